Context: an optimization exercise on an open-source flow, tuned for small area and a short achievable clock period. The choices shown serve that exercise and are no tape-out recipe.
Where RTL was checked, it was by simulation tests only, not by an equivalence proof against the original.
Runs are listed by start time; runs that overlapped did not see each other's results, and the first one shown may already differ from the original design.
Some runs may be left out. An edit can pass the tests and still lose a function that they never use.
Only the layout flow was run in run 2; the RTL was not checked for function there.
Power figures rest on the tool's default switching activity, not on a simulated workload.

<file path="design/flow/constraint.sdc">
create_clock -name core_clock -period 5.0 [get_ports {clk}]
set_input_delay 1.0000 -clock core_clock [delete_from_list [all_inputs] [get_ports {clk}]]
set_output_delay 1.0000 -clock core_clock [all_outputs]
set_load 0.01 [all_outputs]
</file>
<file path="design/flow/config.mk">
export PLATFORM = sky130hd
export DESIGN_NAME = load_store_unit
export DESIGN_NICKNAME = load_store_unit
export VERILOG_FILES = /design/flow/design.v
export SDC_FILE = /design/flow/constraint.sdc
export NUM_CORES = 8
export LEC_CHECK = 0
export CAP_MARGIN = 20
export CORE_MARGIN = 2
export CORE_UTILIZATION = 45
export SLEW_MARGIN = 20
export SYNTH_MEMORY_MAX_BITS = 16384
</file>
<file path="design/flow/design.v">
package lsu_pkg;
	typedef enum logic [3:0] {
		LSU_LB  = 4'b0000,  
		LSU_LH  = 4'b0001,  
		LSU_LW  = 4'b0010,  
		LSU_LBU = 4'b0100,  
		LSU_LHU = 4'b0101,  
		LSU_SB  = 4'b1000,
		LSU_SH  = 4'b1001,
		LSU_SW  = 4'b1010
	} lsu_op_e;
	typedef enum logic [1:0] {
		FAULT_NONE  = 2'd0,
		FAULT_RANGE = 2'd1,  
		FAULT_ALIGN = 2'd2   
	} lsu_fault_e;
endpackage
`timescale 1ns/1ns
import lsu_pkg::*;
module lsu_access_check
(
	input  logic                   clk,
	input  logic                   arst_n_i,
	input  logic                   req_i,       
	input  logic [3:0]                op_i,
	input  logic [32-1:0]   addr_i,      
	input  logic [32-1:0]   wdata_i,     
	output logic                   valid_o,     
	output logic [3:0]                op_o,
	output logic [1:0]             byte_off_o,
	output logic [1:0]             fault_o,
	output logic [($clog2(1024 / 4))-1:0] word_idx_o,
	output logic [3:0]             wr_be_o,     
	output logic [32-1:0]   wr_data_o    
);
	logic [2:0]           acc_bytes;   
	logic [1:0]           off;
	logic                 mis_align;
	logic [32:0]   last_byte;   
	logic [32:0]   mem_end;     
	logic                 in_range;
	logic [1:0]           fault_d;
	logic [3:0]           be_d;
	logic [32-1:0] data_d;
	assign off = addr_i[1:0];
	always_comb begin
		case (op_i)
			LSU_LB, LSU_LBU, LSU_SB: acc_bytes = 3'd1;
			LSU_LH, LSU_LHU, LSU_SH: acc_bytes = 3'd2;
			default:                 acc_bytes = 3'd4;
		endcase
	end
	assign mis_align = ((acc_bytes == 3'd2) && off[0]) ||
		((acc_bytes == 3'd4) && (off != 2'b00));
	assign last_byte = {1'b0, addr_i} + {{(32-2){1'b0}}, acc_bytes} - 1'b1;
	assign mem_end   = {1'b0, 32'h0100_0000} + 1024;
	assign in_range  = (addr_i >= 32'h0100_0000) && (last_byte < mem_end);
	always_comb begin
		if (mis_align) begin
			fault_d = FAULT_ALIGN;
		end else if (!in_range) begin
			fault_d = FAULT_RANGE;
		end else begin
			fault_d = FAULT_NONE;
		end
	end
	assign data_d = wdata_i << {off, 3'b000};
	always_comb begin
		case (op_i)
			LSU_SB:  be_d = 4'b0001 << off;
			LSU_SH:  be_d = 4'b0011 << off;
			LSU_SW:  be_d = 4'b1111;
			default: be_d = 4'b0000;  
		endcase
	end
	always_ff @(posedge clk or negedge arst_n_i) begin
		if (!arst_n_i) begin
			valid_o <= 1'b0;
		end else begin
			valid_o <= req_i;
		end
	end
	always_ff @(posedge clk) begin
		if (req_i) begin
			op_o       <= op_i;
			byte_off_o <= off;
			fault_o    <= fault_d;
			word_idx_o <= addr_i[($clog2(1024 / 4))+1:2];  
			wr_be_o    <= be_d;
			wr_data_o  <= data_d;
		end
	end
endmodule
`timescale 1ns/1ns
module lsu_data_ram (
	input  logic                   clk,
	input  logic                   req_i,      
	input  logic [32-1:0]   addr_i,     
	input  logic                   commit_i,   
	input  logic [($clog2(1024 / 4))-1:0] wr_idx_i,
	input  logic [3:0]             wr_be_i,
	input  logic [32-1:0]   wr_data_i,  
	output logic [32-1:0]   rd_word_o   
);
	logic [7:0] bank [0:3][0:(1024 / 4)-1];
	logic [($clog2(1024 / 4))-1:0] rd_idx;
	logic                   same_word;  
	assign rd_idx = addr_i[($clog2(1024 / 4))+1:2];
	assign same_word = commit_i && (wr_idx_i == rd_idx);
	always_ff @(posedge clk) begin
		for (int b = 0; b < 4; b++) begin
			if (commit_i && wr_be_i[b]) begin
				bank[b][wr_idx_i] <= wr_data_i[8*b +: 8];
			end
			if (req_i) begin
				if (same_word && wr_be_i[b]) begin
					rd_word_o[8*b +: 8] <= wr_data_i[8*b +: 8];  
				end else begin
					rd_word_o[8*b +: 8] <= bank[b][rd_idx];
				end
			end
		end
	end
endmodule
`timescale 1ns/1ns
import lsu_pkg::*;
module lsu_response
(
	input  logic                 valid_i,       
	input  logic [3:0]              op_i,
	input  logic [1:0]           byte_off_i,
	input  logic [1:0]           fault_i,
	input  logic [32-1:0] rd_word_i,     
	output logic                 resp_valid_o,
	output logic [1:0]           resp_fault_o,
	output logic [32-1:0] resp_rdata_o,
	output logic                 commit_o       
);
	logic [32-1:0] lane_word;  
	logic [7:0]           ld_byte;
	logic [15:0]          ld_half;
	logic [32-1:0] ld_data;
	logic                 is_store;
	logic                 clean;      
	assign lane_word = rd_word_i >> {byte_off_i, 3'b000};
	assign ld_byte   = lane_word[7:0];
	assign ld_half   = lane_word[15:0];
	assign is_store = (op_i == LSU_SB) || (op_i == LSU_SH) || (op_i == LSU_SW);
	assign clean    = valid_i && (fault_i == FAULT_NONE);
	always_comb begin
		case (op_i)
			LSU_LB: begin
				ld_data = {{(32-8){ld_byte[7]}}, ld_byte};
			end
			LSU_LH: begin
				ld_data = {{(32-16){ld_half[15]}}, ld_half};
			end
			LSU_LBU: begin
				ld_data = {{(32-8){1'b0}}, ld_byte};
			end
			LSU_LHU: begin
				ld_data = {{(32-16){1'b0}}, ld_half};
			end
			LSU_LW: begin
				ld_data = rd_word_i;  
			end
			default: begin
				ld_data = '0;  
			end
		endcase
	end
	assign resp_valid_o = valid_i;
	assign resp_fault_o = valid_i ? fault_i : FAULT_NONE;
	assign resp_rdata_o = clean ? ld_data : '0;  
	assign commit_o = clean && is_store;
endmodule
`timescale 1ns/1ns
import lsu_pkg::*;
module load_store_unit
(
	input  logic                 clk,
	input  logic                 arst_n_i,
	input  logic                 req_i,         
	input  logic [3:0]              op_i,
	input  logic [32-1:0] addr_i,
	input  logic [32-1:0] wdata_i,
	output logic                 resp_valid_o,  
	output logic [1:0]           resp_fault_o,
	output logic [32-1:0] resp_rdata_o
);
	logic                   chk_valid;
	logic [3:0]                chk_op;
	logic [1:0]             chk_off;
	logic [1:0]             chk_fault;
	logic [($clog2(1024 / 4))-1:0] chk_idx;
	logic [3:0]             chk_be;
	logic [32-1:0]   chk_data;
	logic [32-1:0]   ram_word;  
	logic                   commit;    
	lsu_access_check u_check (
		.clk        (clk),
		.arst_n_i   (arst_n_i),
		.req_i      (req_i),
		.op_i       (op_i),
		.addr_i     (addr_i),
		.wdata_i    (wdata_i),
		.valid_o    (chk_valid),
		.op_o       (chk_op),
		.byte_off_o (chk_off),
		.fault_o    (chk_fault),
		.word_idx_o (chk_idx),
		.wr_be_o    (chk_be),
		.wr_data_o  (chk_data)
	);
	lsu_data_ram u_ram (
		.clk       (clk),
		.req_i     (req_i),
		.addr_i    (addr_i),
		.commit_i  (commit),
		.wr_idx_i  (chk_idx),
		.wr_be_i   (chk_be),
		.wr_data_i (chk_data),
		.rd_word_o (ram_word)
	);
	lsu_response u_resp (
		.valid_i      (chk_valid),
		.op_i         (chk_op),
		.byte_off_i   (chk_off),
		.fault_i      (chk_fault),
		.rd_word_i    (ram_word),
		.resp_valid_o (resp_valid_o),
		.resp_fault_o (resp_fault_o),
		.resp_rdata_o (resp_rdata_o),
		.commit_o     (commit)
	);
endmodule
</file>
<file path="design/flow/run.sh">
#!/bin/bash
# synth_recipe.tcl (not shown) runs the flow's synth.tcl, then flattens the netlist and writes it again
# the make line also repeats each setting of config.mk as NAME=value (left out here)
make -C /OpenROAD-flow-scripts/flow DESIGN_CONFIG=/design/flow/config.mk WORK_HOME=/design/flow/orfs CLKGATE_MAP_FILE= SYNTH_SCRIPT=/design/flow/synth_recipe.tcl finish
</file>
==> metrics.log, run 1 <==
INFO  metric sequential_to_total_area_share_from_yosys_stat = between 70 and 80%
INFO  metric layout_worst_path_cycle_share = 96.6%
INFO  metric synth_cell_type_count = between 60 and 70
INFO  metric wire_length_per_cell = 33.3 microns
INFO  metric total_power = 0.147 W
INFO  metric setup_repair_after_global_routing_missed_its_margin = false
INFO  metric fin_skew = 0.0568 ns
INFO  metric critical_path.slowest_cell = edfxtp_1
INFO  metric fill_cells = 54.4k
INFO  metric cts_root_buf = clkbuf_16
INFO  metric synthesis.yosys.warnings = 3
INFO  metric slew_viol_final = 0
INFO  metric finalWeightedCongestion = ~0.85
INFO  metric first_global_vias = 154k
INFO  metric main_flop_type_after_synthesis = edfxtp_1
INFO  metric finalWorstSetupSlack = 0.172 ns
INFO  metric area_growth = 16.4%
INFO  metric rows = 310
INFO  metric floorplan.core_area = 713000 sq um
INFO  metric total_of_max_cap_violations = 0
INFO  metric syn_area_per_cell = 23.5 sq um
INFO  metric worst_skew_pair.late_latency = 1.15 ns
INFO  metric grt_pass1_wl = 1200000 microns
INFO  metric cells_traversed_along_the_worst_timing_path = mux2_2 > o211ai_1 > or3_1 > o21a_1 > a21oi_1 > clkdlybuf4s50_1
INFO  metric postSynthCellCount = 13.7k
INFO  metric multi_input_comb_area = 70200 sq um
INFO  metric postPlaceCellArea = 348000 sq um
INFO  metric crit_family = flip-flops
INFO  metric die_area = 722000 sq um
INFO  metric ys_seq_elements = 8277
INFO  metric die_w = approximately 850 microns
INFO  metric drtPass1Iterations = 6
INFO  metric async_reset_ff_share = 0.0121%
INFO  metric wl_met1 = 348000 microns
INFO  metric hold_class = in2reg
INFO  metric vdd_ir_drop_max = 384 uV
INFO  metric final_core_utilization = 52.6%
INFO  metric drt_iter0_drc = 19.8k
INFO  metric worst_ep_arrival_time = 3.83 ns
INFO  metric synth_enable_flop_cells = 8276
INFO  metric numClockSinks = a little over 8k
INFO  metric dieHeight = 850 microns
INFO  metric port-buffer-count = roughly 110
INFO  metric drt.antenna.violating_nets = 0
INFO  metric seq_area = 249000 sq um
INFO  metric grt_max_degree = 200
INFO  metric critPathBufInv = 1
INFO  metric total_leakage_power = ~120 nW
INFO  metric final_layout_size_suffix_gt1_share = between 30% and 40%
INFO  metric crit_required = ~4.0 ns
INFO  metric starting_density = 45.2%
INFO  metric cp_max_fo = 16
INFO  metric max_slew_headroom_at_the_worst_pin = 12.4%
INFO  metric finalCriticalPeriod = 4.83 ns
INFO  metric met3WireLength = ~75000 microns
INFO  metric ios = 106
INFO  metric post-route-cell-area = 375000 sq um
INFO  metric numCtsBuffers = 816
INFO  metric post-place-ws = -0.783 ns
INFO  metric worstSetupEndpointType = output pin
INFO  metric cts_max_level = 6
INFO  metric met2RoutedLength = 408000 microns
INFO  metric finalNetCount = 15.6k
INFO  metric setup_violations = 0
INFO  metric power.density_cell_area = 392 nW/um^2
INFO  metric outcome = finished clean
INFO  metric layout.cells.most_common = edfxtp_1
INFO  metric number_of_antenna_violations_at_the_first_check_in_global_routing = about 80
INFO  metric highest-signal-layer = met5
INFO  metric slowest_delay = 0.69 ns
INFO  metric remaining_drc_errors = 0
INFO  metric mostFrequentLayoutCells = edfxtp_1 (8276), mux4_2 (2720), buf_4 (1393)
INFO  metric dp_hpwl = 577000 microns
INFO  metric cts.path.max_buffers = 4
INFO  metric clk_pin_slew = 0.07 ns
INFO  metric vias_per_cell = 5.97
INFO  metric route.vias.total = roughly 150k
INFO  metric gr-usage-all-layers = 23.4%
INFO  metric timing.critical_path.from_type = flop
INFO  metric grt_overflow_total = 0
INFO  metric syn_area = 322000 sq um
INFO  metric final_count_of_hold_timing_violations = 0
INFO  metric tritoncts = built
INFO  metric critical_path_class = reg2out
INFO  metric fmax = 207 MHz
INFO  metric transition_time_of_the_tightest_slew_check_pin = around 1.3 ns
INFO  metric route.final.wire_length = 860000 microns
-- synthesized netlist by cell type (3+ instances only) --
cell       number  area, sq um
a211o_1         9         78.8
a211oi_1       11         82.6
a21o_1          7         52.6
a21oi_1        65          325
a22oi_1         8         60.1
a31oi_1         4         25.0
a32oi_1         7         61.3
and2_1         16          100
and3_1          5         31.3
and3b_1         3         26.3
buf_1          94          353
buf_2         156          781
clkbuf_1      528         1980
edfxtp_1     8276       249000
ha_1           48          601
inv_1          55          206
mux2_2         33          372
mux2i_1        27          270
mux4_2       2720        61300
nand2_1       324         1220
nand2b_1       11         68.8
nand3_1        14         70.1
nand3b_1        5         37.5
nand4_1         6         37.5
nor2_1       1093         4100
nor2b_1        26          163
nor3_1          4         20.0
nor3b_1         7         52.6
nor4_1          3         18.8
o2111ai_1       3         26.3
o211ai_1        7         52.6
o21ai_0        26          130
o21bai_1        4         30.0
o22ai_1         8         50.1
o31a_1          3         26.3
o31ai_1         5         37.5
or2_2           3         18.8
or3_1           4         25.0
xnor2_1        14          123
xor2_1          4         35.0
-- path summary, 6_finish.rpt --
kind	from	end	slack [ns]	cells after the start
worst max-delay path	u_ram.rd_word_o[23]	resp_rdata_o[24]	0.17	6
worst min-delay path	req_i	u_check.wr_data_o[23]	0.46	1
worst max register to register	u_check.word_idx_o[5]	u_ram.bank[426][6]	0.94	4
worst min register to register	u_check.wr_data_o[24]	u_ram.bank[993][0]	0.78	1
max in group asynchronous	arst_n_i	u_check.valid_o	4.35	2
min in group asynchronous	arst_n_i	u_check.valid_o	0.55	2
-- registers in the layout, indices dropped and copies added, names as in the netlist --
register            flops
u_ram.bank           8192
u_check.wr_data_o      32
u_ram.rd_word_o        32
u_check.word_idx_o      8
u_check.op_o            4
u_check.wr_be_o         4
u_check.byte_off_o      2
u_check.fault_o         2
u_check.valid_o         1
-- area by class of cell --
type                            count  area share, %
Clock inverter                    506           1.20
Tap cell                         9516           3.18
Antenna cell                       71         0.0474
Clock buffer                     1004           5.71
Multi-Input combinational cell   4562           18.7
Timing Repair Buffer             1801           4.70
Sequential cell                  8277           66.4
Inverter                           58         0.0621
-- worst register-to-register path, stage by stage, from the launching register on --
cell and delay, ns:
edfxtp_1 1.00, and3b_1 1.00, nand2_1 0.91, nor2_1 0.58
buf_4 0.24
-- cell families after synthesis --
family | after synthesis | synth area share, %
flip-flops | 8277 | 77.2
multiplexers | 2780 | 19.2
AND/OR/NAND/NOR | 1529 | 1.88
buffers and inverters | 836 | 1.04
AO/OA/AOI/OAI | 187 | 0.379
adder cells (fa/ha/maj) | 48 | 0.187
XOR/XNOR | 18 | 0.0490
-- timing repair --
action / CTS / global route
setup endpoints to repair: 10 / 16
endpoints found under the hold margin: 1 / 0
hold buffers: 1 / 0
gates resized for setup: 1 / 1
gates cloned: 0 / 0
pin swaps: 0 / 0
setup buffers: 0 / 4
-- layer usage --
layer	track usage [%]	vias up
li1	-	62100
met1	33.5	83900
met2	36.9	6806
met3	4.90	1114
met4	6.79	42
met5	0.387	-
-- per-stage QoR --
step                hold WS (ns)  TNS, ns  cells
floorplan                  0.704        0  13700
finish                     0.457        0  25800
global placement           0.750    -1.13  24200
detailed placement         0.750   -0.997  24200
global route               0.459        0  25800
CTS                        0.402        0  25700
-- report_power, final --
part	switching (W)	internal [W]
registers	0.000215	0.0773
clock network	0.0262	0.0338
logic	0.00584	0.00352
==> inputs of run 2 (changes only) <==
==> design/flow/design.v (replaced) <==
package lsu_pkg;
	typedef enum logic [3:0] {
		LSU_LB  = 4'b0000,  
		LSU_LH  = 4'b0001,  
		LSU_LW  = 4'b0010,  
		LSU_LBU = 4'b0100,  
		LSU_LHU = 4'b0101,  
		LSU_SB  = 4'b1000,
		LSU_SH  = 4'b1001,
		LSU_SW  = 4'b1010
	} lsu_op_e;
	typedef enum logic [1:0] {
		FAULT_NONE  = 2'd0,
		FAULT_RANGE = 2'd1,  
		FAULT_ALIGN = 2'd2   
	} lsu_fault_e;
endpackage
`timescale 1ns/1ns
import lsu_pkg::*;
module lsu_access_check
(
	input  logic                 req_i,      
	input  logic [3:0]           op_i,
	input  logic [32-1:0] addr_i,
	input  logic [32-1:0] wdata_i,
	output logic [1:0]           fault_o,    
	output logic                 wr_o,       
	output logic [3:0]           wr_be_o,    
	output logic [32-1:0] wr_data_o,  
	output logic [4:0]           ld_o        
);
	logic is_b, is_h, is_st;
	logic mis_align, in_range;
	logic [1:0] off;
	assign off = addr_i[1:0];
	assign is_b  = (op_i == LSU_LB) || (op_i == LSU_LBU) || (op_i == LSU_SB);
	assign is_h  = (op_i == LSU_LH) || (op_i == LSU_LHU) || (op_i == LSU_SH);
	assign is_st = (op_i == LSU_SB) || (op_i == LSU_SH) || (op_i == LSU_SW);
	assign mis_align = is_h ? off[0] : (!is_b && (off != 2'b00));
	assign in_range = (addr_i[32-1:10] == (32'h0100_0000 >> 10));
	assign fault_o = mis_align ? FAULT_ALIGN : (in_range ? FAULT_NONE : FAULT_RANGE);
	assign wr_o = req_i && is_st && !mis_align && in_range;
	always_comb begin
		if (is_b)      wr_be_o = 4'b0001 << off;
		else if (is_h) wr_be_o = off[1] ? 4'b1100 : 4'b0011;
		else           wr_be_o = 4'b1111;
	end
	assign wr_data_o[7:0]   = wdata_i[7:0];
	assign wr_data_o[15:8]  = is_b ? wdata_i[7:0] : wdata_i[15:8];
	assign wr_data_o[23:16] = (is_b || is_h) ? wdata_i[7:0] : wdata_i[23:16];
	assign wr_data_o[31:24] = is_b ? wdata_i[7:0] : (is_h ? wdata_i[15:8] : wdata_i[31:24]);
	logic clean_ld;
	assign clean_ld = req_i && !mis_align && in_range;
	assign ld_o[0] = clean_ld && (op_i == LSU_LB);
	assign ld_o[1] = clean_ld && (op_i == LSU_LH);
	assign ld_o[2] = clean_ld && (op_i == LSU_LW);
	assign ld_o[3] = clean_ld && (op_i == LSU_LBU);
	assign ld_o[4] = clean_ld && (op_i == LSU_LHU);
endmodule
`timescale 1ns/1ns
module lsu_rd_aoi3 (
	input  logic [2:0] sel_i,
	input  logic [2:0] d_i,
	output logic       y_no
);
	assign y_no = !((sel_i[0] && d_i[0]) || (sel_i[1] && d_i[1]) || (sel_i[2] && d_i[2]));
endmodule
module lsu_rd_nand2 (
	input  logic sel_i,
	input  logic d_i,
	output logic y_no
);
	assign y_no = !(sel_i && d_i);
endmodule
module lsu_rd_grp (
	input  logic        hi_i,   
	input  logic [15:0] lo_i,   
	input  logic [15:0] d_i,
	output logic        y_no
);
	logic [5:0] part_n;
	for (genvar g = 0; g < 5; g++) begin : g_aoi3
		lsu_rd_aoi3 u_aoi (.sel_i(lo_i[3*g +: 3]), .d_i(d_i[3*g +: 3]), .y_no(part_n[g]));
	end
	lsu_rd_nand2 u_nand (.sel_i(lo_i[15]), .d_i(d_i[15]), .y_no(part_n[5]));
	assign y_no = !(hi_i && !(&part_n));
endmodule
module lsu_data_ram (
	input  logic [15:0]               hi_i,
	input  logic [15:0]               lo_i,
	input  logic [(1024 / 4)-1:0] d_i,   
	output logic                      q_o
);
	logic [15:0] grp_n;
	for (genvar h = 0; h < 16; h++) begin : g_grp
		lsu_rd_grp u_grp (
			.hi_i (hi_i[h]),
			.lo_i (lo_i),
			.d_i  (d_i[16*h +: 16]),
			.y_no (grp_n[h])
		);
	end
	assign q_o = !(&grp_n);
endmodule
`timescale 1ns/1ns
module lsu_response
(
	input  logic [1:0]           off_i,
	input  logic [4:0]           ld_i,       
	input  logic [32-1:0] rd_word_i,
	output logic [32-1:0] ld_data_o
);
	logic [7:0]  ld_byte;
	logic [15:0] ld_half;
	logic        ld_b, ld_h;
	assign ld_byte = rd_word_i[8*off_i +: 8];
	assign ld_half = off_i[1] ? rd_word_i[31:16] : rd_word_i[15:0];
	assign ld_b    = ld_i[0] || ld_i[3];
	assign ld_h    = ld_i[1] || ld_i[4];
	assign ld_data_o[7:0]   = ({8{ld_b}} & ld_byte) | ({8{ld_h}} & ld_half[7:0]) |
		({8{ld_i[2]}} & rd_word_i[7:0]);
	assign ld_data_o[15:8]  = ({8{ld_i[0] && ld_byte[7]}}) | ({8{ld_h}} & ld_half[15:8]) |
		({8{ld_i[2]}} & rd_word_i[15:8]);
	assign ld_data_o[31:16] = ({16{ld_i[0] && ld_byte[7]}}) | ({16{ld_i[1] && ld_half[15]}}) |
		({16{ld_i[2]}} & rd_word_i[31:16]);
endmodule
`timescale 1ns/1ns
import lsu_pkg::*;
module load_store_unit
(
	input  logic                 clk,
	input  logic                 arst_n_i,
	input  logic                 req_i,         
	input  logic [3:0]           op_i,
	input  logic [32-1:0] addr_i,
	input  logic [32-1:0] wdata_i,
	output logic                 resp_valid_o,  
	output logic [1:0]           resp_fault_o,
	output logic [32-1:0] resp_rdata_o
);
	localparam int NW = (1024 / 4);
	logic                 req;       
	logic [1:0]           fault;
	logic                 wr;
	logic [3:0]           wr_be;
	logic [32-1:0] wr_data;
	logic [4:0]           ld;
	logic [32-1:0] rd_word;
	logic [32-1:0] ld_data;
	assign req = req_i && arst_n_i;
	lsu_access_check u_check (
		.req_i     (req),
		.op_i      (op_i),
		.addr_i    (addr_i),
		.wdata_i   (wdata_i),
		.fault_o   (fault),
		.wr_o      (wr),
		.wr_be_o   (wr_be),
		.wr_data_o (wr_data),
		.ld_o      (ld)
	);
	logic [32-1:0] mem [0:NW-1];
	logic [15:0]          dec_hi, dec_lo;
	logic [15:0]          wen_lo [0:3];
	assign dec_hi = 16'b1 << addr_i[9:6];
	assign dec_lo = 16'b1 << addr_i[5:2];
	always_comb begin
		for (int b = 0; b < 4; b++) begin
			wen_lo[b] = dec_lo & {16{wr && wr_be[b]}};
		end
	end
	for (genvar w = 0; w < NW; w++) begin : g_word
		for (genvar b = 0; b < 4; b++) begin : g_lane
			always_ff @(posedge clk) begin
				if (dec_hi[w / 16] && wen_lo[b][w % 16]) begin
					mem[w][8*b +: 8] <= wr_data[8*b +: 8];
				end
			end
		end
	end
	for (genvar j = 0; j < 32; j++) begin : g_rd
		logic [NW-1:0] col;
		for (genvar w = 0; w < NW; w++) begin : g_col
			assign col[w] = mem[w][j];
		end
		lsu_data_ram u_rd (
			.hi_i  (dec_hi),
			.lo_i  (dec_lo),
			.d_i   (col),
			.q_o   (rd_word[j])
		);
	end
	lsu_response u_fmt (
		.off_i     (addr_i[1:0]),
		.ld_i      (ld),
		.rd_word_i (rd_word),
		.ld_data_o (ld_data)
	);
	always_ff @(posedge clk or negedge arst_n_i) begin
		if (!arst_n_i) begin
			resp_valid_o <= 1'b0;
			resp_fault_o <= FAULT_NONE;
			resp_rdata_o <= '0;
		end else begin
			resp_valid_o <= req;
			resp_fault_o <= req ? fault : FAULT_NONE;
			resp_rdata_o <= ld_data;
		end
	end
endmodule
--- a/design/flow/config.mk
+++ b/design/flow/config.mk
@@ -10,3 +10,4 @@
 export CORE_UTILIZATION = 45
 export SLEW_MARGIN = 20
+export SYNTH_HIERARCHICAL = 1
 export SYNTH_MEMORY_MAX_BITS = 16384
==> run 2 against run 1 <==
Compared with the run above:
- still clean
- register-to-register slack improved by 0.43 ns
- total power is 3.5% lower
- worst hold slack lost 0.25 ns
- combinational power down 31%
- flip-flop and latch count down 50
- sequential power fell by 1%
- sequential share of layout area is 3.2 points higher
- critical path depth up 10
- via count grew 14%
- synthesized cell count grew 6.9%
- setup slack got worse by 0.010 ns
- design area shrank 5.2%
- critical path type is now in2reg
- largest cell class unchanged
- largest power group unchanged
- highest routed layer unchanged
==> metrics.log, run 2 <==
INFO  metric outcome = finished clean
INFO  metric drtPass1Iterations = 10 (+4)
INFO  metric floorplan.core_area = 646000 sq um (-9.3%)
INFO  metric synth_cell_type_count = 47 (-24%)
INFO  metric flop_to_flop_setup_slack = 1.37 ns (+0.43 ns)
INFO  metric setup_repair_after_global_routing_missed_its_margin = false
INFO  metric layout.cells.most_common = edfxtp_1
INFO  metric post-route-cell-area = 355000 sq um (-5.2%)
INFO  metric seq_area = 247000 sq um (-0.67%)
INFO  metric synth_comb_area_leader = compound AO/OA/AOI/OAI gates
INFO  metric synthDominantCellAreaShare = 84.2% (+7.0 points)
INFO  metric power_frac_clock = 41.5% (+0.6 points)
INFO  metric post_synth_xor_area_fraction = 0% (-0.049 points)
INFO  metric dieHeight = 810 microns (-4.7%)
INFO  metric multi_input_comb_area = 44200 sq um (-37%)
INFO  metric gr-usage-all-layers = 25.4% (+2.0 points)
INFO  metric hold_start = wdata_i[5]
INFO  metric critical_path_class = in2reg
INFO  metric area_growth = 21.6%
INFO  metric rows = 295 (-4.8%)
INFO  metric remaining_drc_errors = 0 (unchanged)
INFO  metric postSynthCellCount = 14.6k (+6.9%)
INFO  metric fin_skew = 0.0820 ns (+0.0251 ns)
INFO  metric largest_registers = mem: 8192 flops, resp_rdata_o: 32 flops, resp_fault_o: 2 flops
INFO  metric cellInternalPower = 0.111 W (-3.0%)
INFO  metric cts.path.max_buffers = 4 (unchanged)
INFO  metric finalWorstSetupSlack = 0.162 ns (-0.0101 ns)
INFO  metric power.switching = 0.0305 W (-5.4%)
INFO  metric final_count_of_hold_timing_violations = 0 (unchanged)
INFO  metric post_synth_fa_ha_maj_area_fraction = 0% (-0.19 points)
INFO  metric power.density_cell_area = 399 nW/um^2 (+1.8%)
INFO  metric final_core_utilization = 55.0% (+2.4 points)
INFO  metric die_w = 810 microns (-4.7%)
INFO  metric drt_iter0_drc = 32.1k (+62%)
INFO  metric grt_pass1_wl = 1230000 microns (+2.1%)
INFO  metric first_global_vias = 170k (+11%)
INFO  metric clk_pin_slew = 0.06 ns (about the same)
INFO  metric setup_violations = 0 (unchanged)
INFO  metric postPlaceCellArea = 330000 sq um (-5.4%)
INFO  metric yosys-top-cells-area = edfxtp_1 (84%), a222oi_1 (8.8%), nor3_1 (1.6%), nand4_1 (1.4%), nand2_1 (1.4%)
INFO  metric slew_viol_final = 0 (unchanged)
INFO  metric numCtsBuffers = 801 (-1.8%)
INFO  metric post-place-ws = -1.16 ns (-0.376 ns)
INFO  metric route.final.wire_length = 864000 microns (+0.48%)
INFO  metric finalWeightedCongestion = 0.863 (+1.4%)
INFO  metric synth_largest_area_cell = edfxtp_1
INFO  metric finalCriticalPeriod = 4.84 ns (+0.0101 ns)
INFO  metric synth_most_common_cell = edfxtp_1
INFO  metric tritoncts = built
INFO  metric final_layout_size_suffix_gt1_share = 22.8% (-12 points)
INFO  metric max_flop_register = mem
INFO  metric synth_enable_flop_cells = 8192 (-1.0%)
INFO  metric hold_class = in2reg
INFO  metric yosys-mux-area-fraction = 0.0921% (-19 points)
INFO  metric vdd_ir_drop_max = 477 uV (+24%)
INFO  metric worstSetupEndpointType = flop
INFO  metric synth_top_cells_by_count = edfxtp_1 (8192), a222oi_1 (2560), nand2_1 (1063)
INFO  metric number_of_antenna_violations_at_the_first_check_in_global_routing = 48 (-39%)
INFO  metric timing.critical_path.from_type = input port
INFO  metric worst_ep_arrival_time = 5.88 ns (+2.05 ns)
INFO  metric syn_area_per_cell = 20.0 sq um (-15%)
INFO  metric synth-compound-area-share = 9.82% (+9.4 points)
INFO  metric mostFrequentLayoutCells = edfxtp_1 (8192), buf_4 (2671), a222oi_1 (2560)
INFO  metric port-buffer-count = 105 (unchanged)
INFO  metric worst_reg2reg_path_endpoint = resp_rdata_o[16]
INFO  metric slowest_delay = 0.78 ns (+0.09 ns)
INFO  metric synthSimpleGateAreaFrac = 4.98% (+3.1 points)
INFO  metric die_area = 655000 sq um (-9.2%)
INFO  metric vias_per_cell = 6.40 (+7.3%)
INFO  metric cells_traversed_along_the_worst_timing_path = clkdlybuf4s50_1 > or2_4 > buf_4 > nor2_4 > buf_4 > buf_4 > a222oi_1 > nand4_1 > o21ai_1 > nand4_1 > buf_4 > or4_1 > mux2i_2 > buf_4 > o22ai_4 > a21o_1
INFO  metric placed_cells_incl_taps = 26.0k (+7.3%)
INFO  metric route.vias.total = 176k (+14%)
INFO  metric wire_length_per_cell = 31.5 microns (-5.6%)
INFO  metric grt_overflow_total = 0 (unchanged)
INFO  metric syn_area = 292000 sq um (-9.2%)
INFO  metric total_power = 0.142 W (-3.5%)
INFO  metric async_reset_ff_share = 0.425% (+0.41 points)
INFO  metric worstRegToRegCells = 11 (+7)
INFO  metric drt.antenna.violating_nets = 0 (unchanged)
INFO  metric total_leakage_power = 114 nW (-2.6%)
INFO  metric crit_required = 6.04 ns (+2.04 ns)
INFO  metric ios = 106 (unchanged)
INFO  metric sequential_to_total_area_share_from_yosys_stat = 84.5% (+7.3 points)
INFO  metric layout_worst_path_cycle_share = 96.8% (+0.20 points)
INFO  metric transition_time_of_the_tightest_slew_check_pin = 1.23 ns (-0.0812 ns)
INFO  metric finalNetCount = 18.2k (+17%)
INFO  metric post_layout_nonfiller_instances = 27.5k (+6.5%)
INFO  metric ys_seq_elements = 8227 (-0.60%)
INFO  metric main_flop_type_after_synthesis = edfxtp_1
INFO  metric cts_root_buf = clkbuf_16
INFO  metric numClockSinks = 8227 (-0.60%)
INFO  metric fill_cells = 49.5k (-9.0%)
INFO  metric worst_skew_pair.late_latency = 1.16 ns (about the same)
INFO  metric seq_power_share = 53.9% (+1.1 points)
INFO  metric total_of_max_cap_violations = 0 (unchanged)
INFO  metric switching_share = 21.5% (-0.43 points)
INFO  metric fmax = 207 MHz (-0.21%)
INFO  metric power_frac_comb = 4.6% (-1.8 points)
INFO  metric max_reg_flops = 8192 (unchanged)
INFO  metric worst_hold_path.num_cells = 1 (unchanged)
INFO  metric critical_path.slowest_cell = clkdlybuf4s50_1
INFO  metric regToRegStartpoint = mem[236][15]
INFO  metric max_slew_headroom_at_the_worst_pin = 17.5% (+5.1 points)
INFO  metric dp_hpwl = 532000 microns (-7.8%)
INFO  metric cts_max_level = 6 (unchanged)
INFO  metric synthesis.yosys.warnings = 10 (+7)
INFO  metric grt_max_degree = 184 (-8.0%)
INFO  metric starting_density = 45.2% (+0.049 points)
INFO  metric timing.hold.worst_endpoint = mem[56][5]
INFO  metric cp_max_fo = 16 (unchanged)
INFO  metric cell_repeated_most_along_the_worst_path = buf_4
run 2: cell types whose count changed after synthesis, moves of 48 or more:
cell	previous run	this run
mux4_2	2720	0
buf_2	156	92
o21ai_1	0	513
a21oi_1	65	4
nor2_1	1093	18
ha_1	48	0
nor3_1	4	930
nand2_1	324	1063
a222oi_1	0	2560
nor3_2	0	98
edfxtp_1	8276	8192
clkbuf_1	528	177
nand4_1	6	642
run 2: worst max path at each step:
stage / from / end / slack, ns
after floorplan: addr_i[5] / resp_rdata_o[21] / -6.90
after global placement: addr_i[4] / resp_rdata_o[2] / -1.19
after detailed placement: addr_i[4] / resp_rdata_o[28] / -1.16
after CTS: addr_i[4] / resp_rdata_o[15] / 0.07
after global routing: addr_i[5] / resp_rdata_o[20] / 0.12
final: addr_i[5] / resp_rdata_o[16] / 0.16
run 2: stage by stage:
step / TNS, ns / hold WS [ns]
6_report: 0 / 0.212
3_3_place_gp: -87.21 / 0.975
2_1_floorplan: -5131.47 / 0.704
4_1_cts: 0 / 0.126
5_1_grt: 0 / 0.169
3_5_place_dp: -114.36 / 0.978
run 2: what timing repair did:
item                                    in CTS  in global routing
endpoints found under the setup margin       0                 25
hold buffers                                 1                  0
endpoints found under the hold margin       35                  0
setup buffers                                0                  0
resized for setup                            0                  1
run 2: critical path: cells and delay by family:
kind / cells / cell delay (ns)
muxes: 1 / 0.32
AOI/OAI and AO/OA: 4 / 1.08
buffers and inverters: 6 / 1.89
and+or+nand+nor: 5 / 1.51
run 2: cells by family (layout without fill, tap and decap cells):
| group | Yosys count | count (layout) |
|---|---|---|
| flops | 8227 | 8227 |
| compound gates | 3132 | 3132 |
| buf+inv | 382 | 4592 |
| simple gates | 2848 | 2848 |
| mux | 25 | 25 |
| other cells | 0 | 24 |
run 2: routing by layer:
metal  GRT usage, %  wire [microns]  vias to the layer above
met1           36.1          335000                    90600
met2           40.0          401000                    10700
met3           5.61          102000                     1229
met4           7.04           26000                       20
met5              0             328                        -
li1               -               -                    73300
run 2: Yosys stat by module (local to each module, per instance):
module	cells	area, sq um	flip-flops and latches	times used
load_store_unit	9669	254000	8227	1
lsu_access_check	109	712	0	1
lsu_data_ram	5	32.5	0	32
lsu_rd_aoi3	1	10.0	0	2560
lsu_rd_grp	3	15.0	0	512
lsu_rd_nand2	1	3.75	0	512
lsu_response	68	574	0	1
run 2: area by class of cell:
class,instances,area share (%)
Multi-Input combinational cell,6005,12.4
Tap cell,8613,3.03
Inverter,18,0.0190
Clock buffer,993,5.88
Timing Repair Buffer,3102,7.79
Clock inverter,479,1.31
Antenna cell,24,0.0169
Sequential cell,8227,69.5
run 2: power groups by stage:
stage | registers, W | logic, W | clock network [W]
floorplan | 0.0782 | 0.00269 | 0
global placement | 0.0779 | 0.00633 | 0
detailed placement | 0.0779 | 0.00642 | 0
CTS | 0.0764 | 0.00643 | 0.0594
global route | 0.0764 | 0.00675 | 0.0621
finish | 0.0764 | 0.00650 | 0.0588
==> inputs of run 3 (changes only) <==
--- a/design/flow/design.v
+++ b/design/flow/design.v
@@ -28,10 +28,19 @@
 	output logic [3:0]           wr_be_o,    
 	output logic [32-1:0] wr_data_o,  
-	output logic [4:0]           ld_o        
+	output logic [3:0]           c_l_o,      
+	output logic                 c_h0_o,     
+	output logic                 c_h2_o,     
+	output logic [3:0]           c_sb_o,     
+	output logic                 c_s15_o,    
+	output logic                 c_s31_o,    
+	output logic                 c_w_o       
 );
 	logic is_b, is_h, is_st;
-	logic mis_align, in_range;
+	logic mis_align, in_range, clean;
+	logic ld_b, ld_bs, ld_h, ld_hs, ld_w;
+	logic [3:0] off_1h;
 	logic [1:0] off;
 	assign off = addr_i[1:0];
+	assign off_1h = 4'b0001 << off;
 	assign is_b  = (op_i == LSU_LB) || (op_i == LSU_LBU) || (op_i == LSU_SB);
 	assign is_h  = (op_i == LSU_LH) || (op_i == LSU_LHU) || (op_i == LSU_SH);
@@ -42,5 +51,5 @@
 	assign wr_o = req_i && is_st && !mis_align && in_range;
 	always_comb begin
-		if (is_b)      wr_be_o = 4'b0001 << off;
+		if (is_b)      wr_be_o = off_1h;
 		else if (is_h) wr_be_o = off[1] ? 4'b1100 : 4'b0011;
 		else           wr_be_o = 4'b1111;
@@ -50,26 +59,69 @@
 	assign wr_data_o[23:16] = (is_b || is_h) ? wdata_i[7:0] : wdata_i[23:16];
 	assign wr_data_o[31:24] = is_b ? wdata_i[7:0] : (is_h ? wdata_i[15:8] : wdata_i[31:24]);
-	logic clean_ld;
-	assign clean_ld = req_i && !mis_align && in_range;
-	assign ld_o[0] = clean_ld && (op_i == LSU_LB);
-	assign ld_o[1] = clean_ld && (op_i == LSU_LH);
-	assign ld_o[2] = clean_ld && (op_i == LSU_LW);
-	assign ld_o[3] = clean_ld && (op_i == LSU_LBU);
-	assign ld_o[4] = clean_ld && (op_i == LSU_LHU);
+	assign clean = req_i && !mis_align && in_range;
+	assign ld_bs = clean && (op_i == LSU_LB);
+	assign ld_b  = clean && ((op_i == LSU_LB) || (op_i == LSU_LBU));
+	assign ld_hs = clean && (op_i == LSU_LH);
+	assign ld_h  = clean && ((op_i == LSU_LH) || (op_i == LSU_LHU));
+	assign ld_w  = clean && (op_i == LSU_LW);
+	assign c_l_o[0] = ld_w || ((ld_b || ld_h) && off_1h[0]);
+	assign c_l_o[1] = ld_b && off_1h[1];
+	assign c_l_o[2] = (ld_b || ld_h) && off_1h[2];
+	assign c_l_o[3] = ld_b && off_1h[3];
+	assign c_h0_o   = ld_w || (ld_h && off_1h[0]);
+	assign c_h2_o   = ld_h && off_1h[2];
+	assign c_sb_o   = {4{ld_bs}} & off_1h;
+	assign c_s15_o  = (ld_bs && off_1h[1]) || (ld_hs && off_1h[0]);
+	assign c_s31_o  = (ld_bs && off_1h[3]) || (ld_hs && off_1h[2]);
+	assign c_w_o    = ld_w;
 endmodule
 `timescale 1ns/1ns
-module lsu_rd_aoi3 (
-	input  logic [2:0] sel_i,
-	input  logic [2:0] d_i,
-	output logic       y_no
-);
-	assign y_no = !((sel_i[0] && d_i[0]) || (sel_i[1] && d_i[1]) || (sel_i[2] && d_i[2]));
-endmodule
-module lsu_rd_nand2 (
-	input  logic sel_i,
-	input  logic d_i,
-	output logic y_no
-);
-	assign y_no = !(sel_i && d_i);
+module lsu_g_aoi222 (
+	input  logic a1, a2, b1, b2, c1, c2,
+	output logic y
+);
+	assign y = !((a1 && a2) || (b1 && b2) || (c1 && c2));
+endmodule
+module lsu_g_aoi22 (
+	input  logic a1, a2, b1, b2,
+	output logic y
+);
+	assign y = !((a1 && a2) || (b1 && b2));
+endmodule
+module lsu_g_ao21 (
+	input  logic a1, a2, b1,
+	output logic y
+);
+	assign y = (a1 && a2) || b1;
+endmodule
+module lsu_g_oai21 (
+	input  logic a1, a2, b1,
+	output logic y
+);
+	assign y = !((a1 || a2) && b1);
+endmodule
+module lsu_g_nand2 (
+	input  logic a, b,
+	output logic y
+);
+	assign y = !(a && b);
+endmodule
+module lsu_g_nand3 (
+	input  logic a, b, c,
+	output logic y
+);
+	assign y = !(a && b && c);
+endmodule
+module lsu_g_nand4 (
+	input  logic a, b, c, d,
+	output logic y
+);
+	assign y = !(a && b && c && d);
+endmodule
+module lsu_g_nor2 (
+	input  logic a, b,
+	output logic y
+);
+	assign y = !(a || b);
 endmodule
 module lsu_rd_grp (
@@ -79,10 +131,18 @@
 	output logic        y_no
 );
-	logic [5:0] part_n;
-	for (genvar g = 0; g < 5; g++) begin : g_aoi3
-		lsu_rd_aoi3 u_aoi (.sel_i(lo_i[3*g +: 3]), .d_i(d_i[3*g +: 3]), .y_no(part_n[g]));
-	end
-	lsu_rd_nand2 u_nand (.sel_i(lo_i[15]), .d_i(d_i[15]), .y_no(part_n[5]));
-	assign y_no = !(hi_i && !(&part_n));
+	logic [5:0] p_n;
+	logic [1:0] s;
+	for (genvar g = 0; g < 5; g++) begin : g_aoi
+		lsu_g_aoi222 u_aoi (
+			.a1 (lo_i[3*g]),     .a2 (d_i[3*g]),
+			.b1 (lo_i[3*g + 1]), .b2 (d_i[3*g + 1]),
+			.c1 (lo_i[3*g + 2]), .c2 (d_i[3*g + 2]),
+			.y  (p_n[g])
+		);
+	end
+	lsu_g_nand2 u_last (.a(lo_i[15]), .b(d_i[15]), .y(p_n[5]));
+	lsu_g_nand3 u_s0 (.a(p_n[0]), .b(p_n[1]), .c(p_n[2]), .y(s[0]));
+	lsu_g_nand3 u_s1 (.a(p_n[3]), .b(p_n[4]), .c(p_n[5]), .y(s[1]));
+	lsu_g_oai21 u_sel (.a1(s[0]), .a2(s[1]), .b1(hi_i), .y(y_no));
 endmodule
 module lsu_data_ram (
@@ -92,5 +152,7 @@
 	output logic                      q_o
 );
-	logic [15:0] grp_n;
+	logic [15:0] g_n;
+	logic [3:0]  n4;
+	logic [1:0]  r_n;
 	for (genvar h = 0; h < 16; h++) begin : g_grp
 		lsu_rd_grp u_grp (
@@ -98,30 +160,62 @@
 			.lo_i (lo_i),
 			.d_i  (d_i[16*h +: 16]),
-			.y_no (grp_n[h])
+			.y_no (g_n[h])
 		);
 	end
-	assign q_o = !(&grp_n);
+	for (genvar i = 0; i < 4; i++) begin : g_n4
+		lsu_g_nand4 u_n4 (.a(g_n[4*i]), .b(g_n[4*i + 1]), .c(g_n[4*i + 2]), .d(g_n[4*i + 3]), .y(n4[i]));
+	end
+	lsu_g_nor2 u_r0 (.a(n4[0]), .b(n4[1]), .y(r_n[0]));
+	lsu_g_nor2 u_r1 (.a(n4[2]), .b(n4[3]), .y(r_n[1]));
+	lsu_g_nand2 u_q (.a(r_n[0]), .b(r_n[1]), .y(q_o));
 endmodule
 `timescale 1ns/1ns
 module lsu_response
 (
-	input  logic [1:0]           off_i,
-	input  logic [4:0]           ld_i,       
-	input  logic [32-1:0] rd_word_i,
+	input  logic [32-1:0] w_i,        
+	input  logic [3:0]           c_l_i,
+	input  logic                 c_h0_i,
+	input  logic                 c_h2_i,
+	input  logic [3:0]           c_sb_i,
+	input  logic                 c_s15_i,
+	input  logic                 c_s31_i,
+	input  logic                 c_w_i,
 	output logic [32-1:0] ld_data_o
 );
-	logic [7:0]  ld_byte;
-	logic [15:0] ld_half;
-	logic        ld_b, ld_h;
-	assign ld_byte = rd_word_i[8*off_i +: 8];
-	assign ld_half = off_i[1] ? rd_word_i[31:16] : rd_word_i[15:0];
-	assign ld_b    = ld_i[0] || ld_i[3];
-	assign ld_h    = ld_i[1] || ld_i[4];
-	assign ld_data_o[7:0]   = ({8{ld_b}} & ld_byte) | ({8{ld_h}} & ld_half[7:0]) |
-		({8{ld_i[2]}} & rd_word_i[7:0]);
-	assign ld_data_o[15:8]  = ({8{ld_i[0] && ld_byte[7]}}) | ({8{ld_h}} & ld_half[15:8]) |
-		({8{ld_i[2]}} & rd_word_i[15:8]);
-	assign ld_data_o[31:16] = ({16{ld_i[0] && ld_byte[7]}}) | ({16{ld_i[1] && ld_half[15]}}) |
-		({16{ld_i[2]}} & rd_word_i[31:16]);
+	for (genvar k = 0; k < 8; k++) begin : g_b0
+		logic x_n, y_n;
+		lsu_g_aoi22 u_x (.a1(c_l_i[0]), .a2(w_i[k]),      .b1(c_l_i[1]), .b2(w_i[8 + k]),  .y(x_n));
+		lsu_g_aoi22 u_y (.a1(c_l_i[2]), .a2(w_i[16 + k]), .b1(c_l_i[3]), .b2(w_i[24 + k]), .y(y_n));
+		lsu_g_nand2 u_o (.a(x_n), .b(y_n), .y(ld_data_o[k]));
+	end
+	logic sb_n;
+	lsu_g_aoi222 u_sb (
+		.a1 (c_sb_i[1]), .a2 (w_i[15]),
+		.b1 (c_sb_i[2]), .b2 (w_i[23]),
+		.c1 (c_sb_i[3]), .c2 (w_i[31]),
+		.y  (sb_n)
+	);
+	for (genvar k = 8; k < 16; k++) begin : g_b1
+		logic x_n;
+		lsu_g_aoi222 u_x (
+			.a1 (c_h0_i),    .a2 (w_i[k]),
+			.b1 (c_h2_i),    .b2 (w_i[k + 16]),
+			.c1 (c_sb_i[0]), .c2 (w_i[7]),
+			.y  (x_n)
+		);
+		lsu_g_nand2 u_o (.a(x_n), .b(sb_n), .y(ld_data_o[k]));
+	end
+	logic sx_n, sy_n, sgn;
+	lsu_g_aoi222 u_sx (
+		.a1 (c_sb_i[0]), .a2 (w_i[7]),
+		.b1 (c_s15_i),   .b2 (w_i[15]),
+		.c1 (c_sb_i[2]), .c2 (w_i[23]),
+		.y  (sx_n)
+	);
+	lsu_g_nand2 u_sy (.a(c_s31_i), .b(w_i[31]), .y(sy_n));
+	lsu_g_nand2 u_sg (.a(sx_n), .b(sy_n), .y(sgn));
+	for (genvar k = 16; k < 32; k++) begin : g_b2
+		lsu_g_ao21 u_o (.a1(c_w_i), .a2(w_i[k]), .b1(sgn), .y(ld_data_o[k]));
+	end
 endmodule
 `timescale 1ns/1ns
@@ -145,5 +239,6 @@
 	logic [3:0]           wr_be;
 	logic [32-1:0] wr_data;
-	logic [4:0]           ld;
+	logic [3:0]           c_l, c_sb;
+	logic                 c_h0, c_h2, c_s15, c_s31, c_w;
 	logic [32-1:0] rd_word;
 	logic [32-1:0] ld_data;
@@ -158,5 +253,11 @@
 		.wr_be_o   (wr_be),
 		.wr_data_o (wr_data),
-		.ld_o      (ld)
+		.c_l_o     (c_l),
+		.c_h0_o    (c_h0),
+		.c_h2_o    (c_h2),
+		.c_sb_o    (c_sb),
+		.c_s15_o   (c_s15),
+		.c_s31_o   (c_s31),
+		.c_w_o     (c_w)
 	);
 	logic [32-1:0] mem [0:NW-1];
@@ -185,14 +286,19 @@
 		end
 		lsu_data_ram u_rd (
-			.hi_i  (dec_hi),
-			.lo_i  (dec_lo),
-			.d_i   (col),
-			.q_o   (rd_word[j])
+			.hi_i (dec_hi),
+			.lo_i (dec_lo),
+			.d_i  (col),
+			.q_o  (rd_word[j])
 		);
 	end
 	lsu_response u_fmt (
-		.off_i     (addr_i[1:0]),
-		.ld_i      (ld),
-		.rd_word_i (rd_word),
+		.w_i       (rd_word),
+		.c_l_i     (c_l),
+		.c_h0_i    (c_h0),
+		.c_h2_i    (c_h2),
+		.c_sb_i    (c_sb),
+		.c_s15_i   (c_s15),
+		.c_s31_i   (c_s31),
+		.c_w_i     (c_w),
 		.ld_data_o (ld_data)
 	);
--- a/design/flow/config.mk
+++ b/design/flow/config.mk
@@ -8,5 +8,6 @@
 export CAP_MARGIN = 20
 export CORE_MARGIN = 2
-export CORE_UTILIZATION = 45
+export CORE_UTILIZATION = 60
+export SETUP_SLACK_MARGIN = 2.0
 export SLEW_MARGIN = 20
 export SYNTH_HIERARCHICAL = 1
==> run 3 against run 2 <==
Compared with the run above:
- flip-flop and latch count unchanged
- critical path type unchanged
- area after synthesis about the same
- clock skew decreased by 0.050 ns
- largest power group unchanged
- still clean
- setup slack improved by 0.98 ns
- critical endpoint is now resp_rdata_o[23]
- largest cell class unchanged
- first-iteration DRC count increased by 13%
==> metrics.log, run 3 <==
INFO  metric regToRegStartpoint = mem[88][15]
INFO  metric synth_enable_flop_cells = 8192 (unchanged)
INFO  metric cp_max_fo = 8 (-8)
INFO  metric timing_startpoint_of_the_critical_path = addr_i[2]
INFO  metric transition_time_of_the_tightest_slew_check_pin = 1.30 ns (+0.0717 ns)
INFO  metric layout.cells.most_common = edfxtp_1
INFO  metric synth_comb_area_leader = compound AO/OA/AOI/OAI gates
INFO  metric synth_cell_type_count = 42 (-11%)
INFO  metric mostFrequentLayoutCells = edfxtp_1 (8192), a222oi_1 (2570), buf_4 (2144)
INFO  metric post_synth_fa_ha_maj_area_fraction = 0% (unchanged)
INFO  metric number_of_antenna_violations_at_the_first_check_in_global_routing = 44 (-8.3%)
INFO  metric flop_to_flop_setup_slack = 1.39 ns (+0.02 ns)
INFO  metric post_layout_nonfiller_instances = 25.0k (-9.1%)
INFO  metric dp_hpwl = 543000 microns (+2.1%)
INFO  metric route.final.wire_length = 893000 microns (+3.3%)
INFO  metric gr-usage-all-layers = 35.3% (+9.9 points)
INFO  metric floorplan.core_area = 486000 sq um (-25%)
INFO  metric clk_pin_slew = 0.06 ns (about the same)
INFO  metric cells_traversed_along_the_worst_timing_path = buf_8 > buf_12 > nand2b_4 > buf_12 > nor2_4 > buf_12 > buf_12 > a222oi_1 > nand3_1 > o21ai_2 > nand4_1 > buf_4 > nor2_4 > nand2_8 > a222oi_1 > nand2_2 > clkbuf_16 > a21o_1
INFO  metric synth-compound-area-share = 9.83% (+0.013 points)
INFO  metric crit_required = 6.01 ns (-0.03 ns)
INFO  metric wire_length_per_cell = 35.8 microns (+14%)
INFO  metric ys_seq_elements = 8227 (unchanged)
INFO  metric postSynthCellCount = 14.7k (+0.43%)
INFO  metric critical_path_class = in2reg
INFO  metric rows = 256 (-13%)
INFO  metric die_w = 702 microns (-13%)
INFO  metric hold_class = in2reg
INFO  metric grt_max_degree = 212 (+15%)
INFO  metric setup_violations = 0 (unchanged)
INFO  metric numCtsBuffers = 789 (-1.5%)
INFO  metric fin_skew = 0.0320 ns (-0.0500 ns)
INFO  metric finalWorstSetupSlack = 1.14 ns (+0.979 ns)
INFO  metric finalCriticalPeriod = 3.86 ns (-0.979 ns)
INFO  metric grt_pass1_wl = 1250000 microns (+1.5%)
INFO  metric synth_most_common_cell = edfxtp_1
INFO  metric worstRegToRegCells = 11 (unchanged)
INFO  metric main_flop_type_after_synthesis = edfxtp_1
INFO  metric largest_registers = mem: 8192 flops, resp_rdata_o: 32 flops, resp_fault_o: 2 flops
INFO  metric setup_repair_after_global_routing_missed_its_margin = true
INFO  metric numClockSinks = 8227 (unchanged)
INFO  metric timing.critical_path.from_type = input port
INFO  metric tritoncts = built
INFO  metric cts_max_level = 6 (unchanged)
INFO  metric final_layout_size_suffix_gt1_share = 24.1% (+1.4 points)
INFO  metric worstSetupEndpointType = flop
INFO  metric drtPass1Iterations = 11 (+1)
INFO  metric worst_skew_pair.late_latency = 1.13 ns (-0.03 ns)
INFO  metric yosys-mux-area-fraction = 0.0925% (+0.00039 points)
INFO  metric die_area = 493000 sq um (-25%)
INFO  metric worst_ep_arrival_time = 4.87 ns (-1.01 ns)
INFO  metric finalNetCount = 17.9k (-1.8%)
INFO  metric cts_root_buf = clkbuf_16
INFO  metric slew_viol_final = 0 (unchanged)
INFO  metric cts.path.max_buffers = 4 (unchanged)
INFO  metric synthesis.yosys.warnings = 10 (unchanged)
INFO  metric async_reset_ff_share = 0.425% (unchanged)
INFO  metric total_leakage_power = 117 nW (+2.5%)
INFO  metric cts.hold.buffers_added = 0 (-1)
INFO  metric starting_density = 60.2% (+15 points)
INFO  metric synthDominantCellAreaShare = 84.2% (about the same)
INFO  metric syn_area = 292000 sq um (about the same)
INFO  metric placed_cells_incl_taps = 23.3k (-10%)
INFO  metric drt_iter0_drc = 36.3k (+13%)
INFO  metric outcome = finished clean
INFO  metric synth_largest_area_cell = edfxtp_1
INFO  metric dieHeight = 702 microns (-13%)
INFO  metric first_global_vias = 173k (+1.4%)
INFO  metric final_count_of_hold_timing_violations = 0 (unchanged)
INFO  metric area_growth = 21.1%
INFO  metric vdd_ir_drop_max = 397 uV (-17%)
INFO  metric cell_repeated_most_along_the_worst_path = buf_12
INFO  metric remaining_drc_errors = 0 (unchanged)
INFO  metric critical_path.slowest_cell = a222oi_1
INFO  metric post_synth_xor_area_fraction = 0.00300% (+0.0030 points)
INFO  metric route.vias.total = 178k (+1.5%)
INFO  metric fin_worst_hold_slack = 0.295 ns (+0.0828 ns)
INFO  metric total_of_max_cap_violations = 0 (unchanged)
INFO  metric fill_cells = 29.1k (-41%)
INFO  metric grt_overflow_total = 0 (unchanged)
INFO  metric post-place-ws = -0.778 ns (+0.382 ns)
INFO  metric worst_reg2reg_path_endpoint = resp_rdata_o[23]
INFO  metric slowest_delay = 0.80 ns (+0.02 ns)
INFO  metric fmax = 259 MHz (+25%)
INFO  metric sequential_to_total_area_share_from_yosys_stat = 84.5% (about the same)
INFO  metric port-buffer-count = 105 (unchanged)
INFO  metric ios = 106 (unchanged)
INFO  metric synth_top_cells_by_count = edfxtp_1 (8192), a222oi_1 (2570), nand3_1 (1028)
INFO  metric final_core_utilization = 72.9% (+18 points)
INFO  metric vias_per_cell = 7.15 (+12%)
INFO  metric max_reg_flops = 8192 (unchanged)
INFO  metric max_flop_register = mem
INFO  metric finalWeightedCongestion = 0.913 (+5.8%)
INFO  metric yosys-top-cells-area = edfxtp_1 (84%), a222oi_1 (8.8%), nand3_1 (1.8%), nor3_1 (1.6%), o21ai_1 (0.88%)
INFO  metric total_power = 0.140 W (-1.4%)
INFO  metric layout_worst_path_cycle_share = 77.2% (-20 points)
INFO  metric synthSimpleGateAreaFrac = 5.00% (+0.028 points)
INFO  metric syn_area_per_cell = 19.9 sq um (-0.39%)
INFO  metric critical_path.endpoint = resp_rdata_o[23]
INFO  metric drt.antenna.violating_nets = 0 (unchanged)
INFO  metric power.density_cell_area = 395 nW/um^2 (-0.99%)
INFO  metric max_slew_headroom_at_the_worst_pin = 13.0% (-4.5 points)
## run 3: cell families (layout without fill, tap and decap cells)
group	after synthesis	after routing
flip-flops	8227	8227
AO/OA/AOI/OAI	3131	3131
AND/OR/NAND/NOR	2911	2911
buffers and inverters	382	4167
multiplexers	25	30
XOR/XNOR	1	1
other	0	44
## run 3: repair_timing
item                                     CTS  global route
cloned                                    22            17
resized for setup                        740           371
endpoints found under the setup margin  7660          7008
pin swaps                                171           155
setup buffers                            105            88
## run 3: layout make-up
cell class                      count  area, sq um  area share [%]
Antenna cell                       44          110          0.0311
Clock buffer                      991        20800            5.89
Clock inverter                    433         3410           0.964
Inverter                           21         81.3          0.0230
Multi-Input combinational cell   6073        48400            13.7
Sequential cell                  8227       247000            69.8
Tap cell                         6450         8070            2.28
Timing Repair Buffer             2722        25900            7.33
## run 3: per-layer routing
layer	GRT usage [%]	vias up	wire length, microns	share of wire [%]
met1	50.1	91300	325000	36
met3	8.39	1580	118000	13
met5	0	-	228	0.026
li1	-	72900	-	-
met4	13.2	30	36400	4.1
met2	54.3	12600	413000	46
## run 3: per-stage QoR
| step | instance area (sq um) | setup TNS [ns] |
|---|---|---|
| after global placement | 322000 | -22.02 |
| after detailed placement | 322000 | -19.71 |
| after CTS | 350000 | 0 |
| final | 354000 | 0 |
| after global routing | 354000 | 0 |
| after floorplan | 292000 | - |
## run 3: how the worst min path moves through the flow
stage,to,cells past startpoint,startpoint,slack [ns]
4_1_cts,mem[214][0],1,wdata_i[0],0.22
6_report,mem[198][0],1,wdata_i[0],0.30
3_5_place_dp,resp_rdata_o[1],8,mem[39][9],1.0
2_1_floorplan,resp_fault_o[0],0,arst_n_i,0.70
3_3_place_gp,resp_rdata_o[1],8,mem[39][9],0.99
5_1_grt,mem[198][0],1,wdata_i[0],0.27
## run 3: power breakdown
part | total (W) | internal, W | leakage (nW) | switching [W]
sequential | 0.0764 | 0.0764 | 74.6 | 0.00000198
combinational | 0.00668 | 0.00179 | 30.5 | 0.00489
clock | 0.0567 | 0.0320 | 11.9 | 0.0247
## run 3: worst max-delay path: cells and delay by family
family                 cells  cell delay, ns
AND/OR/NAND/NOR            7            1.16
AO/OA/AOI/OAI              4            1.57
buffers and inverters      7            1.11
## run 3: Yosys stat by module, one instance, submodules excluded, excerpt
module	cell area (sq um)	copies in the design	flops+latches	cells inside
load_store_unit	254000	1	8227	9669
lsu_access_check	807	1	0	116
lsu_g_ao21	7.51	16	0	1
lsu_g_aoi22	12.5	16	0	1
lsu_g_aoi222	10.0	2570	0	1
lsu_g_nand2	3.75	562	0	1
lsu_g_nand3	5.00	1024	0	1
lsu_g_nand4	6.26	128	0	1
lsu_g_nor2	3.75	64	0	1
lsu_g_oai21	5.00	512	0	1
==> inputs of run 4 (changes only) <==
--- a/design/flow/design.v
+++ b/design/flow/design.v
@@ -89,4 +89,16 @@
 	assign y = !((a1 && a2) || (b1 && b2));
 endmodule
+module lsu_g_ao22 (
+	input  logic a1, a2, b1, b2,
+	output logic y
+);
+	assign y = (a1 && a2) || (b1 && b2);
+endmodule
+module lsu_g_or2 (
+	input  logic a, b,
+	output logic y
+);
+	assign y = a || b;
+endmodule
 module lsu_g_ao21 (
 	input  logic a1, a2, b1,
@@ -125,4 +137,46 @@
 	assign y = !(a || b);
 endmodule
+module lsu_g_oai41 (
+	input  logic a1, a2, a3, a4, b1,
+	output logic y
+);
+	assign y = !((a1 || a2 || a3 || a4) && b1);
+endmodule
+module lsu_g_and2 (
+	input  logic a, b,
+	output logic y
+);
+	assign y = a && b;
+endmodule
+module lsu_g_and4 (
+	input  logic a, b, c, d,
+	output logic y
+);
+	assign y = a && b && c && d;
+endmodule
+module lsu_pre4 (
+	input  logic [1:0] a_i,
+	output logic [3:0] y_o
+);
+	assign y_o = 4'b1 << a_i;
+endmodule
+module lsu_dec16 (
+	input  logic [3:0]  p0_i,   
+	input  logic [3:0]  p1_i,   
+	output logic [15:0] y_o
+);
+	for (genvar k = 0; k < 16; k++) begin : g_k
+		lsu_g_and2 u_a (.a(p0_i[k % 4]), .b(p1_i[k / 4]), .y(y_o[k]));
+	end
+endmodule
+module lsu_dec16n (
+	input  logic [3:0]  p0_i,
+	input  logic [3:0]  p1_i,
+	output logic [15:0] y_no
+);
+	for (genvar k = 0; k < 16; k++) begin : g_k
+		lsu_g_nand2 u_a (.a(p0_i[k % 4]), .b(p1_i[k / 4]), .y(y_no[k]));
+	end
+endmodule
 module lsu_rd_grp (
 	input  logic        hi_i,   
@@ -131,17 +185,15 @@
 	output logic        y_no
 );
-	logic [5:0] p_n;
+	logic [7:0] p_n;
 	logic [1:0] s;
-	for (genvar g = 0; g < 5; g++) begin : g_aoi
-		lsu_g_aoi222 u_aoi (
-			.a1 (lo_i[3*g]),     .a2 (d_i[3*g]),
-			.b1 (lo_i[3*g + 1]), .b2 (d_i[3*g + 1]),
-			.c1 (lo_i[3*g + 2]), .c2 (d_i[3*g + 2]),
+	for (genvar g = 0; g < 8; g++) begin : g_aoi
+		lsu_g_aoi22 u_aoi (
+			.a1 (lo_i[2*g]),     .a2 (d_i[2*g]),
+			.b1 (lo_i[2*g + 1]), .b2 (d_i[2*g + 1]),
 			.y  (p_n[g])
 		);
 	end
-	lsu_g_nand2 u_last (.a(lo_i[15]), .b(d_i[15]), .y(p_n[5]));
-	lsu_g_nand3 u_s0 (.a(p_n[0]), .b(p_n[1]), .c(p_n[2]), .y(s[0]));
-	lsu_g_nand3 u_s1 (.a(p_n[3]), .b(p_n[4]), .c(p_n[5]), .y(s[1]));
+	lsu_g_nand4 u_s0 (.a(p_n[0]), .b(p_n[1]), .c(p_n[2]), .d(p_n[3]), .y(s[0]));
+	lsu_g_nand4 u_s1 (.a(p_n[4]), .b(p_n[5]), .c(p_n[6]), .d(p_n[7]), .y(s[1]));
 	lsu_g_oai21 u_sel (.a1(s[0]), .a2(s[1]), .b1(hi_i), .y(y_no));
 endmodule
@@ -150,9 +202,7 @@
 	input  logic [15:0]               lo_i,
 	input  logic [(1024 / 4)-1:0] d_i,   
-	output logic                      q_o
+	output logic [3:0]                q_o
 );
 	logic [15:0] g_n;
-	logic [3:0]  n4;
-	logic [1:0]  r_n;
 	for (genvar h = 0; h < 16; h++) begin : g_grp
 		lsu_rd_grp u_grp (
@@ -164,14 +214,11 @@
 	end
 	for (genvar i = 0; i < 4; i++) begin : g_n4
-		lsu_g_nand4 u_n4 (.a(g_n[4*i]), .b(g_n[4*i + 1]), .c(g_n[4*i + 2]), .d(g_n[4*i + 3]), .y(n4[i]));
+		lsu_g_nand4 u_n4 (.a(g_n[4*i]), .b(g_n[4*i + 1]), .c(g_n[4*i + 2]), .d(g_n[4*i + 3]), .y(q_o[i]));
 	end
-	lsu_g_nor2 u_r0 (.a(n4[0]), .b(n4[1]), .y(r_n[0]));
-	lsu_g_nor2 u_r1 (.a(n4[2]), .b(n4[3]), .y(r_n[1]));
-	lsu_g_nand2 u_q (.a(r_n[0]), .b(r_n[1]), .y(q_o));
 endmodule
 `timescale 1ns/1ns
 module lsu_response
 (
-	input  logic [32-1:0] w_i,        
+	input  logic [4*32-1:0] w_i,       
 	input  logic [3:0]           c_l_i,
 	input  logic                 c_h0_i,
@@ -181,40 +228,39 @@
 	input  logic                 c_s31_i,
 	input  logic                 c_w_i,
-	output logic [32-1:0] ld_data_o
+	output logic [7:0]           b0_o,        
+	output logic [7:0]           b1_o,        
+	output logic [15:0]          b2_o,        
+	output logic [1:0]           s8_o,        
+	output logic [3:0]           s16_o        
 );
+	logic [32-1:0] w;
+	for (genvar j = 0; j < 32; j++) begin : g_w
+		logic [1:0] h_n;
+		lsu_g_nor2  u_h0 (.a(w_i[4*j]),     .b(w_i[4*j + 1]), .y(h_n[0]));
+		lsu_g_nor2  u_h1 (.a(w_i[4*j + 2]), .b(w_i[4*j + 3]), .y(h_n[1]));
+		lsu_g_nand2 u_w  (.a(h_n[0]),       .b(h_n[1]),       .y(w[j]));
+	end
+	logic sa_n, sb_n, sc_n, sd_n;
+	lsu_g_aoi22 u_sa (.a1(c_sb_i[0]), .a2(w[7]),  .b1(c_sb_i[1]), .b2(w[15]), .y(sa_n));
+	lsu_g_aoi22 u_sb (.a1(c_sb_i[2]), .a2(w[23]), .b1(c_sb_i[3]), .b2(w[31]), .y(sb_n));
+	lsu_g_aoi22 u_sc (.a1(c_sb_i[0]), .a2(w[7]),  .b1(c_s15_i),   .b2(w[15]), .y(sc_n));
+	lsu_g_aoi22 u_sd (.a1(c_sb_i[2]), .a2(w[23]), .b1(c_s31_i),   .b2(w[31]), .y(sd_n));
+	for (genvar i = 0; i < 2; i++) begin : g_s8
+		lsu_g_nand2 u_s (.a(sa_n), .b(sb_n), .y(s8_o[i]));
+	end
+	for (genvar i = 0; i < 4; i++) begin : g_s16
+		lsu_g_nand2 u_s (.a(sc_n), .b(sd_n), .y(s16_o[i]));
+	end
 	for (genvar k = 0; k < 8; k++) begin : g_b0
 		logic x_n, y_n;
-		lsu_g_aoi22 u_x (.a1(c_l_i[0]), .a2(w_i[k]),      .b1(c_l_i[1]), .b2(w_i[8 + k]),  .y(x_n));
-		lsu_g_aoi22 u_y (.a1(c_l_i[2]), .a2(w_i[16 + k]), .b1(c_l_i[3]), .b2(w_i[24 + k]), .y(y_n));
-		lsu_g_nand2 u_o (.a(x_n), .b(y_n), .y(ld_data_o[k]));
-	end
-	logic sb_n;
-	lsu_g_aoi222 u_sb (
-		.a1 (c_sb_i[1]), .a2 (w_i[15]),
-		.b1 (c_sb_i[2]), .b2 (w_i[23]),
-		.c1 (c_sb_i[3]), .c2 (w_i[31]),
-		.y  (sb_n)
-	);
+		lsu_g_aoi22 u_x (.a1(c_l_i[0]), .a2(w[k]),      .b1(c_l_i[1]), .b2(w[8 + k]),  .y(x_n));
+		lsu_g_aoi22 u_y (.a1(c_l_i[2]), .a2(w[16 + k]), .b1(c_l_i[3]), .b2(w[24 + k]), .y(y_n));
+		lsu_g_nand2 u_o (.a(x_n), .b(y_n), .y(b0_o[k]));
+	end
 	for (genvar k = 8; k < 16; k++) begin : g_b1
-		logic x_n;
-		lsu_g_aoi222 u_x (
-			.a1 (c_h0_i),    .a2 (w_i[k]),
-			.b1 (c_h2_i),    .b2 (w_i[k + 16]),
-			.c1 (c_sb_i[0]), .c2 (w_i[7]),
-			.y  (x_n)
-		);
-		lsu_g_nand2 u_o (.a(x_n), .b(sb_n), .y(ld_data_o[k]));
+		lsu_g_ao22 u_x (.a1(c_h0_i), .a2(w[k]), .b1(c_h2_i), .b2(w[k + 16]), .y(b1_o[k - 8]));
 	end
-	logic sx_n, sy_n, sgn;
-	lsu_g_aoi222 u_sx (
-		.a1 (c_sb_i[0]), .a2 (w_i[7]),
-		.b1 (c_s15_i),   .b2 (w_i[15]),
-		.c1 (c_sb_i[2]), .c2 (w_i[23]),
-		.y  (sx_n)
-	);
-	lsu_g_nand2 u_sy (.a(c_s31_i), .b(w_i[31]), .y(sy_n));
-	lsu_g_nand2 u_sg (.a(sx_n), .b(sy_n), .y(sgn));
 	for (genvar k = 16; k < 32; k++) begin : g_b2
-		lsu_g_ao21 u_o (.a1(c_w_i), .a2(w_i[k]), .b1(sgn), .y(ld_data_o[k]));
+		lsu_g_and2 u_x (.a(c_w_i), .b(w[k]), .y(b2_o[k - 16]));
 	end
 endmodule
@@ -241,6 +287,5 @@
 	logic [3:0]           c_l, c_sb;
 	logic                 c_h0, c_h2, c_s15, c_s31, c_w;
-	logic [32-1:0] rd_word;
-	logic [32-1:0] ld_data;
+	logic [4*32-1:0] rd_word;  
 	assign req = req_i && arst_n_i;
 	lsu_access_check u_check (
@@ -262,17 +307,22 @@
 	);
 	logic [32-1:0] mem [0:NW-1];
-	logic [15:0]          dec_hi, dec_lo;
-	logic [15:0]          wen_lo [0:3];
+	logic [15:0]          dec_hi;
+	logic [15:0]          wg_n [0:3];   
+	logic [15:0]          wlo_n [0:3];  
+	logic [NW-1:0]        we [0:3];     
+	logic [3:0] pre [0:3];
+	for (genvar i = 0; i < 4; i++) begin : g_pre
+		lsu_pre4 u_pre (.a_i(addr_i[2*i + 3 -: 2]), .y_o(pre[i]));
+	end
 	assign dec_hi = 16'b1 << addr_i[9:6];
-	assign dec_lo = 16'b1 << addr_i[5:2];
-	always_comb begin
-		for (int b = 0; b < 4; b++) begin
-			wen_lo[b] = dec_lo & {16{wr && wr_be[b]}};
-		end
+	for (genvar b = 0; b < 4; b++) begin : g_wdec
+		lsu_dec16n u_lo (.p0_i(pre[0]), .p1_i(pre[1]), .y_no(wlo_n[b]));
+		assign wg_n[b] = ~(dec_hi & {16{wr && wr_be[b]}});
 	end
 	for (genvar w = 0; w < NW; w++) begin : g_word
 		for (genvar b = 0; b < 4; b++) begin : g_lane
+			lsu_g_nor2 u_we (.a(wg_n[b][w / 16]), .b(wlo_n[b][w % 16]), .y(we[b][w]));
 			always_ff @(posedge clk) begin
-				if (dec_hi[w / 16] && wen_lo[b][w % 16]) begin
+				if (we[b][w]) begin
 					mem[w][8*b +: 8] <= wr_data[8*b +: 8];
 				end
@@ -280,4 +330,10 @@
 		end
 	end
+	logic [15:0] rd_hi [0:3];
+	logic [15:0] rd_lo [0:3];
+	for (genvar b = 0; b < 4; b++) begin : g_dec
+		lsu_dec16 u_hi (.p0_i(pre[2]), .p1_i(pre[3]), .y_o(rd_hi[b]));
+		lsu_dec16 u_lo (.p0_i(pre[0]), .p1_i(pre[1]), .y_o(rd_lo[b]));
+	end
 	for (genvar j = 0; j < 32; j++) begin : g_rd
 		logic [NW-1:0] col;
@@ -286,31 +342,59 @@
 		end
 		lsu_data_ram u_rd (
-			.hi_i (dec_hi),
-			.lo_i (dec_lo),
+			.hi_i (rd_hi[j / 8]),
+			.lo_i (rd_lo[j / 8]),
 			.d_i  (col),
-			.q_o  (rd_word[j])
+			.q_o  (rd_word[4*j +: 4])
 		);
 	end
+	logic [7:0]  b0, b1;
+	logic [15:0] b2;
+	logic [1:0]  s8;
+	logic [3:0]  s16;
 	lsu_response u_fmt (
-		.w_i       (rd_word),
-		.c_l_i     (c_l),
-		.c_h0_i    (c_h0),
-		.c_h2_i    (c_h2),
-		.c_sb_i    (c_sb),
-		.c_s15_i   (c_s15),
-		.c_s31_i   (c_s31),
-		.c_w_i     (c_w),
-		.ld_data_o (ld_data)
+		.w_i    (rd_word),
+		.c_l_i  (c_l),
+		.c_h0_i (c_h0),
+		.c_h2_i (c_h2),
+		.c_sb_i (c_sb),
+		.c_s15_i(c_s15),
+		.c_s31_i(c_s31),
+		.c_w_i  (c_w),
+		.b0_o   (b0),
+		.b1_o   (b1),
+		.b2_o   (b2),
+		.s8_o   (s8),
+		.s16_o  (s16)
 	);
+	logic [7:0]  rd_b0_q;
+	logic [7:0]  rd_b1_q;
+	logic [15:0] rd_b2_q;
+	logic [1:0]  rd_s8_q;
+	logic [3:0]  rd_s16_q;
 	always_ff @(posedge clk or negedge arst_n_i) begin
 		if (!arst_n_i) begin
 			resp_valid_o <= 1'b0;
 			resp_fault_o <= FAULT_NONE;
-			resp_rdata_o <= '0;
+			rd_b0_q      <= '0;
+			rd_b1_q      <= '0;
+			rd_b2_q      <= '0;
+			rd_s8_q      <= '0;
+			rd_s16_q     <= '0;
 		end else begin
 			resp_valid_o <= req;
 			resp_fault_o <= req ? fault : FAULT_NONE;
-			resp_rdata_o <= ld_data;
+			rd_b0_q      <= b0;
+			rd_b1_q      <= b1;
+			rd_b2_q      <= b2;
+			rd_s8_q      <= s8;
+			rd_s16_q     <= s16;
 		end
 	end
+	assign resp_rdata_o[7:0] = rd_b0_q;
+	for (genvar k = 0; k < 8; k++) begin : g_o1
+		lsu_g_or2 u_o (.a(rd_b1_q[k]), .b(rd_s8_q[k / 4]), .y(resp_rdata_o[8 + k]));
+	end
+	for (genvar k = 0; k < 16; k++) begin : g_o2
+		lsu_g_or2 u_o (.a(rd_b2_q[k]), .b(rd_s16_q[k / 4]), .y(resp_rdata_o[16 + k]));
+	end
 endmodule
==> design/flow/flow/run.sh (new file) <==
#!/bin/bash
# Own layout flow: the standard flow (standard.sh: the standard
# synthesis, floorplan, power grid and tap cells, placement, CTS, routing),
# with two Tcl hooks around global placement:
#  - flow/place_mem.tcl, before it: sizes the synthesized gates down to
#    their smallest drive and places the flip-flop memory, its read gates and
#    its write-enable gates as a regular array (FIRM during global placement);
#  - flow/unfix.tcl, after it: makes those cells movable again for the later
#    steps (sizing, legalization, CTS, routing).
# MEMPL_PITCH sets the sites per bit column of the array. Port buffers are
# buf_4. All output goes to standard.log here and to ORFS's own per-step logs
# under orfs/logs.
set -euo pipefail
work=$(pwd)
export MEMPL_PITCH=35
bash standard.sh \
  "PRE_GLOBAL_PLACE_SKIP_IO_TCL=$work/flow/place_mem.tcl" \
  "POST_GLOBAL_PLACE_TCL=$work/flow/unfix.tcl" \
  "BUFFER_PORTS_ARGS=-buffer_cell sky130_fd_sc_hd__buf_4" \
  REMOVE_ABC_BUFFERS=1 \
  finish > "$work/standard.log" 2>&1
==> design/flow/flow/place_mem.tcl (new file) <==
# Run before global placement. Sizes the synthesized gates down to their
# smallest drive (timing repair sizes up what needs it), then places the
# flip-flop memory as a regular array of tiles, FIRM during global placement
# only. Tile (h, b) holds words 16h..16h+15 of byte lane b: 16 rows, one word
# per row, and eight bit columns of MEMPL_PITCH sites: a flip-flop and, to its
# right, the read and write-enable gates of that bit. The tiles of a lane
# form two tile columns of eight tiles; lanes 0 and 1 lie in the upper half,
# lanes 2 and 3 in the lower half, with a band between. Cells go to the free
# sites nearest their intended place, around the tap cells.

global block rows rx0 ry0 tech_site_w row_h occ placed taps ARR_X0 ARR_Y0 PITCH CH_ROWS MID_ROWS
set db [ord::get_db]
set block [ord::get_db_block]
set tech_site_w 460
set row_h 2720

proc pget {name def} { if {[info exists ::env($name)]} { return $::env($name) } ; return $def }
set ARR_X0   [pget MEMPL_X0 30]      ;# first site of the array
set ARR_Y0   [pget MEMPL_Y0 2]       ;# first row of the array
set PITCH    [pget MEMPL_PITCH 35]   ;# sites per bit column
set CH_ROWS  [pget MEMPL_CH 2]       ;# channel rows after each tile row
set MID_ROWS [pget MEMPL_MID 14]     ;# rows of the middle band, after tile row 7

# Smallest drive for every gate synthesis sized up in isolation
set nsw 0
foreach inst [$block getInsts] {
  set m [[$inst getMaster] getName]
  if {[regexp {^(sky130_fd_sc_hd__(a|o|nand|nor|and|or|inv|buf|mux|xor|xnor|clkbuf)[a-z0-9]*)_([2-9]|1[0-9])$} $m -> base]} {
    set nm [$db findMaster ${base}_1]
    if {$nm != "NULL" && $nm != ""} { $inst swapMaster $nm; incr nsw }
  }
}
puts "place_mem: $nsw gates sized down"

set rows [$block getRows]
set row0 [lindex $rows 0]
set rx0 [lindex [$row0 getOrigin] 0]
set ry0 [lindex [$row0 getOrigin] 1]

# Occupied sites, starting with the taps
array set occ {}
foreach inst [$block getInsts] {
  if {[string match "TAP_*" [$inst getName]]} {
    set loc [$inst getLocation]
    set ri [expr {([lindex $loc 1] - $ry0) / $row_h}]
    set si [expr {([lindex $loc 0] - $rx0) / $tech_site_w}]
    set occ($ri,$si) 1
  }
}

proc sites_of {inst} {
  global tech_site_w
  return [expr {[[$inst getMaster] getWidth] / $tech_site_w}]
}

# Place inst in row ri at the free span nearest to site (rightwards first)
array set placed {}
proc place_near {inst ri site {maxd 60}} {
  global occ placed rows rx0 ry0 tech_site_w row_h
  if {[info exists placed([$inst getName])]} { return 1 }
  set w [sites_of $inst]
  for {set d 0} {$d <= $maxd} {incr d} {
    foreach s [list [expr {$site + $d}] [expr {$site - $d}]] {
      if {$s < 0} continue
      set ok 1
      for {set x $s} {$x < $s + $w} {incr x} { if {[info exists occ($ri,$x)]} { set ok 0; break } }
      if {!$ok} continue
      $inst setOrient [[lindex $rows $ri] getOrient]
      $inst setLocation [expr {$rx0 + $s * $tech_site_w}] [expr {$ry0 + $ri * $row_h}]
      $inst setPlacementStatus FIRM
      for {set x $s} {$x < $s + $w} {incr x} { set occ($ri,$x) 1 }
      set placed([$inst getName]) 1
      return 1
    }
  }
  return 0
}

# Tile row t of group h in lane b, its first row, and a tile's first site
proc tile_t {h b} { return [expr {($b < 2 ? 8 : 0) + $h / 2}] }
proc row_first_t {t} {
  global ARR_Y0 CH_ROWS MID_ROWS
  set r [expr {$ARR_Y0 + $t * (16 + $CH_ROWS)}]
  if {$t >= 8} { set r [expr {$r + $MID_ROWS}] }
  return $r
}
proc tile_x {h b} {
  global ARR_X0 PITCH
  return [expr {$ARR_X0 + (2 * ($b % 2) + ($h % 2)) * 8 * $PITCH}]
}

proc out_sinks {inst} {
  set out {}
  foreach it [$inst getITerms] {
    if {![$it isOutputSignal]} continue
    set net [$it getNet]
    if {$net == "NULL" || $net == ""} continue
    foreach s [$net getITerms] {
      if {[$s isInputSignal]} { lappend out [$s getInst] }
    }
  }
  return $out
}
proc driver_of {inst pin} {
  set net [[$inst findITerm $pin] getNet]
  foreach s [$net getITerms] {
    if {[$s isOutputSignal]} { return [$s getInst] }
  }
  return ""
}

array set ff {}
foreach inst [$block getInsts] {
  if {[regexp {^mem\\?\[(\d+)\\?\]\\?\[(\d+)\\?\]} [$inst getName] -> w j]} {
    set ff($w,$j) $inst
  }
}
puts "place_mem: [array size ff] memory flip-flops"

# Flip-flops: word row r of the tile, bit column j%8
set nff 0
for {set w 0} {$w < 256} {incr w} {
  for {set j 0} {$j < 32} {incr j} {
    set h [expr {$w / 16}]; set r [expr {$w % 16}]; set b [expr {$j / 8}]
    set ri [expr {[row_first_t [tile_t $h $b]] + $r}]
    set x [expr {[tile_x $h $b] + ($j % 8) * $PITCH}]
    if {[place_near $ff($w,$j) $ri $x 30]} { incr nff }
    set ffx($w,$j) $x
  }
}
puts "place_mem: $nff flip-flops placed"

# Read gates of bit j in group h, right of the bit's flip-flops: the AND-OR
# gate of word pair i in row 2i, the NAND of pairs 0..3 in row 3, of pairs
# 4..7 in row 11, the group select in row 7.
set nrd 0; set nmiss 0
for {set h 0} {$h < 16} {incr h} {
  for {set j 0} {$j < 32} {incr j} {
    set b [expr {$j / 8}]
    set base [row_first_t [tile_t $h $b]]
    set x [expr {[tile_x $h $b] + ($j % 8) * $PITCH + 24}]
    set n4 {}
    for {set i 0} {$i < 8} {incr i} {
      set snk [out_sinks $ff([expr {16 * $h + 2 * $i}],$j)]
      if {[llength $snk] != 1} { incr nmiss; continue }
      set aoi [lindex $snk 0]
      if {[place_near $aoi [expr {$base + 2 * $i}] $x 25]} { incr nrd } else { incr nmiss }
      set s2 [out_sinks $aoi]
      if {[llength $s2] == 1 && [lsearch -exact $n4 [lindex $s2 0]] < 0} { lappend n4 [lindex $s2 0] }
    }
    set k 0
    set sel {}
    foreach x4 $n4 {
      if {[place_near $x4 [expr {$base + ($k == 0 ? 3 : 11)}] $x 25]} { incr nrd } else { incr nmiss }
      foreach y [out_sinks $x4] { if {[lsearch -exact $sel $y] < 0} { lappend sel $y } }
      incr k
    }
    foreach y $sel {
      if {[place_near $y [expr {$base + 7}] $x 25]} { incr nrd } else { incr nmiss }
      set grp_sel($h,$j) $y
    }
  }
}
puts "place_mem: $nrd read gates placed, $nmiss not placed"

# Quarter gates: bit j of words 64i..64i+63 is the NAND of four group
# outputs, in the 2x2 tiles of lane j/8 holding groups 4i..4i+3. Each gets
# full drive and sits in the channel rows at the centre of those tiles.
set big4 [$db findMaster sky130_fd_sc_hd__nand4_4]
set nq 0
for {set j 0} {$j < 32} {incr j} {
  set b [expr {$j / 8}]; set k [expr {$j % 8}]
  for {set i 0} {$i < 4} {incr i} {
    if {![info exists grp_sel([expr {4 * $i}],$j)]} continue
    set q ""
    foreach y [out_sinks $grp_sel([expr {4 * $i}],$j)] {
      if {[string match "*nand4*" [[$y getMaster] getName]]} { set q $y }
    }
    if {$q == ""} continue
    $q swapMaster $big4
    set t0 [tile_t [expr {4 * $i}] $b]
    set ri [expr {[row_first_t $t0] + 16 + ($k / 4)}]
    set x [expr {[tile_x [expr {4 * $i + 1}] $b] + (($k % 4) - 2) * 18}]
    if {[place_near $q $ri $x 120]} { incr nq }
  }
}
puts "place_mem: $nq quarter gates placed"

# Write enables: the driver of each byte's enable, when it drives only that
# byte, at drive 2, in its word's row near the middle of the tile; its net is
# kept whole.
set nen 0
for {set w 0} {$w < 256} {incr w} {
  for {set b 0} {$b < 4} {incr b} {
    set d [driver_of $ff($w,[expr {8 * $b}]) DE]
    if {$d == ""} continue
    if {[llength [out_sinks $d]] > 8} continue
    if {[regexp {^(sky130_fd_sc_hd__[a-z0-9]+)_\d+$} [[$d getMaster] getName] -> base]} {
      set m2 [$db findMaster ${base}_2]
      if {$m2 != "NULL" && $m2 != ""} { $d swapMaster $m2 }
    }
    foreach it [$d getITerms] {
      if {[$it isOutputSignal]} { [$it getNet] setDoNotTouch 1 }
    }
    set h [expr {$w / 16}]; set r [expr {$w % 16}]
    set ri [expr {[row_first_t [tile_t $h $b]] + $r}]
    set x [expr {[tile_x $h $b] + 3 * $PITCH + 24}]
    if {[place_near $d $ri $x [expr {3 * $PITCH}]]} { incr nen }
  }
}
puts "place_mem: $nen write-enable gates placed"
==> design/flow/flow/unfix.tcl (new file) <==
# Run after global placement: the cells place_mem.tcl fixed become movable
# again for sizing, legalization and CTS.
set db [ord::get_db]
set n 0
foreach inst [[ord::get_db_block] getInsts] {
  if {[$inst getPlacementStatus] eq "FIRM" && ![string match "TAP_*" [$inst getName]]} {
    $inst setPlacementStatus PLACED
    incr n
  }
}
puts "unfix: $n cells"

==> design/flow/standard.sh (new file) <==
#!/bin/bash
# synth_recipe.tcl (not shown) runs the flow's synth.tcl, then flattens the netlist and writes it again
# the make line also repeats each setting of config.mk as NAME=value (left out here)
make -C /OpenROAD-flow-scripts/flow DESIGN_CONFIG=/design/flow/config.mk WORK_HOME=/design/flow/orfs CLKGATE_MAP_FILE= SYNTH_SCRIPT=/design/flow/synth_recipe.tcl "${@:-finish}"
--- a/design/flow/config.mk
+++ b/design/flow/config.mk
@@ -7,8 +7,11 @@
 export LEC_CHECK = 0
 export CAP_MARGIN = 20
-export CORE_MARGIN = 2
-export CORE_UTILIZATION = 60
+export CORE_AREA = 2.3 2.72 545.1 835.04
+export CTS_CLUSTER_DIAMETER = 55
+export CTS_CLUSTER_SIZE = 28
+export DIE_AREA = 0 0 547.4 837.76
 export SETUP_SLACK_MARGIN = 2.0
 export SLEW_MARGIN = 20
 export SYNTH_HIERARCHICAL = 1
 export SYNTH_MEMORY_MAX_BITS = 16384
+export TNS_END_PERCENT = 5
removed: design/flow/run.sh
==> run 4 against run 3 <==
Compared with the run above:
- utilization is 1.1 points higher
- critical path depth is 11 lower
- design area is 5.6% lower
- worst hold slack worse by 0.23 ns
- clock skew is 0.025 ns higher
- area after synthesis is 8.0% higher
- critical endpoint is now mem[213][6]
- highest routed layer unchanged
==> metrics.log, run 4 <==
INFO  metric outcome = finished clean
INFO  metric max_reg_flops = 8192 (unchanged)
INFO  metric main_flop_type_after_synthesis = edfxtp_1
INFO  metric synth_top_cells_by_count = edfxtp_1 (8192), a22oi_2 (4116), nand4_1 (1153)
INFO  metric starting_density = 69.8% (+9.6 points)
INFO  metric timing.critical_path.from_type = input port
INFO  metric worst_skew_pair.late_latency = 1.09 ns (-0.04 ns)
INFO  metric max_flop_register = mem
INFO  metric setup_repair_after_global_routing_missed_its_margin = true
INFO  metric final_core_utilization = 73.9% (+1.1 points)
INFO  metric port-buffer-count = 105 (unchanged)
INFO  metric postSynthCellCount = 15.6k (+6.4%)
INFO  metric critical_path_class = in2reg
INFO  metric remaining_drc_errors = 0 (unchanged)
INFO  metric cp_max_fo = 16 (+8)
INFO  metric grt_pass1_wl = 1090000 microns (-13%)
INFO  metric dp_hpwl = 493000 microns (-9.3%)
INFO  metric syn_area_per_cell = 20.2 sq um (+1.5%)
INFO  metric ios = 106 (unchanged)
INFO  metric numClockSinks = 8233 (+0.073%)
INFO  metric finalNetCount = 17.1k (-4.5%)
INFO  metric worstSetupEndpointType = flop
INFO  metric worstRegToRegCells = 8 (-3)
INFO  metric synth_enable_flop_cells = 8192 (unchanged)
INFO  metric cts.path.max_buffers = 4 (unchanged)
INFO  metric layout.cells.most_common = edfxtp_1
INFO  metric route.vias.total = 163k (-8.8%)
INFO  metric first_global_vias = 136k (-21%)
INFO  metric synthDominantCellAreaShare = 78.0% (-6.2 points)
INFO  metric power.density_cell_area = 353 nW/um^2 (-11%)
INFO  metric die_area = 459000 sq um (-6.9%)
INFO  metric dieHeight = 838 microns (+19%)
INFO  metric drt_iter0_drc = 34.2k (-5.8%)
INFO  metric post_layout_nonfiller_instances = 23.3k (-6.6%)
INFO  metric grt_overflow_total = 0 (unchanged)
INFO  metric final_count_of_hold_timing_violations = 0 (unchanged)
INFO  metric yosys-top-cells-area = edfxtp_1 (78%), a22oi_2 (16%), nand4_1 (2.3%), nor2_1 (1.3%), o21ai_1 (0.81%)
INFO  metric global_route.usage.met2 = 41.0% (-13 points)
INFO  metric placed_cells_incl_taps = 22.3k (-4.0%)
INFO  metric worst_ep_arrival_time = 3.90 ns (-0.97 ns)
INFO  metric clk_pin_slew = 0.09 ns (+0.03 ns)
INFO  metric cts_max_level = 5 (-1)
INFO  metric crit_required = 5.69 ns (-0.32 ns)
INFO  metric drt.antenna.violating_nets = 0 (unchanged)
INFO  metric transition_time_of_the_tightest_slew_check_pin = 1.45 ns (+0.142 ns)
INFO  metric final_layout_size_suffix_gt1_share = 18.4% (-5.7 points)
INFO  metric largest_registers = mem: 8192 flops, rd_b2_q: 16 flops
INFO  metric numCtsBuffers = 384 (-51%)
INFO  metric gr-usage-met1 = 57.5% (+7.4 points)
INFO  metric globalRoute.busiestLayer = met1
INFO  metric fin_skew = 0.0575 ns (+0.0255 ns)
INFO  metric grt_max_degree = 257 (+21%)
INFO  metric syn_area = 315000 sq um (+8.0%)
INFO  metric floorplan.core_area = 452000 sq um (-7.0%)
INFO  metric finalCriticalPeriod = 3.21 ns (-0.648 ns)
INFO  metric layout_worst_path_cycle_share = 64.2% (-13 points)
INFO  metric total_power = 0.118 W (-16%)
INFO  metric slew_viol_final = 0 (unchanged)
INFO  metric wire_length_per_cell = 34.2 microns (-4.4%)
INFO  metric synthesis.yosys.warnings = 17 (+7)
INFO  metric finalWorstSetupSlack = 1.79 ns (+0.648 ns)
INFO  metric total_of_max_cap_violations = 0 (unchanged)
INFO  metric synth_most_common_cell = edfxtp_1
INFO  metric gr-usage-all-layers = 34.1% (-1.2 points)
INFO  metric setup_total_negative_slack = 0 ns (unchanged)
INFO  metric fmax = 311 MHz (+20%)
INFO  metric route.final.wire_length = 797000 microns (-11%)
INFO  metric post-place-ws = 0.0244 ns (+0.802 ns)
INFO  metric die_w = 547 microns (-22%)
INFO  metric synth_cell_type_count = 45 (+7.1%)
INFO  metric area_growth = 5.90%
INFO  metric hold_class = in2async
INFO  metric ys_seq_elements = 8233 (+0.073%)
INFO  metric drtPass1Iterations = 19 (+8)
INFO  metric rows = 306 (+20%)
INFO  metric cts_root_buf = clkbuf_16
INFO  metric grt_use_met3 = 10.7% (+2.3 points)
INFO  metric total_leakage_power = 98.5 nW (-16%)
INFO  metric tritoncts = built
INFO  metric setup_violations = 0 (unchanged)
INFO  metric sequential_to_total_area_share_from_yosys_stat = 78.3% (-6.2 points)
INFO  metric max_slew_headroom_at_the_worst_pin = 3.25% (-9.8 points)
INFO  metric mostFrequentLayoutCells = edfxtp_1 (8192), a22oi_1 (4112), nand4_1 (1025)
INFO  metric number_of_antenna_violations_at_the_first_check_in_global_routing = 50 (+14%)
INFO  metric vdd_ir_drop_max = 346 uV (-13%)
INFO  metric synth_largest_area_cell = edfxtp_1
INFO  metric async_reset_ff_share = 0.498% (+0.073 points)
INFO  metric vias_per_cell = 6.98 (-2.4%)
run 4: path summary, 6_finish.rpt:
path | endpoint | startpoint | slack [ns]
min reg2reg | rd_b0_q[0] | mem[27][0] | 1.03
max reg2reg | rd_b0_q[3] | mem[182][3] | 2.57
min | resp_fault_o[0] | arst_n_i | 0.07
min in group core_clock | resp_fault_o[1] | req_i | 0.23
max | mem[213][6] | addr_i[5] | 1.79
max in group asynchronous | rd_s16_q[0] | arst_n_i | 4.42
run 4: power breakdown:
group / switching, W / total, W / internal, W
registers: 0.000000417 / 0.0763 / 0.0763
logic: 0.00412 / 0.00548 / 0.00137
clock network: 0.0208 / 0.0362 / 0.0154
total: 0.0249 / 0.118 / 0.0931
run 4: worst max-delay path, cell delays in order:
cell	delay [ns]
buf_6	0.14
and2b_4	0.53
buf_4	0.26
buf_12	0.16
buf_4	0.17
nand2_2	0.80
nor2_2	0.79
run 4: kinds of logic (layout without fill, tap and decap cells):
family	after synthesis	after routing	synth area share, %
other cells	0	64	0
xor+xnor	1	1	0.00278
compound gates	4653	4653	17.2
buf+inv	32	1562	0.0663
simple gates	2672	2770	4.32
mux	25	25	0.0857
flops	8233	8233	78.3
run 4: timing repair:
action                     in CTS  in global routing
hold buffers                    0                  0
setup endpoints to repair    8238               8205
gates resized for setup       622                249
setup buffers                 180                 15
pin swaps                      59                 27
gates cloned                   96                  5
run 4: area by class of cell:
| class | instances | area (sq um) |
|---|---|---|
| Antenna cell | 64 | 160 |
| Fill cell | 23800 | 118000 |
| Timing Repair Buffer | 951 | 9760 |
| Tap cell | 6006 | 7510 |
| Inverter | 5 | 18.8 |
| Sequential cell | 8233 | 247000 |
| Clock buffer | 418 | 9870 |
| Clock inverter | 188 | 2320 |
| Multi-Input combinational cell | 7449 | 57300 |
run 4: metrics by stage:
step | area, sq um | hold WS, ns
after floorplan | 315000 | 0.704
after global placement | 315000 | 1.04
after detailed placement | 315000 | 1.03
after CTS | 332000 | 0.0393
after global routing | 334000 | 0.111
final | 334000 | 0.0702
run 4: Yosys stat by module (local to each module, per instance), excerpt:
| module | times used | area, sq um | flip-flops and latches | cells inside |
|---|---|---|---|---|
| lsu_access_check | 1 | 807 | 0 | 116 |
| lsu_g_nor2 | 1088 | 3.75 | 0 | 1 |
| lsu_g_nand2 | 110 | 3.75 | 0 | 1 |
| lsu_g_and2 | 144 | 6.26 | 0 | 1 |
| lsu_g_ao22 | 8 | 8.76 | 0 | 1 |
| lsu_pre4 | 4 | 26.3 | 0 | 4 |
| lsu_g_oai21 | 512 | 5.00 | 0 | 1 |
| lsu_g_nand4 | 1152 | 6.26 | 0 | 1 |
| lsu_g_aoi22 | 4116 | 12.5 | 0 | 1 |
| lsu_g_or2 | 24 | 6.26 | 0 | 1 |
run 4: metal layers:
layer	share of wire, %	wire length, microns
met5	0.027	213
met4	4.9	39400
met3	18	144000
met2	37	295000
met1	40	319000

[re-timing with driven ports]
How much do the figures lean on ideal ports? The routed layouts below were timed once more, with nothing changed but the port constraints. Step 1: set_driving_cell puts a clkbuf_16 on clk and a buf_2 on each other input, an assumption about the parent block. Step 2 adds t to the input delays and takes it off the output delays; t is the mean of the earliest and latest rising clock arrival at the registers after step 1. Input paths then give back, and output paths get back, about the clock's delay inside the block. Slacks: no drivers / after step 1 / after step 2; pairs: no drivers / after step 1.
run | t (ns) | slack for setup (ns) | worst hold slack (ns) | clock arrival spread, ns | cell pins on the clock port's net
run 1 | 1.269 | 0.172 / 0.035 / -0.894 | 0.457 / 0.347 / 0.776 | 0.071 / 0.070 | 1
run 2 | 1.261 | 0.162 / 0.043 / -1.219 | 0.212 / 0.122 / 0.999 | 0.096 / 0.095 | 1
run 3 | 1.245 | 1.141 / 1.174 / -0.071 | 0.295 / 0.213 / 0.971 | 0.047 / 0.047 | 1
run 4 | 1.175 | 1.789 / 1.700 / 0.525 | 0.070 / -0.013 / 1.032 | 0.061 / 0.061 | 1
With both steps, setup timing fails in run 1, run 2 and run 3, where it was met with ideal ports. The setup slack of run 2, which loses most, moves by -0.119 ns with the drivers and by -1.381 ns with both steps.
